Background: an optimization exercise with open tools, aiming at small area. Do not read the settings as production practice.
RTL that was checked went through simulation tests only; none was proved equivalent to the original.
Runs are listed by start time; runs that overlapped did not see each other's results, and the first one shown may already differ from the original design.
Some runs may be left out. An edit can pass the tests and still lose a function that they never use.
No functional check of the RTL was part of runs 1 and 2.
Power is estimated from default activity; no workload was simulated.

## flow/config.mk

```make
export PLATFORM = sky130hd
export DESIGN_NAME = rvPipelineTop
export DESIGN_NICKNAME = rvPipelineTop
export VERILOG_FILES = /design/flow/design.v
export SDC_FILE = /design/flow/constraint.sdc
export NUM_CORES = 4
export LEC_CHECK = 0
export CAP_MARGIN = 20
export CELL_PAD_IN_SITES_DETAIL_PLACEMENT = 1
export CELL_PAD_IN_SITES_GLOBAL_PLACEMENT = 2
export CORE_MARGIN = 2
export CORE_UTILIZATION = 55
export GPL_TIMING_DRIVEN = 0
export PLACE_DENSITY = 0.65
export SLEW_MARGIN = 20
```

## flow/constraint.sdc

```tcl
create_clock -name core_clock -period 5.0 [get_ports {clk}]
set_input_delay 1.0000 -clock core_clock [delete_from_list [all_inputs] [get_ports {clk}]]
set_output_delay 1.0000 -clock core_clock [all_outputs]
set_load 0.01 [all_outputs]
```

## flow/design.v

```verilog
`timescale 1ns/1ps
`default_nettype none
package rvCorePkg;
    localparam int XLEN        = 32;
    localparam int REG_ADDR_W  = 5;
    localparam int WORD_ADDR_W = 30;
    function automatic logic [XLEN-1:0] byteSwap(input logic [XLEN-1:0] word);
        byteSwap = {word[7:0], word[15:8], word[23:16], word[31:24]};
    endfunction
endpackage
`default_nettype wire
`timescale 1ns/1ps
`default_nettype none
module fetchStage (
    input  wire         clk,
    input  wire         rst_n,
    input  wire         stall,
    output logic [29:0] iAddr,
    input  wire  [31:0] iRdata,
    output logic [2:0]  cls,      
    output logic [31:7] fld       
);
    logic [31:0] inst;
    logic [2:0]  clsNext;
    always_ff @(posedge clk or negedge rst_n) begin
        if (!rst_n) begin
            iAddr <= '0;
        end else begin
            iAddr <= iAddr + {29'd0, ~stall};
        end
    end
    assign inst = rvCorePkg::byteSwap(iRdata);
    always_comb begin
        clsNext = 3'b000;
        if (inst[1:0] == 2'b11) begin
            case (inst[6:2])
                5'b01100: clsNext = 3'b101;
                5'b00100: clsNext = 3'b100;
                5'b00000: clsNext = 3'b110;
                5'b01000: clsNext = 3'b001;
                default:  clsNext = 3'b000;
            endcase
        end
    end
    always_ff @(posedge clk or negedge rst_n) begin
        if (!rst_n) begin
            cls <= '0;
        end else if (!stall) begin
            cls <= clsNext;
        end
    end
    always_ff @(posedge clk) begin
        if (!stall) begin
            fld <= inst[31:7];
        end
    end
endmodule
`default_nettype wire
`timescale 1ns/1ps
`default_nettype none
module regFile (
    input  wire         clk,
    input  wire         rst_n,
    input  wire         wen,
    input  wire  [4:0]  waddr,
    input  wire  [31:0] wdata,
    input  wire  [4:0]  rs1,
    input  wire  [4:0]  rs2,
    output logic [31:0] rdata1,
    output logic [31:0] rdata2
);
    logic [31:1][31:0] regs;
    logic [31:1] written;
    logic [31:1] we;
    logic [31:1] sel1;
    logic [31:1] sel2;
    always_comb begin
        for (int i = 1; i < 32; i++) begin
            we[i]   = wen && (waddr == 5'(i));
            sel1[i] = written[i] && (rs1 == 5'(i));
            sel2[i] = written[i] && (rs2 == 5'(i));
        end
    end
    always_ff @(posedge clk or negedge rst_n) begin
        if (!rst_n) begin
            written <= '0;
        end else begin
            written <= written | we;
        end
    end
    always_ff @(posedge clk) begin
        for (int i = 1; i < 32; i++) begin
            regs[i] <= ({32{we[i]}} & wdata) | ({32{~we[i]}} & regs[i]);
        end
    end
    always_comb begin
        rdata1 = '0;
        rdata2 = '0;
        for (int i = 1; i < 32; i++) begin
            rdata1 = rdata1 | ({32{sel1[i]}} & regs[i]);
            rdata2 = rdata2 | ({32{sel2[i]}} & regs[i]);
        end
    end
endmodule
`default_nettype wire
`timescale 1ns/1ps
`default_nettype none
module decodeStage (
    input  wire         clk,
    input  wire         rst_n,
    input  wire         stall,
    input  wire  [2:0]  cls,
    input  wire  [31:7] fld,
    input  wire         wbEn,
    input  wire  [4:0]  wbAddr,
    input  wire  [31:0] wbData,
    output logic        idW,
    output logic        idL,
    output logic        idS,
    output logic [4:0]  idRd,
    output logic [3:0]  idOp,     
    output logic        idUseImm,
    output logic [11:0] idImm,
    output logic [31:0] idA,
    output logic [31:0] idB       
);
    logic [31:0] rdata1;
    logic [31:0] rdata2;
    logic        isR, isI, isS, useImm, ok;
    logic [2:0]  f3;
    logic        b30;
    logic [3:0]  op;
    regFile uRegFile (
        .clk    (clk),
        .rst_n  (rst_n),
        .wen    (wbEn),
        .waddr  (wbAddr),
        .wdata  (wbData),
        .rs1    (fld[19:15]),
        .rs2    (fld[24:20]),
        .rdata1 (rdata1),
        .rdata2 (rdata2)
    );
    assign isR    = cls[2] & ~cls[1] & cls[0];
    assign isI    = cls[2] & ~cls[1] & ~cls[0];
    assign isS    = ~cls[2] & cls[0];
    assign useImm = cls[1] | (cls[2] ^ cls[0]);
    assign f3     = fld[14:12];
    assign b30    = fld[30];
    assign ok = isI | (isR & ~b30);
    always_comb begin
        op = 4'b0000;
        if (isR & b30 & (f3 == 3'b000)) begin
            op = 4'b1000;
        end else if ((isR | isI) & (f3 == 3'b101)) begin
            op = {b30, 3'b101};
        end else if (ok & (f3 != 3'b011)) begin
            op = {1'b0, f3};
        end
    end
    always_ff @(posedge clk or negedge rst_n) begin
        if (!rst_n) begin
            idW      <= 1'b0;
            idL      <= 1'b0;
            idS      <= 1'b0;
            idOp     <= '0;
            idUseImm <= 1'b0;
            idA      <= '0;
            idB      <= '0;
        end else if (!stall) begin
            idW      <= cls[2];
            idL      <= cls[1];
            idS      <= isS;
            idOp     <= op;
            idUseImm <= useImm;
            idA      <= rdata1;
            idB      <= rdata2;
        end
    end
    always_ff @(posedge clk) begin
        if (!stall) begin
            idRd  <= fld[11:7];
            idImm <= isS ? {fld[31:25], fld[11:7]} : fld[31:20];
        end
    end
endmodule
`default_nettype wire
`timescale 1ns/1ps
`default_nettype none
module aluUnit (
    input  wire  [3:0]  op,       
    input  wire  [31:0] opA,
    input  wire  [31:0] opB,
    output logic [31:0] aluOut
);
    logic        doSub, doSlt, doSh, doLeft, doArith, doXor, doOr, doAnd, doAdd;
    logic [31:0] sum;
    logic        lt;
    logic [31:0] shIn, shOut, shRes;
    logic [4:0]  shamt;
    assign doSub   = op == 4'b1000;
    assign doSlt   = op[2:0] == 3'b010;
    assign doSh    = op[1:0] == 2'b01;
    assign doLeft  = ~op[2];
    assign doArith = op[3];
    assign doXor   = op[2:0] == 3'b100;
    assign doOr    = op[2:0] == 3'b110;
    assign doAnd   = op[2:0] == 3'b111;
    assign doAdd   = op[2:0] == 3'b000;
    assign sum = opA + ((doSub | doSlt) ? ~opB : opB) + {31'd0, doSub | doSlt};
    assign lt  = (opA[31] ^ opB[31]) ? opA[31] : sum[31];
    assign shamt = opB[4:0];
    always_comb begin
        for (int i = 0; i < 32; i++) begin
            shIn[i] = doLeft ? opA[31-i] : opA[i];
        end
        shOut = 32'($signed({doArith & opA[31], shIn}) >>> shamt);
        for (int i = 0; i < 32; i++) begin
            shRes[i] = doLeft ? shOut[31-i] : shOut[i];
        end
    end
    assign aluOut = ({32{doAdd}} & sum)
                  | {31'd0, doSlt & lt}
                  | ({32{doSh}} & shRes)
                  | ({32{doXor}} & (opA ^ opB))
                  | ({32{doOr}}  & (opA | opB))
                  | ({32{doAnd}} & (opA & opB));
endmodule
module executeStage (
    input  wire         clk,
    input  wire         rst_n,
    input  wire         stall,
    input  wire         idW,
    input  wire         idL,
    input  wire         idS,
    input  wire  [4:0]  idRd,
    input  wire  [3:0]  idOp,
    input  wire         idUseImm,
    input  wire  [11:0] idImm,
    input  wire  [31:0] idA,
    input  wire  [31:0] idB,
    output logic        exW,
    output logic        exL,
    output logic        exS,
    output logic [4:0]  exRd,
    output logic [31:0] exAlu,
    output logic [31:0] exSd
);
    logic [31:0] opB;
    logic [31:0] aluOut;
    assign opB = idUseImm ? {{20{idImm[11]}}, idImm} : idB;
    aluUnit uAlu (
        .op     (idOp),
        .opA    (idA),
        .opB    (opB),
        .aluOut (aluOut)
    );
    always_ff @(posedge clk or negedge rst_n) begin
        if (!rst_n) begin
            exW   <= 1'b0;
            exL   <= 1'b0;
            exS   <= 1'b0;
            exAlu <= '0;
            exSd  <= '0;
        end else if (!stall) begin
            exW   <= idW;
            exL   <= idL;
            exS   <= idS;
            exAlu <= aluOut;
            exSd  <= rvCorePkg::byteSwap(idB);
        end
    end
    always_ff @(posedge clk) begin
        if (!stall) begin
            exRd <= idRd;
        end
    end
endmodule
`default_nettype wire
`timescale 1ns/1ps
`default_nettype none
module memWriteback (
    input  wire         clk,
    input  wire         rst_n,
    input  wire         stall,
    input  wire         exW,
    input  wire         exL,
    input  wire         exS,
    input  wire  [4:0]  exRd,
    input  wire  [31:0] exAlu,
    input  wire  [31:0] exSd,
    output logic        dReqRen,
    output logic        dReqWen,
    output logic [29:0] dReqAddr,
    output logic [31:0] dReqWdata,
    input  wire  [31:0] dRdata,
    output logic        wbEn,
    output logic [4:0]  wbAddr,
    output logic [31:0] wbData
);
    assign dReqRen   = exL;
    assign dReqWen   = exS & ~stall;
    assign dReqAddr  = exAlu[31:2];
    assign dReqWdata = exSd;
    always_ff @(posedge clk or negedge rst_n) begin
        if (!rst_n) begin
            wbEn <= 1'b0;
        end else if (!stall) begin
            wbEn <= exW;
        end
    end
    always_ff @(posedge clk) begin
        if (!stall) begin
            wbAddr <= exRd;
            wbData <= exL ? rvCorePkg::byteSwap(dRdata) : exAlu;
        end
    end
endmodule
`default_nettype wire
`timescale 1ns/1ps
`default_nettype none
module rvPipelineTop (
    input  wire         clk,
    input  wire         rst_n,
    output logic [29:0] iAddr,
    input  wire  [31:0] iRdata,
    input  wire         iStall,
    output logic        dReqRen,
    output logic        dReqWen,
    output logic [29:0] dReqAddr,
    output logic [31:0] dReqWdata,
    input  wire  [31:0] dRdata,
    input  wire         dStall
);
    logic        stall;
    logic [2:0]  cls;
    logic [31:7] fld;
    logic        idW, idL, idS, idUseImm;
    logic [4:0]  idRd;
    logic [3:0]  idOp;
    logic [11:0] idImm;
    logic [31:0] idA, idB;
    logic        exW, exL, exS;
    logic [4:0]  exRd;
    logic [31:0] exAlu, exSd;
    logic        wbEn;
    logic [4:0]  wbAddr;
    logic [31:0] wbData;
    assign stall = iStall | dStall;
    fetchStage uFetch (
        .clk    (clk),
        .rst_n  (rst_n),
        .stall  (stall),
        .iAddr  (iAddr),
        .iRdata (iRdata),
        .cls    (cls),
        .fld    (fld)
    );
    decodeStage uDecode (
        .clk      (clk),
        .rst_n    (rst_n),
        .stall    (stall),
        .cls      (cls),
        .fld      (fld),
        .wbEn     (wbEn),
        .wbAddr   (wbAddr),
        .wbData   (wbData),
        .idW      (idW),
        .idL      (idL),
        .idS      (idS),
        .idRd     (idRd),
        .idOp     (idOp),
        .idUseImm (idUseImm),
        .idImm    (idImm),
        .idA      (idA),
        .idB      (idB)
    );
    executeStage uExecute (
        .clk      (clk),
        .rst_n    (rst_n),
        .stall    (stall),
        .idW      (idW),
        .idL      (idL),
        .idS      (idS),
        .idRd     (idRd),
        .idOp     (idOp),
        .idUseImm (idUseImm),
        .idImm    (idImm),
        .idA      (idA),
        .idB      (idB),
        .exW      (exW),
        .exL      (exL),
        .exS      (exS),
        .exRd     (exRd),
        .exAlu    (exAlu),
        .exSd     (exSd)
    );
    memWriteback uMemWb (
        .clk       (clk),
        .rst_n     (rst_n),
        .stall     (stall),
        .exW       (exW),
        .exL       (exL),
        .exS       (exS),
        .exRd      (exRd),
        .exAlu     (exAlu),
        .exSd      (exSd),
        .dReqRen   (dReqRen),
        .dReqWen   (dReqWen),
        .dReqAddr  (dReqAddr),
        .dReqWdata (dReqWdata),
        .dRdata    (dRdata),
        .wbEn      (wbEn),
        .wbAddr    (wbAddr),
        .wbData    (wbData)
    );
endmodule
`default_nettype wire
```

## flow/flow/run.sh

```bash
#!/bin/bash
# Standard layout, with synthesis mapped by an area-oriented ABC script,
# port buffers of the smallest buffer, no CTS dummy loads, and power recovery
# (downsizing of gates off the critical paths) after global routing.
set -uo pipefail
HERE=$(pwd)
export MY_ABC_SCRIPT=$HERE/flow/abc_area.script
sed -e "s#SYNTH_SCRIPT=[^ ]*#SYNTH_SCRIPT=$HERE/flow/my_synth.tcl#" standard.sh > my_standard.sh
bash my_standard.sh \
  "BUFFER_PORTS_ARGS=-buffer_cell sky130_fd_sc_hd__buf_1" \
  "CTS_ARGS=-sink_clustering_enable -repair_clock_nets -dont_use_dummy_load" \
  RECOVER_POWER=100 \
  finish > flow_make.log 2>&1
exit $?
```

## flow/flow/abc_area.script

```
strash
dc2
&get -n
&dch -f
&nf
&put
```

## flow/flow/my_synth.tcl

```tcl
# Standard synthesis (synth_recipe.tcl) with an area-oriented ABC mapping script
proc synth {args} { yosys synth -nofsm -noshare {*}$args }
proc abc {args} {
  set i [lsearch -exact $args -script]
  if { $i >= 0 } {
    set args [lreplace $args [expr {$i + 1}] [expr {$i + 1}] $::env(MY_ABC_SCRIPT)]
  }
  yosys abc {*}$args
}
source $::env(SCRIPTS_DIR)/synth.tcl
# left out here: clear keep_hierarchy, flatten, clean up, hide names made inside functions, write 1_2_yosys.v
```

## flow/standard.sh

```bash
#!/bin/bash
# synth_recipe.tcl (not shown) runs the flow's synth.tcl, then flattens the netlist and writes it again
# the make line also repeats each setting of config.mk as NAME=value (left out here)
make -C /OpenROAD-flow-scripts/flow DESIGN_CONFIG=/design/flow/config.mk WORK_HOME=/design/flow/orfs CLKGATE_MAP_FILE= SYNTH_SCRIPT=/design/flow/synth_recipe.tcl "${@:-finish}"
```

==> results of run 1 <==
layer usage:
layer | overflow | track usage (%)
met1 | 0 | 65.5
met3 | 0 | 41.2
met2 | 1 | 81.2
met4 | 0 | 53.1
met5 | 0 | 15.3
worst min path at each step:
stage | from | to
4_1_cts | rst_n | uFetch.iAddr[21]
3_5_place_dp | uFetch.fld[25] | uDecode.idImm[5]
3_3_place_gp | uDecode.idRd[4] | uExecute.exRd[4]
2_1_floorplan | uFetch.fld[31] | uDecode.idImm[11]
power groups by stage:
stage | logic [mW] | clock network, mW | registers [mW]
after floorplan | 1.99 | 0 | 12.8
after global placement | 3.13 | 0 | 13.1
after detailed placement | 3.31 | 0 | 13.1
after CTS | 3.77 | 8.73 | 12.9
per-stage QoR:
step	cells	worst slack [ns]	util [%]
after floorplan	3900	-0.275	-
after global placement	5359	-12.03	57.7
after detailed placement	5755	-2.53	62.8
after CTS	5956	-0.192	67.1
cell families after synthesis:
| kind of cell | after synthesis |
|---|---|
| buf+inv | 111 |
| compound gates | 1272 |
| simple gates | 994 |
| mux | 79 |
| xor+xnor | 66 |
| fa+ha+maj | 98 |
| flops | 1280 |
what timing repair did:
item / 4_1_cts
cloned: 6
hold endpoints to repair: 0
pin swaps: 35
gates resized for setup: 50
endpoints found under the setup margin: 26
setup buffers: 63
hold buffers: 0
==> results.ini, run 1 <==
[logic_synthesis]
synth.area.mux_share_pct = 1.52
yosys.area_share.adder_pct = 2.23
ys.flop_type = sky130_fd_sc_hd__edfxtp_1
syn_nets = 4066
synth-seq-area-share_pct = 67.8
yosysMostFrequentCell = sky130_fd_sc_hd__edfxtp_1
synthDistinctLibCells = 55
synthesis.yosys.warnings = 6
synth_enable_flop_cells = 1076
synth_top_area_share_pct = 58.5
syn_area_sq_mm = 0.0552
commonest_cells_in_the_synthesized_netlist = 1,076 x sky130_fd_sc_hd__edfxtp_1, 418 x sky130_fd_sc_hd__a222oi_1, 364 x sky130_fd_sc_hd__nand2_1, 204 x sky130_fd_sc_hd__dfrtp_1
synth_comb_area_leader = compound AO/OA/AOI/OAI gates
synth_compound_gate_area_share_pct = 18.1
yosys-top-cells-area = sky130_fd_sc_hd__edfxtp_1 59%, sky130_fd_sc_hd__dfrtp_1 9.2%, sky130_fd_sc_hd__a222oi_1 7.6%, sky130_fd_sc_hd__a22oi_1 2.7%, sky130_fd_sc_hd__nand2_1 2.5%
post_synth.cell_area_avg_sq_um = 14.2
synth_xor_xnor_area_share_pct = 1.05
synth_async_sr_flop_share_pct = 15.9
synthSimpleGateAreaFrac_pct = 8.38
syn_inst = 3900
synth_top_area_cell = sky130_fd_sc_hd__edfxtp_1
ys_ff_latch = 1280

[place]
gpl.final_weighted_congestion = 0.903
placement.io_buffers = 161
dp.final_hpwl_mm = 194
dpl_cell_area_sq_mm = 0.0628

[floorplanning]
initial_util_pct = 55.3
dieWidth_microns = 321
rows = 116
die_height_microns = 321
ios = 162

[clock_tree]
clock-sinks = 1280
cts_made_buffers = 134
clockRootBuffer = sky130_fd_sc_hd__clkbuf_16
clock_path_buffers = 3
htree_num_levels = 4

[outcome]
status = aborted with a tool error
error_line = [ERROR GRT-0232] Routing congestion too high. Check the congestion heatmap in the GUI.
outcome.stop_stage = global routing

[sta]
worst_endpoint = uExecute.exAlu[31]$_DFFE_PN0P_/D
worstEpCategory = register data pin

[global_route]
pin_count_of_the_biggest_net_entering_global_routing = 210
globalRouteOverflowTotal = 1
track_usage_pct = 61.5

==> run 2, diff against run 1 <==
--- a/flow/design.v
+++ b/flow/design.v
@@ -72,11 +72,13 @@
     logic [31:1][31:0] regs;
     logic [31:1] written;
     logic [31:1] we;
+    logic [31:1] keep;
     logic [31:1] sel1;
     logic [31:1] sel2;
     always_comb begin
         for (int i = 1; i < 32; i++) begin
             we[i]   = wen && (waddr == 5'(i));
+            keep[i] = written[i] && !we[i];
             sel1[i] = written[i] && (rs1 == 5'(i));
             sel2[i] = written[i] && (rs2 == 5'(i));
         end
@@ -90,7 +92,7 @@
     end
     always_ff @(posedge clk) begin
         for (int i = 1; i < 32; i++) begin
-            regs[i] <= ({32{we[i]}} & wdata) | ({32{~we[i]}} & regs[i]);
+            regs[i] <= ({32{we[i]}} & wdata) | ({32{keep[i]}} & regs[i]);
         end
     end
     always_comb begin
==> flow/flow/run.sh (replaced) <==
#!/bin/bash
# Standard layout, with synthesis mapped by an area-oriented ABC script,
# port buffers of the smallest buffer, a clock tree of smaller buffers without
# dummy loads, and power recovery (downsizing off the critical paths) after global routing.
set -uo pipefail
HERE=$(pwd)
export MY_ABC_SCRIPT=$HERE/flow/abc_area.script
sed -e "s#SYNTH_SCRIPT=[^ ]*#SYNTH_SCRIPT=$HERE/flow/my_synth.tcl#" standard.sh > my_standard.sh
bash my_standard.sh \
  "BUFFER_PORTS_ARGS=-buffer_cell sky130_fd_sc_hd__buf_1" \
  "CTS_ARGS=-sink_clustering_enable -repair_clock_nets -dont_use_dummy_load -buf_list {sky130_fd_sc_hd__clkbuf_4 sky130_fd_sc_hd__clkbuf_8} -sink_clustering_size 20 -sink_clustering_max_diameter 60" \
  RECOVER_POWER=100 \
  finish > flow_make.log 2>&1
exit $?
--- a/flow/config.mk
+++ b/flow/config.mk
@@ -9,7 +9,6 @@
 export CELL_PAD_IN_SITES_DETAIL_PLACEMENT = 1
 export CELL_PAD_IN_SITES_GLOBAL_PLACEMENT = 2
 export CORE_MARGIN = 2
-export CORE_UTILIZATION = 55
-export GPL_TIMING_DRIVEN = 0
-export PLACE_DENSITY = 0.65
+export CORE_UTILIZATION = 60
+export PLACE_DENSITY = 0.7
 export SLEW_MARGIN = 20
==> results.ini, run 2 <==
[outcome]
status = aborted with a tool error
outcome.stop_stage = global placement without I/O
error_line = [ERROR GPL-0301] Utilization 102.711 % exceeds 100%.

[logic_synthesis]
synthesis.yosys.warnings = 6
post_synth.cell_area_avg_sq_um = 11.0
syn_inst = 4921
synthDistinctLibCells = 56
yosys-top-cells-area = sky130_fd_sc_hd__dfxtp_1 37%, sky130_fd_sc_hd__a22o_1 17%, sky130_fd_sc_hd__dfrtp_1 9.4%, sky130_fd_sc_hd__a222oi_1 7.9%, sky130_fd_sc_hd__edfxtp_1 4.7%
yosysMostFrequentCell = sky130_fd_sc_hd__a22o_1
synth_async_sr_flop_share_pct = 15.9
commonest_cells_in_the_synthesized_netlist = 1,028 x sky130_fd_sc_hd__a22o_1, 992 x sky130_fd_sc_hd__dfxtp_1, 425 x sky130_fd_sc_hd__a222oi_1, 372 x sky130_fd_sc_hd__nand2_1, 209 x sky130_fd_sc_hd__nor2_1
synth_top_area_share_pct = 36.7
synth_top_area_cell = sky130_fd_sc_hd__dfxtp_1
ys_ff_latch = 1280
synth-seq-area-share_pct = 50.8
syn_area_sq_mm = 0.0541
ys.flop_type = sky130_fd_sc_hd__dfxtp_1
syn_nets = 5087
synth_enable_flop_cells = 84

[floorplanning]
dieWidth_microns = 304
initial_util_pct = 60.3
die_height_microns = 304
rows = 110

## run 2: logic make-up after synthesis
family                     Yosys count  synth area share [%]
adders and majority gates           98                  2.28
buffers and inverters              115                  1.01
and+or+nand+nor                   1037                  9.05
xor gates and xnor gates            68                  1.10
AOI/OAI and AO/OA                 2248                  34.3
muxes                               75                  1.47
DFF                               1280                  50.8
==> run 3, diff against run 2 <==
--- a/flow/design.v
+++ b/flow/design.v
@@ -121,6 +121,7 @@
     output logic        idS,
     output logic [4:0]  idRd,
     output logic [3:0]  idOp,     
+    output logic        idInv,    
     output logic        idUseImm,
     output logic [11:0] idImm,
     output logic [31:0] idA,
@@ -165,24 +166,24 @@
             idW      <= 1'b0;
             idL      <= 1'b0;
             idS      <= 1'b0;
-            idOp     <= '0;
-            idUseImm <= 1'b0;
-            idA      <= '0;
+            idOp     <= 4'b0011;
+            idInv    <= 1'b0;
             idB      <= '0;
         end else if (!stall) begin
             idW      <= cls[2];
             idL      <= cls[1];
             idS      <= isS;
             idOp     <= op;
-            idUseImm <= useImm;
-            idA      <= rdata1;
+            idInv    <= (op == 4'b1000) | (op[2:0] == 3'b010);
             idB      <= rdata2;
         end
     end
     always_ff @(posedge clk) begin
         if (!stall) begin
-            idRd  <= fld[11:7];
-            idImm <= isS ? {fld[31:25], fld[11:7]} : fld[31:20];
+            idRd     <= fld[11:7];
+            idImm    <= isS ? {fld[31:25], fld[11:7]} : fld[31:20];
+            idUseImm <= useImm;
+            idA      <= rdata1;
         end
     end
 endmodule
@@ -191,16 +192,16 @@
 `default_nettype none
 module aluUnit (
     input  wire  [3:0]  op,       
+    input  wire         inv,      
     input  wire  [31:0] opA,
     input  wire  [31:0] opB,
     output logic [31:0] aluOut
 );
-    logic        doSub, doSlt, doSh, doLeft, doArith, doXor, doOr, doAnd, doAdd;
-    logic [31:0] sum;
+    logic        doSlt, doSh, doLeft, doArith, doXor, doOr, doAnd, doAdd;
+    logic [31:0] b2, p, g, sum;
     logic        lt;
     logic [31:0] shIn, shOut, shRes;
     logic [4:0]  shamt;
-    assign doSub   = op == 4'b1000;
     assign doSlt   = op[2:0] == 3'b010;
     assign doSh    = op[1:0] == 2'b01;
     assign doLeft  = ~op[2];
@@ -209,7 +210,8 @@
     assign doOr    = op[2:0] == 3'b110;
     assign doAnd   = op[2:0] == 3'b111;
     assign doAdd   = op[2:0] == 3'b000;
-    assign sum = opA + ((doSub | doSlt) ? ~opB : opB) + {31'd0, doSub | doSlt};
+    assign b2  = inv ? ~opB : opB;
+    assign sum = opA + b2 + {31'd0, inv};
     assign lt  = (opA[31] ^ opB[31]) ? opA[31] : sum[31];
     assign shamt = opB[4:0];
     always_comb begin
@@ -218,15 +220,17 @@
         end
         shOut = 32'($signed({doArith & opA[31], shIn}) >>> shamt);
         for (int i = 0; i < 32; i++) begin
-            shRes[i] = doLeft ? shOut[31-i] : shOut[i];
+            shRes[i] = shOut[31-i];
         end
     end
+    assign p = opA ^ b2;
+    assign g = opA & b2;
     assign aluOut = ({32{doAdd}} & sum)
                   | {31'd0, doSlt & lt}
-                  | ({32{doSh}} & shRes)
-                  | ({32{doXor}} & (opA ^ opB))
-                  | ({32{doOr}}  & (opA | opB))
-                  | ({32{doAnd}} & (opA & opB));
+                  | ({32{doSh & ~doLeft}} & shOut)
+                  | ({32{doSh & doLeft}} & shRes)
+                  | ({32{doXor | doOr}} & p)
+                  | ({32{doOr | doAnd}} & g);
 endmodule
 module executeStage (
     input  wire         clk,
@@ -237,6 +241,7 @@
     input  wire         idS,
     input  wire  [4:0]  idRd,
     input  wire  [3:0]  idOp,
+    input  wire         idInv,
     input  wire         idUseImm,
     input  wire  [11:0] idImm,
     input  wire  [31:0] idA,
@@ -253,6 +258,7 @@
     assign opB = idUseImm ? {{20{idImm[11]}}, idImm} : idB;
     aluUnit uAlu (
         .op     (idOp),
+        .inv    (idInv),
         .opA    (idA),
         .opB    (opB),
         .aluOut (aluOut)
@@ -304,19 +310,21 @@
     assign dReqWen   = exS & ~stall;
     assign dReqAddr  = exAlu[31:2];
     assign dReqWdata = exSd;
+    logic wbW;
+    logic moved;
     always_ff @(posedge clk or negedge rst_n) begin
         if (!rst_n) begin
-            wbEn <= 1'b0;
-        end else if (!stall) begin
-            wbEn <= exW;
+            wbW <= 1'b0;
+        end else begin
+            wbW <= exW;
         end
     end
     always_ff @(posedge clk) begin
-        if (!stall) begin
-            wbAddr <= exRd;
-            wbData <= exL ? rvCorePkg::byteSwap(dRdata) : exAlu;
-        end
+        moved  <= ~stall;
+        wbAddr <= exRd;
+        wbData <= exL ? rvCorePkg::byteSwap(dRdata) : exAlu;
     end
+    assign wbEn = wbW & moved;
 endmodule
 `default_nettype wire
 `timescale 1ns/1ps
@@ -340,6 +348,7 @@
     logic        idW, idL, idS, idUseImm;
     logic [4:0]  idRd;
     logic [3:0]  idOp;
+    logic        idInv;
     logic [11:0] idImm;
     logic [31:0] idA, idB;
     logic        exW, exL, exS;
@@ -372,6 +381,7 @@
         .idS      (idS),
         .idRd     (idRd),
         .idOp     (idOp),
+        .idInv    (idInv),
         .idUseImm (idUseImm),
         .idImm    (idImm),
         .idA      (idA),
@@ -386,6 +396,7 @@
         .idS      (idS),
         .idRd     (idRd),
         .idOp     (idOp),
+        .idInv    (idInv),
         .idUseImm (idUseImm),
         .idImm    (idImm),
         .idA      (idA),
==> flow/flow/abc_area.script (replaced) <==
strash
&get -n
&b
&dch -f
&nf
&put
--- a/flow/config.mk
+++ b/flow/config.mk
@@ -9,6 +9,7 @@
 export CELL_PAD_IN_SITES_DETAIL_PLACEMENT = 1
 export CELL_PAD_IN_SITES_GLOBAL_PLACEMENT = 2
 export CORE_MARGIN = 2
-export CORE_UTILIZATION = 60
-export PLACE_DENSITY = 0.7
+export CORE_UTILIZATION = 45
+export PLACE_DENSITY = 0.55
+export SETUP_SLACK_MARGIN = 0.05
 export SLEW_MARGIN = 20
==> results.ini, run 3 <==
[outcome]
status = failed layout checks
failed_layout_checks = max-capacitance violations, max-slew violations

[clock_tree]
cts_setup_buffers = 0
clock_pin_transition_on_the_worst_setup_and_hold_timing_paths_ns = 0.09
clockRootBuffer = sky130_fd_sc_hd__clkbuf_8
clock_path_buffers = 3
post_cts_hold_buffer_count = 0
clock-sinks = 1282
cts_repair_resizes = 0
cts_tree = done
cts_made_buffers = 115
htree_num_levels = 3
worstSkewPairLatency_ns = 0.88

[floorplanning]
rows = 126
ios = 162
die_height_microns = 348
design.core.area_sq_mm = 0.118
initial_util_pct = 45.3
dieWidth_microns = 348
floorplan.die_area_sq_mm = 0.121

[setup_path]
critPathLaunchType = register
cp-end-kind = register
path_delay_family = compound AO/OA/AOI/OAI gates
number_of_buffer_and_inverter_instances_along_the_worst_setup_path = 1
timing.critical_path.from = uFetch.fld[15]
critical_path_class = register to register
worst_ep_arrival_time_ns = 5.18
cp_max_fo = 32
reg2reg_setup_slack_ns = 0.33
crit_chain = and2_0 > and3_1 > clkbuf_1 > a222oi_1 > nand3_1 > a211oi_1 > nand4_1
slowest_delay_ns = 0.93
timing.rr.start = uFetch.fld[15]
critPathRequiredTime_ns = 5.51
cp_slowest_cell = sky130_fd_sc_hd__a211oi_1

[route]
wl_per_cell_microns = 36.7
initialDrtViolationCount = 8392
ant_nets = 0
detail_route.wirelength_mm = 249
detailroute.via_count = 50300
remaining_drc_errors = 0
vias_per_cell = 7.41
dr.pass1.iters = 9

[logic_synthesis]
post_synth.cell_area_avg_sq_um = 11.2
syn_nets = 4838
synth-seq-area-share_pct = 51.3
syn_inst = 4734
synth_async_sr_flop_share_pct = 13.4
commonest_cells_in_the_synthesized_netlist = 1,049 x sky130_fd_sc_hd__a22o_1, 1,030 x sky130_fd_sc_hd__dfxtp_1, 375 x sky130_fd_sc_hd__a22oi_1, 306 x sky130_fd_sc_hd__a222oi_1, 268 x sky130_fd_sc_hd__nor2_1
syn_area_sq_mm = 0.0532
synth_top_area_share_pct = 38.7
synthesis.yosys.warnings = 6
yosys-top-cells-area = sky130_fd_sc_hd__dfxtp_1 39%, sky130_fd_sc_hd__a22o_1 17%, sky130_fd_sc_hd__dfrtp_1 8.0%, sky130_fd_sc_hd__a222oi_1 5.8%, sky130_fd_sc_hd__a22oi_1 5.3%
synthDistinctLibCells = 54
ys.flop_type = sky130_fd_sc_hd__dfxtp_1
synth_top_area_cell = sky130_fd_sc_hd__dfxtp_1
synth_enable_flop_cells = 80
ys_ff_latch = 1282
yosysMostFrequentCell = sky130_fd_sc_hd__a22o_1

[global_route]
pin_count_of_the_biggest_net_entering_global_routing = 95
grt_pass1_wl_mm = 356
antenna_violations_before_repair = 14
vias_in_the_first_global_route = 48700
globalRouteOverflowTotal = 0
track_usage_pct = 39.8

[sta]
grt_setup_unrepaired = false
post-route-worst-setup-slack_ns = 0.329
finalHoldViolCount = 0
achievable-frequency_mhz = 214
maxSlewHeadroom_pct = -103
whs_ns = 0.280
fin_setup_tns_ns = 0
worst-slew-pin-transition_ns = 3.04
setup_skew_ns = 0.112
finalWorstPathRequiredPeriod_ns = 4.67
slew_violations = 1418
final.period_utilization_pct = 93.4
timing.final.setup_violations = 0

[power]
power.ir.vdd_worst_mv = 0.232
totalPowerFinal_mw = 20.5
total_leakage_power_nw = 22.1
ratio_of_total_power_to_cell_area_mw_per_mm2 = 344

[finish]
synthToLayoutAreaGrowth_pct = 11.6
final_util_pct = 50.5
final_common_cell = sky130_fd_sc_hd__a22o_1
final_net_count = 5356
final_layout_size_suffix_gt1_share_pct = 7.89
mostFrequentLayoutCells = 1,049 x sky130_fd_sc_hd__a22o_1, 1,025 x sky130_fd_sc_hd__dfxtp_1, 375 x sky130_fd_sc_hd__a22oi_1, 306 x sky130_fd_sc_hd__a222oi_1, 244 x sky130_fd_sc_hd__nor2_1
largest_register_ffs = 992
max_flop_register = uDecode.uRegFile.regs

[place]
placement.io_buffers = 161
gpl.final_weighted_congestion = 0.922
place_ws_ns = 1.11
dp.final_hpwl_mm = 168

[hold_path]
holdCritStartpoint = iRdata[16]
min_path_type = input port to register

[run]
drv.max_cap_violation_count = 39

==> run 3: cell count changes after synthesis, sizes merged, moves of 76 or more <==
cell	delta
nand2	-175
clkinv	-76
a222oi	-119
a22oi	+172
o21ai	-91
==> run 3: cells by family (layout without fill, tap and decap cells) <==
logic type | after synthesis | after routing | share of synthesized area (%)
flops | 1282 | 1282 | 51.3
other cells | 0 | 5 | 0
simple gates | 958 | 958 | 8.90
compound gates | 2161 | 2161 | 33.6
mux | 174 | 174 | 3.45
buf+inv | 39 | 555 | 0.487
xor+xnor | 84 | 84 | 1.38
fa+ha+maj | 36 | 36 | 0.860
==> run 3: worst paths after layout <==
kind,end,cells after the start
worst max-delay path,uDecode.idA[4],7
worst min-delay path,uFetch.fld[8],1
worst max register to register,uDecode.idA[4],7
worst min register to register,uMemWb.wbAddr[2],0
max in group asynchronous,uDecode.idInv,1
min in group asynchronous,uExecute.exSd[21],1
==> run 3: cell type report <==
type                    count  area (sq um)
fillers                 12800         58200
clock buffers             115          1580
diodes                      5          12.5
multi-input cells        3413         26000
repair buffers            431          2540
well taps                1536          1920
flip-flops and latches   1282         27300
inverters                   9          41.3
==> run 3: where the power goes <==
part           leakage, nW  internal, mW  switching [mW]
clock network        0.827          2.03            3.56
logic                 10.1          1.02            2.71
registers             11.2          10.7           0.464
total                 22.1          13.7            6.73
==> run 3: metrics by stage <==
stage	instances	instance area, sq um
2_1_floorplan	4734	53200
3_3_place_gp	6668	58100
3_5_place_dp	6670	58100
4_1_cts	6785	59700
5_1_grt	6787	59400
6_report	6791	59400
==> run 3: metal layers <==
metal	wire length [microns]	up-vias	GRT usage (%)	part of all wire, %
met5	52	-	0	0.021
met4	11300	8	17.1	4.5
met3	26600	609	9.85	11
met2	111000	3069	61.5	45
met1	100000	25600	52.9	40
li1	-	21000	-	-
==> run 3: worst register-to-register path, delay by kind of cell, from the launching register on <==
family | cells | cell delay [ns]
buffers and inverters | 1 | 0.91
flip-flops | 1 | 0.42
AND/OR/NAND/NOR | 4 | 1.39
AO/OA/AOI/OAI | 2 | 1.65
==> run 4, diff against run 3 <==
==> flow/flow/run.sh (replaced) <==
#!/bin/bash
# Standard layout, with synthesis mapped by an area-oriented ABC script,
# port buffers of the smallest buffer, a clock tree of larger clusters without
# dummy loads.
set -uo pipefail
HERE=$(pwd)
export MY_ABC_SCRIPT=$HERE/flow/abc_area.script
sed -e "s#SYNTH_SCRIPT=[^ ]*#SYNTH_SCRIPT=$HERE/flow/my_synth.tcl#" standard.sh > my_standard.sh
bash my_standard.sh \
  "BUFFER_PORTS_ARGS=-buffer_cell sky130_fd_sc_hd__buf_1" \
  "CTS_ARGS=-sink_clustering_enable -repair_clock_nets -dont_use_dummy_load -buf_list {sky130_fd_sc_hd__clkbuf_16} -sink_clustering_size 24 -sink_clustering_max_diameter 100" \
  finish > flow_make.log 2>&1
exit $?
==> flow/flow/abc_area.script (replaced) <==
strash
&get -n
&b
&dch -f
&nf
&put
strash
&get -n
&dch -f
&nf
&put
--- a/flow/config.mk
+++ b/flow/config.mk
@@ -9,7 +9,7 @@
 export CELL_PAD_IN_SITES_DETAIL_PLACEMENT = 1
 export CELL_PAD_IN_SITES_GLOBAL_PLACEMENT = 2
 export CORE_MARGIN = 2
-export CORE_UTILIZATION = 45
-export PLACE_DENSITY = 0.55
+export CORE_UTILIZATION = 50
+export PLACE_DENSITY = 0.6
 export SETUP_SLACK_MARGIN = 0.05
 export SLEW_MARGIN = 20
==> results.ini, run 4 <==
[logic_synthesis]
ys.flop_type = sky130_fd_sc_hd__dfxtp_1
syn_area_sq_mm = 0.0530
synth_top_area_share_pct = 38.9
yosysMostFrequentCell = sky130_fd_sc_hd__dfxtp_1
synth_async_sr_flop_share_pct = 13.4
synthesis.yosys.warnings = 6
syn_inst = 4720
synth-seq-area-share_pct = 51.5
synth_enable_flop_cells = 80
post_synth.cell_area_avg_sq_um = 11.2
ys_ff_latch = 1282
synth_top_area_cell = sky130_fd_sc_hd__dfxtp_1
synthDistinctLibCells = 58
syn_nets = 4824
commonest_cells_in_the_synthesized_netlist = 1,030 x sky130_fd_sc_hd__dfxtp_1, 1,008 x sky130_fd_sc_hd__a22o_1, 375 x sky130_fd_sc_hd__a222oi_1, 337 x sky130_fd_sc_hd__nand2_1, 311 x sky130_fd_sc_hd__a22oi_1
yosys-top-cells-area = sky130_fd_sc_hd__dfxtp_1 39%, sky130_fd_sc_hd__a22o_1 17%, sky130_fd_sc_hd__dfrtp_1 8.0%, sky130_fd_sc_hd__a222oi_1 7.1%, sky130_fd_sc_hd__edfxtp_1 4.5%

[power]
ratio_of_total_power_to_cell_area_mw_per_mm2 = 345
total_leakage_power_nw = 22.4
power.ir.vdd_worst_mv = 0.338

[floorplanning]
design.core.area_sq_mm = 0.105
initial_util_pct = 50.4
dieWidth_microns = 330
rows = 119
ios = 162
floorplan.die_area_sq_mm = 0.109
die_height_microns = 330

[sta]
fin_setup_tns_ns = 0
worst-slew-pin-transition_ns = 1.37
achievable-frequency_mhz = 233
final.period_utilization_pct = 85.9
setup_skew_ns = 0.0739
finalHoldViolCount = 0
finalWorstPathRequiredPeriod_ns = 4.29
slew_violations = 0
maxSlewHeadroom_pct = 8.66
grt_setup_unrepaired = false
whs_ns = 0.298
timing.final.setup_violations = 0

[clock_tree]
cts_made_buffers = 61
worstSkewPairLatency_ns = 0.76
cts_tree = done
clock_pin_transition_on_the_worst_setup_and_hold_timing_paths_ns = 0.09
post_cts_hold_buffer_count = 0
clockRootBuffer = sky130_fd_sc_hd__clkbuf_16
cts_setup_buffers = 0
clock-sinks = 1282
cts_repair_resizes = 0
clock_path_buffers = 3
htree_num_levels = 2

[route]
remaining_drc_errors = 0
dr.pass1.iters = 13
initialDrtViolationCount = 11800
detailroute.via_count = 53400
ant_nets = 0
vias_per_cell = 8.11
detail_route.wirelength_mm = 274
wl_per_cell_microns = 41.5

[finish]
final_layout_size_suffix_gt1_share_pct = 7.98
mostFrequentLayoutCells = 1,027 x sky130_fd_sc_hd__dfxtp_1, 1,008 x sky130_fd_sc_hd__a22o_1, 375 x sky130_fd_sc_hd__a222oi_1, 337 x sky130_fd_sc_hd__nand2_1, 311 x sky130_fd_sc_hd__a22oi_1
final_net_count = 5291
final_common_cell = sky130_fd_sc_hd__dfxtp_1
max_flop_register = uDecode.uRegFile.regs
synthToLayoutAreaGrowth_pct = 11.9
final_util_pct = 56.4
largest_register_ffs = 992

[outcome]
status = complete, no violations

[run]
drv.max_cap_violation_count = 0

[setup_path]
cp_max_fo = 10
number_of_buffer_and_inverter_instances_along_the_worst_setup_path = 2
slowest_delay_ns = 0.68
crit_chain = buf_4 > mux2i_1 > xnor2_1 > ha_1 > a21oi_1 > o21ai_0 > a211oi_1 > buf_4 > a2111oi_0 > nor3b_1 > o21ai_0 > a21oi_1 > o21ai_0 > a31oi_1
timing.critical_path.depth = 14
critPathRequiredTime_ns = 5.62
critical_path_class = register to register
worst_ep_arrival_time_ns = 4.91
cp_slowest_cell = sky130_fd_sc_hd__edfxtp_1
cpMostUsedCell = sky130_fd_sc_hd__o21ai_0
critPathLaunchType = register
reg2reg_setup_slack_ns = 0.71
path_delay_family = compound AO/OA/AOI/OAI gates
r2r_cells = 14
cp-end-kind = register

[hold_path]
min_path_type = input port to asynchronous set/reset pin

[place]
dp.final_hpwl_mm = 182
placement.io_buffers = 161
gpl.final_weighted_congestion = 1.01

[global_route]
globalRouteOverflowTotal = 0
grt_pass1_wl_mm = 385
pin_count_of_the_biggest_net_entering_global_routing = 99
track_usage_pct = 48.6
antenna_violations_before_repair = 25
vias_in_the_first_global_route = 51100

run 4: changes by cell type in the layout (fill, tap and decap cells not counted), moves of 12 or more:
cell and change:
sky130_fd_sc_hd__nand4_1 -23, sky130_fd_sc_hd__a22oi_1 -64, sky130_fd_sc_hd__clkbuf_16 +61, sky130_fd_sc_hd__a222oi_1 +69
sky130_fd_sc_hd__nor3_1 +15, sky130_fd_sc_hd__nor2_1 -136, sky130_fd_sc_hd__clkbuf_2 -18, sky130_fd_sc_hd__nand2_1 +140
sky130_fd_sc_hd__a21oi_1 +21, sky130_fd_sc_hd__clkbuf_8 -115, sky130_fd_sc_hd__clkbuf_1 -46, sky130_fd_sc_hd__buf_4 +62
sky130_fd_sc_hd__nand3_1 +12, sky130_fd_sc_hd__a22o_1 -41
run 4: worst paths after layout:
check | from | end
max | uDecode.idUseImm | uExecute.exAlu[24]
min | rst_n | uExecute.exSd[7]
max reg2reg | uDecode.idUseImm | uExecute.exAlu[24]
min reg2reg | uExecute.exRd[0] | uMemWb.wbAddr[0]
max in group asynchronous | rst_n | uDecode.uRegFile.written[26]
min in group core_clock | uExecute.exRd[0] | uMemWb.wbAddr[0]
run 4: per-stage QoR:
stage,instances,power [mW],area (sq um),setup WS (ns)
after floorplan,4720,13.1,53100,0.302
after global placement,6514,14.8,57800,0.782
after detailed placement,6515,14.9,57800,0.807
after CTS,6576,20.2,59300,0.778
after global routing,6577,20.9,59300,0.461
final,6586,20.5,59400,0.707
run 4: where the power goes:
| part | total [mW] | internal [mW] | leakage (nW) | switching [mW] |
|---|---|---|---|---|
| Sequential | 11.1 | 10.7 | 11.2 | 0.444 |
| Combinational | 3.75 | 0.971 | 10.4 | 2.78 |
| Clock | 5.61 | 2.17 | 0.752 | 3.44 |
| Total | 20.5 | 13.8 | 22.4 | 6.66 |
run 4: kinds of logic after synthesis:
group / after synthesis / share of synthesized area [%]
DFF: 1282 / 51.5
xor gates and xnor gates: 79 / 1.30
muxes: 170 / 3.36
and+or+nand+nor: 952 / 8.70
adders and majority gates: 36 / 0.863
AOI/OAI and AO/OA: 2159 / 33.7
buffers and inverters: 42 / 0.509
run 4: layout make-up:
type                       instances  area (sq um)
fill                           11200         45900
sequential                      1282         27300
multi-input combinational       3396         25800
timing repair buffer             434          2850
tap                             1391          1740
clock buffer                      61          1530
inverter                          12          52.6
antenna                           10          25.0
run 4: layer usage:
metal	track usage (%)	share of wire, %
met5	0.826	0.097
met4	31.5	7.9
met3	19.3	15
met2	70.6	42
met1	59.8	36
==> run 5, diff against run 4 <==
--- a/flow/config.mk
+++ b/flow/config.mk
@@ -9,7 +9,7 @@
 export CELL_PAD_IN_SITES_DETAIL_PLACEMENT = 1
 export CELL_PAD_IN_SITES_GLOBAL_PLACEMENT = 2
 export CORE_MARGIN = 2
-export CORE_UTILIZATION = 50
-export PLACE_DENSITY = 0.6
+export CORE_UTILIZATION = 45
+export PLACE_DENSITY = 0.55
 export SETUP_SLACK_MARGIN = 0.05
 export SLEW_MARGIN = 20
==> results.ini, run 5 <==
[setup_path]
critPathRequiredTime_ns = 5.62
slowest_delay_ns = 0.80
cp_slowest_cell = sky130_fd_sc_hd__edfxtp_1
crit_chain = buf_4 > mux2i_1 > xnor2_1 > ha_1 > a21oi_1 > o21ai_0 > o21ba_1 > o21a_1 > o31ai_1 > a31oi_1 > xor2_1 > a2111o_1 > a21oi_1
worst_ep_arrival_time_ns = 5.33
critPathLaunchType = register
critical_path_class = register to register
number_of_buffer_and_inverter_instances_along_the_worst_setup_path = 1
cp-end-kind = register
path_delay_family = compound AO/OA/AOI/OAI gates
cp_max_fo = 10
cpMostUsedCell = sky130_fd_sc_hd__a21oi_1

[logic_synthesis]
synth_enable_flop_cells = 80
commonest_cells_in_the_synthesized_netlist = 1,030 x sky130_fd_sc_hd__dfxtp_1, 1,008 x sky130_fd_sc_hd__a22o_1, 375 x sky130_fd_sc_hd__a222oi_1, 337 x sky130_fd_sc_hd__nand2_1, 311 x sky130_fd_sc_hd__a22oi_1
yosysMostFrequentCell = sky130_fd_sc_hd__dfxtp_1
post_synth.cell_area_avg_sq_um = 11.2
synth_top_area_cell = sky130_fd_sc_hd__dfxtp_1
synth_top_area_share_pct = 38.9
syn_nets = 4824
synth_xor_xnor_area_share_pct = 1.30
synthesis.yosys.warnings = 6
synth_async_sr_flop_share_pct = 13.4
ys.flop_type = sky130_fd_sc_hd__dfxtp_1
syn_inst = 4720
syn_area_sq_mm = 0.0530
yosys.area_share.adder_pct = 0.863
yosys-top-cells-area = sky130_fd_sc_hd__dfxtp_1 39%, sky130_fd_sc_hd__a22o_1 17%, sky130_fd_sc_hd__dfrtp_1 8.0%, sky130_fd_sc_hd__a222oi_1 7.1%, sky130_fd_sc_hd__edfxtp_1 4.5%
ys_ff_latch = 1282
synth-seq-area-share_pct = 51.5
synth_compound_gate_area_share_pct = 33.7
synth.area.mux_share_pct = 3.36
synth_comb_area_leader = compound AO/OA/AOI/OAI gates
synthSimpleGateAreaFrac_pct = 8.70
synthDistinctLibCells = 58

[global_route]
track_usage_pct = 44.7
globalRouteOverflowTotal = 0
pin_count_of_the_biggest_net_entering_global_routing = 173
antenna_violations_before_repair = 21
vias_in_the_first_global_route = 50200
grt_pass1_wl_mm = 392

[sta]
slew_violations = 0
achievable-frequency_mhz = 212
final.period_utilization_pct = 94.2
maxSlewHeadroom_pct = 8.01
finalWorstPathRequiredPeriod_ns = 4.71
fin_setup_tns_ns = 0
post-route-worst-setup-slack_ns = 0.288
grt_setup_unrepaired = false
timing.final.setup_violations = 0
setup_skew_ns = 0.0882
worst-slew-pin-transition_ns = 1.38
finalHoldViolCount = 0

[run]
drv.max_cap_violation_count = 0

[clock_tree]
clock_path_buffers = 3
post_cts_hold_buffer_count = 0
cts_made_buffers = 61
cts_repair_resizes = 0
worstSkewPairLatency_ns = 0.77
clock-sinks = 1282
clock_pin_transition_on_the_worst_setup_and_hold_timing_paths_ns = 0.09
clockRootBuffer = sky130_fd_sc_hd__clkbuf_16
cts_setup_buffers = 0
cts_tree = done
htree_num_levels = 2

[place]
placement.io_buffers = 161
place_ws_ns = 0.414
dp.final_hpwl_mm = 189
gpl.final_weighted_congestion = 0.985
dpl_cell_area_sq_mm = 0.0579

[floorplanning]
ios = 162
design.core.area_sq_mm = 0.117
rows = 125
floorplan.die_area_sq_mm = 0.121
initial_util_pct = 45.5
dieWidth_microns = 347
die_height_microns = 347

[finish]
fin_area_sq_mm = 0.0595
max_flop_register = uDecode.uRegFile.regs
final_layout_size_suffix_gt1_share_pct = 8.10
synthToLayoutAreaGrowth_pct = 12.2
final_net_count = 5288
mostFrequentLayoutCells = 1,028 x sky130_fd_sc_hd__dfxtp_1, 1,008 x sky130_fd_sc_hd__a22o_1, 375 x sky130_fd_sc_hd__a222oi_1, 337 x sky130_fd_sc_hd__nand2_1, 311 x sky130_fd_sc_hd__a22oi_1
final_common_cell = sky130_fd_sc_hd__dfxtp_1
largest_register_ffs = 992

[power]
totalPowerFinal_mw = 20.6
power.ir.vdd_worst_mv = 0.287
ratio_of_total_power_to_cell_area_mw_per_mm2 = 345
total_leakage_power_nw = 22.3

[route]
remaining_drc_errors = 0
dr.pass1.iters = 14
ant_nets = 0
vias_per_cell = 7.81
initialDrtViolationCount = 11100
wl_per_cell_microns = 41.7
detailroute.via_count = 52400
detail_route.wirelength_mm = 280

[outcome]
status = complete, no violations

[hold_path]
min_path_type = input port to asynchronous set/reset pin

==> run 5: cell count changes in the layout (fill, tap and decap cells not counted), sizes merged <==
cell    delta
diode      +1
clkbuf     +2
buf        -5
==> run 5: worst paths after layout <==
path	from	end	slack (ns)	depth (start not counted)
max	uDecode.idUseImm	uExecute.exAlu[0]	0.29	13
min	rst_n	uExecute.exAlu[27]	0.29	1
max reg2reg	uDecode.idUseImm	uExecute.exAlu[0]	0.29	13
min reg2reg	uExecute.exRd[4]	uMemWb.wbAddr[4]	0.35	0
max in group asynchronous	rst_n	uDecode.uRegFile.written[7]	3.77	2
min in group core_clock	uExecute.exRd[4]	uMemWb.wbAddr[4]	0.35	0
==> run 5: stage by stage <==
stage                     util, %  instances  hold slack, ns
after floorplan                 -       4720           0.323
after global placement       49.7       6642           0.324
after detailed placement     49.7       6642           0.329
after CTS                    51.0       6703           0.287
after global routing         51.1       6706           0.308
final                        51.1       6717           0.293
==> run 5: cell families after synthesis <==
| group | after synthesis |
|---|---|
| compound gates | 2159 |
| flops | 1282 |
| simple gates | 952 |
| mux | 170 |
| xor+xnor | 79 |
| buf+inv | 42 |
| fa+ha+maj | 36 |
==> run 5: worst register-to-register path: stages (launching register included) <==
cell and delay (ns):
sky130_fd_sc_hd__edfxtp_1 0.80, sky130_fd_sc_hd__buf_4 0.32, sky130_fd_sc_hd__mux2i_1 0.30, sky130_fd_sc_hd__xnor2_1 0.20
sky130_fd_sc_hd__ha_1 0.23, sky130_fd_sc_hd__a21oi_1 0.09, sky130_fd_sc_hd__o21ai_0 0.15, sky130_fd_sc_hd__o21ba_1 0.24
sky130_fd_sc_hd__o21a_1 0.27, sky130_fd_sc_hd__o31ai_1 0.75, sky130_fd_sc_hd__a31oi_1 0.46, sky130_fd_sc_hd__xor2_1 0.27
sky130_fd_sc_hd__a2111o_1 0.44, sky130_fd_sc_hd__a21oi_1 0.12
==> run 5: power by group <==
group          leakage, nW  internal [mW]  total [mW]  switching (mW)
Sequential            11.2           10.7        11.1           0.440
Combinational         10.3          0.976        3.81            2.83
Clock                0.752           2.17        5.66            3.48
==> run 5: layer usage <==
metal	routed length (microns)	global-route usage, %	share of wire, %	vias up
met1	105000	56.9	37	26500
met3	37600	15.5	13	923
met5	338	0.960	0.12	-
met4	18100	24.6	6.5	28
met2	119000	66.2	43	4124
li1	-	-	-	20900
==> run 5: final cells by class <==
| type | instances | area (sq um) |
|---|---|---|
| Sequential cell | 1282 | 27300 |
| Fill cell | 12500 | 57000 |
| Multi-Input combinational cell | 3396 | 25900 |
| Clock buffer | 61 | 1530 |
| Inverter | 12 | 52.6 |
| Tap cell | 1524 | 1910 |
| Antenna cell | 11 | 27.5 |
| Timing Repair Buffer | 431 | 2760 |
==> run 6, diff against run 5 <==
--- a/flow/design.v
+++ b/flow/design.v
@@ -95,12 +95,24 @@
             regs[i] <= ({32{we[i]}} & wdata) | ({32{keep[i]}} & regs[i]);
         end
     end
+    logic [10:0][31:0] grp1;
+    logic [10:0][31:0] grp2;
     always_comb begin
+        for (int k = 0; k < 11; k++) begin
+            grp1[k] = '0;
+            grp2[k] = '0;
+            for (int j = 0; j < 3; j++) begin
+                if (3*k + j >= 1 && 3*k + j <= 31) begin
+                    grp1[k] = grp1[k] | ({32{sel1[3*k+j]}} & regs[3*k+j]);
+                    grp2[k] = grp2[k] | ({32{sel2[3*k+j]}} & regs[3*k+j]);
+                end
+            end
+        end
         rdata1 = '0;
         rdata2 = '0;
-        for (int i = 1; i < 32; i++) begin
-            rdata1 = rdata1 | ({32{sel1[i]}} & regs[i]);
-            rdata2 = rdata2 | ({32{sel2[i]}} & regs[i]);
+        for (int k = 0; k < 11; k++) begin
+            rdata1 = rdata1 | grp1[k];
+            rdata2 = rdata2 | grp2[k];
         end
     end
 endmodule
==> flow/flow/abc_area.script (replaced) <==
strash
&get -n
&nf
&put
strash
&get -n
&nf
&put
--- a/flow/config.mk
+++ b/flow/config.mk
@@ -9,7 +9,7 @@
 export CELL_PAD_IN_SITES_DETAIL_PLACEMENT = 1
 export CELL_PAD_IN_SITES_GLOBAL_PLACEMENT = 2
 export CORE_MARGIN = 2
-export CORE_UTILIZATION = 45
-export PLACE_DENSITY = 0.55
+export CORE_UTILIZATION = 50
+export PLACE_DENSITY = 0.6
 export SETUP_SLACK_MARGIN = 0.05
 export SLEW_MARGIN = 20
==> results.ini, run 6 <==
[hold_path]
min_path_type = input port to asynchronous set/reset pin

[clock_tree]
clock_pin_transition_on_the_worst_setup_and_hold_timing_paths_ns = 0.10
clock_path_buffers = 3
cts_made_buffers = 60
cts_tree = done
clock-sinks = 1282
post_cts_hold_buffer_count = 0
worstSkewPairLatency_ns = 0.75
cts_repair_resizes = 0
clockRootBuffer = sky130_fd_sc_hd__clkbuf_16
cts_setup_buffers = 0
htree_num_levels = 2

[floorplanning]
initial_util_pct = 50.3
dieWidth_microns = 329
floorplan.die_area_sq_mm = 0.108
design.core.area_sq_mm = 0.105
die_height_microns = 329
ios = 162
rows = 119

[outcome]
status = complete, no violations

[logic_synthesis]
syn_nets = 4725
synth_top_area_share_pct = 39.0
syn_inst = 4621
synthDistinctLibCells = 57
post_synth.cell_area_avg_sq_um = 11.4
yosys.area_share.adder_pct = 0.884
synth_xor_xnor_area_share_pct = 1.51
synth_top_area_cell = sky130_fd_sc_hd__dfxtp_1
synthesis.yosys.warnings = 6
ys_ff_latch = 1282
synth_async_sr_flop_share_pct = 13.4
ys.flop_type = sky130_fd_sc_hd__dfxtp_1
yosys-top-cells-area = sky130_fd_sc_hd__dfxtp_1 39%, sky130_fd_sc_hd__a22o_1 16%, sky130_fd_sc_hd__a222oi_1 11%, sky130_fd_sc_hd__dfrtp_1 8.0%, sky130_fd_sc_hd__edfxtp_1 4.5%
synth_enable_flop_cells = 80
synth-seq-area-share_pct = 51.7
syn_area_sq_mm = 0.0529
synth.area.mux_share_pct = 3.32
synth_compound_gate_area_share_pct = 33.6
yosysMostFrequentCell = sky130_fd_sc_hd__dfxtp_1
synth_comb_area_leader = compound AO/OA/AOI/OAI gates
commonest_cells_in_the_synthesized_netlist = 1,030 x sky130_fd_sc_hd__dfxtp_1, 993 x sky130_fd_sc_hd__a22o_1, 593 x sky130_fd_sc_hd__a222oi_1, 330 x sky130_fd_sc_hd__nand2_1, 180 x sky130_fd_sc_hd__nor2_1
synthSimpleGateAreaFrac_pct = 8.47

[sta]
final.period_utilization_pct = 95.0
setup_skew_ns = 0.0495
grt_setup_unrepaired = false
fin_setup_tns_ns = 0
timing.final.setup_violations = 0
finalWorstPathRequiredPeriod_ns = 4.75
finalHoldViolCount = 0
maxSlewHeadroom_pct = 16.0
whs_ns = 0.114
worst-slew-pin-transition_ns = 1.26
achievable-frequency_mhz = 210
slew_violations = 0

[finish]
mostFrequentLayoutCells = 1,030 x sky130_fd_sc_hd__dfxtp_1, 993 x sky130_fd_sc_hd__a22o_1, 593 x sky130_fd_sc_hd__a222oi_1, 330 x sky130_fd_sc_hd__nand2_1, 181 x sky130_fd_sc_hd__buf_4
final_common_cell = sky130_fd_sc_hd__dfxtp_1
synthToLayoutAreaGrowth_pct = 11.4
final_layout_size_suffix_gt1_share_pct = 7.85
largest_register_ffs = 992
max_flop_register = uDecode.uRegFile.regs
final_net_count = 5113
fill_cells = 11100

[setup_path]
critical_path_class = register to register
worst_ep_arrival_time_ns = 5.33
r2r_cells = 9
cp_max_fo = 19
critPathRequiredTime_ns = 5.58
cp-end-kind = register
timing.rr.start = uFetch.fld[22]
reg2reg_setup_slack_ns = 0.25
critPathLaunchType = register
timing.critical_path.from = uFetch.fld[22]

[route]
wl_per_cell_microns = 39.9
ant_nets = 0
dr.pass1.iters = 13
initialDrtViolationCount = 10600
remaining_drc_errors = 0
detail_route.wirelength_mm = 255
detailroute.via_count = 51500
vias_per_cell = 8.05

[power]
ratio_of_total_power_to_cell_area_mw_per_mm2 = 311
total_leakage_power_nw = 21.3
power.ir.vdd_worst_mv = 0.305

[global_route]
globalRouteOverflowTotal = 0
vias_in_the_first_global_route = 50300
grt_pass1_wl_mm = 362
antenna_violations_before_repair = 10
pin_count_of_the_biggest_net_entering_global_routing = 111
track_usage_pct = 45.5

[place]
placement.io_buffers = 161
gpl.final_weighted_congestion = 1.03
dp.final_hpwl_mm = 157

[run]
drv.max_cap_violation_count = 0

run 6: critical path, cell delays in order (launching register included):
cell                       delay [ns]
sky130_fd_sc_hd__edfxtp_1        1.03
sky130_fd_sc_hd__nor2_1          0.38
sky130_fd_sc_hd__and4_1          0.62
sky130_fd_sc_hd__buf_4           0.39
sky130_fd_sc_hd__a222oi_1        0.27
sky130_fd_sc_hd__nand3_1         0.66
sky130_fd_sc_hd__nor2_1          0.46
sky130_fd_sc_hd__nand4_1         0.29
sky130_fd_sc_hd__a221oi_1        0.36
sky130_fd_sc_hd__o21ai_0         0.12
run 6: worst paths after layout:
kind | endpoint
min | uFetch.iAddr[21]
min in group core_clock | uMemWb.wbAddr[4]
max in group asynchronous | uDecode.uRegFile.written[18]
max reg2reg | uDecode.idB[13]
max | uDecode.idB[13]
min reg2reg | uMemWb.wbAddr[4]
run 6: kinds of logic (layout without fill, tap and decap cells):
kind of cell / Yosys count / after routing
mux: 155 / 155
compound gates: 2064 / 2064
other cells: 0 / 4
flops: 1282 / 1282
fa+ha+maj: 37 / 37
buf+inv: 51 / 437
xor+xnor: 91 / 91
simple gates: 941 / 941
run 6: report_power, final:
part	total, mW	internal (mW)	switching (mW)
logic	2.10	0.468	1.63
registers	10.7	10.5	0.219
clock network	5.52	2.14	3.38
total	18.3	13.1	5.24
run 6: per-stage QoR:
stage	power [mW]	util (%)	cells	instance area [sq um]	setup slack, ns
floorplan	11.9	-	4621	52900	0.347
global placement	12.9	54.4	6327	57200	0.629
detailed placement	12.9	54.5	6330	57300	0.519
CTS	18.2	55.9	6390	58800	0.537
global route	18.7	56.1	6398	59000	0.270
finish	18.3	56.1	6402	59000	0.249
run 6: final cells by class:
cell class	instances	area [sq um]	area share, %
multi-input cells	3288	26000	44.1
repair buffers	356	2280	3.86
well taps	1391	1740	2.95
diodes	4	10.0	0.0170
flip-flops and latches	1282	27300	46.4
clock buffers	60	1500	2.55
inverters	21	83.8	0.142
run 6: metal layers:
layer  track usage [%]  vias up  part of all wire [%]
li1                  -    20700                     -
met1              56.2    25700                    36
met2              66.8     4033                    42
met3              14.0     1024                    13
met4              33.9       10                   8.8
met5                 0        -                 0.027
==> run 7, diff against run 6 <==
--- a/flow/config.mk
+++ b/flow/config.mk
@@ -9,7 +9,7 @@
 export CELL_PAD_IN_SITES_DETAIL_PLACEMENT = 1
 export CELL_PAD_IN_SITES_GLOBAL_PLACEMENT = 2
 export CORE_MARGIN = 2
-export CORE_UTILIZATION = 50
-export PLACE_DENSITY = 0.6
+export CORE_UTILIZATION = 45
+export PLACE_DENSITY = 0.55
 export SETUP_SLACK_MARGIN = 0.05
 export SLEW_MARGIN = 20
==> results.ini, run 7 <==
[outcome]
status = complete, no violations

[logic_synthesis]
synthesis.yosys.warnings = 6
synth_enable_flop_cells = 80
synth_top_area_share_pct = 39.0
post_synth.cell_area_avg_sq_um = 11.4
yosysMostFrequentCell = sky130_fd_sc_hd__dfxtp_1
commonest_cells_in_the_synthesized_netlist = 1,030 x sky130_fd_sc_hd__dfxtp_1, 993 x sky130_fd_sc_hd__a22o_1, 593 x sky130_fd_sc_hd__a222oi_1, 330 x sky130_fd_sc_hd__nand2_1, 180 x sky130_fd_sc_hd__nor2_1
ys_ff_latch = 1282
syn_inst = 4621
syn_area_sq_mm = 0.0529
synth_async_sr_flop_share_pct = 13.4
synthDistinctLibCells = 57
ys.flop_type = sky130_fd_sc_hd__dfxtp_1
yosys-top-cells-area = sky130_fd_sc_hd__dfxtp_1 39%, sky130_fd_sc_hd__a22o_1 16%, sky130_fd_sc_hd__a222oi_1 11%, sky130_fd_sc_hd__dfrtp_1 8.0%, sky130_fd_sc_hd__edfxtp_1 4.5%
synth_top_area_cell = sky130_fd_sc_hd__dfxtp_1
synth-seq-area-share_pct = 51.7
syn_nets = 4725

[place]
dpl_cell_area_sq_mm = 0.0576
dp.final_hpwl_mm = 162
placement.io_buffers = 161
gpl.final_weighted_congestion = 1.01

[finish]
fill_cells = 12400
synthToLayoutAreaGrowth_pct = 11.7
sequential_area_sq_mm = 0.0273
largest_register_ffs = 992
fin_area_sq_mm = 0.0591
final_net_count = 5120
area_of_the_multi_input_gates_sq_mm = 0.0260
mostFrequentLayoutCells = 1,030 x sky130_fd_sc_hd__dfxtp_1, 993 x sky130_fd_sc_hd__a22o_1, 593 x sky130_fd_sc_hd__a222oi_1, 330 x sky130_fd_sc_hd__nand2_1, 193 x sky130_fd_sc_hd__buf_4
final_layout_size_suffix_gt1_share_pct = 8.00
final_common_cell = sky130_fd_sc_hd__dfxtp_1
max_flop_register = uDecode.uRegFile.regs

[route]
detail_route.wirelength_mm = 265
initialDrtViolationCount = 10200
detailroute.via_count = 50900
dr.pass1.iters = 11
remaining_drc_errors = 0
wl_per_cell_microns = 40.5
vias_per_cell = 7.77
ant_nets = 0

[floorplanning]
initial_util_pct = 45.5
design.core.area_sq_mm = 0.116
dieWidth_microns = 347
rows = 125
floorplan.die_area_sq_mm = 0.120
ios = 162
die_height_microns = 347

[clock_tree]
cts_tree = done
post_cts_hold_buffer_count = 0
worstSkewPairLatency_ns = 0.76
cts_made_buffers = 61
clock_pin_transition_on_the_worst_setup_and_hold_timing_paths_ns = 0.10
clock-sinks = 1282
clock_path_buffers = 3
htree_num_levels = 2
cts_setup_buffers = 0
clockRootBuffer = sky130_fd_sc_hd__clkbuf_16
cts_repair_resizes = 0

[sta]
whs_ns = 0.318
fin_setup_tns_ns = 0
timing.final.setup_violations = 0
setup_skew_ns = 0.0851
finalWorstPathRequiredPeriod_ns = 4.49
grt_setup_unrepaired = false
final.period_utilization_pct = 89.9
worst-slew-pin-transition_ns = 1.19
finalHoldViolCount = 0
slew_violations = 0
maxSlewHeadroom_pct = 20.2
achievable-frequency_mhz = 223

[global_route]
globalRouteOverflowTotal = 0
grt_pass1_wl_mm = 372
antenna_violations_before_repair = 2
vias_in_the_first_global_route = 49800
track_usage_pct = 42.3
pin_count_of_the_biggest_net_entering_global_routing = 80

[setup_path]
critical_path_class = register to register
worst_ep_arrival_time_ns = 4.97
cp_max_fo = 18
critPathLaunchType = register
critPathRequiredTime_ns = 5.48
cp-end-kind = register

[power]
power.ir.vdd_worst_mv = 0.304
total_leakage_power_nw = 21.3
ratio_of_total_power_to_cell_area_mw_per_mm2 = 312

[run]
drv.max_cap_violation_count = 0

[hold_path]
min_path_type = input port to asynchronous set/reset pin

==> run 7: cell types whose count changed in the layout (fill, tap and decap cells not counted), sizes merged <==
cell / previous run / this run
diode: 4 / 3
buf: 355 / 361
clkbuf: 61 / 62
==> run 7: power breakdown <==
group          total (mW)  switching [mW]  internal (mW)
logic                2.11            1.65          0.464
clock network        5.58            3.42           2.17
registers            10.7           0.222           10.5
total                18.4            5.28           13.1
==> run 7: layer usage <==
metal | track usage (%) | share of wire (%)
met5 | 1.16 | 0.073
met4 | 27.3 | 7.3
met3 | 11.1 | 12
met2 | 64.2 | 44
met1 | 53.2 | 37
==> run 7: kinds of logic (layout without fill, tap and decap cells) <==
kind of cell	Yosys count	count (layout)	synth area share, %
flip-flops	1282	1282	51.7
adder cells (fa/ha/maj)	37	37	0.884
XOR/XNOR	91	91	1.51
AND/OR/NAND/NOR	941	941	8.47
multiplexers	155	155	3.32
buffers and inverters	51	444	0.575
other	0	3	0
AO/OA/AOI/OAI	2064	2064	33.6
==> run 7: metrics by stage <==
stage	power (mW)	setup WS [ns]	cells	util, %
floorplan	11.9	0.347	4621	-
global placement	13.0	0.635	6474	49.4
detailed placement	13.0	0.636	6476	49.5
CTS	18.4	0.674	6537	50.8
global route	18.9	0.386	6538	50.8
finish	18.4	0.507	6541	50.8
==> run 7: area by class of cell <==
cell class / count / area share [%]
timing repair buffer: 362 / 3.75
antenna: 3 / 0.0127
tap: 1524 / 3.23
multi-input combinational: 3288 / 44.0
clock buffer: 61 / 2.58
inverter: 21 / 0.142
sequential: 1282 / 46.2
==> run 7: worst max-delay path: stages, from the launching register on <==
cell and delay [ns]:
sky130_fd_sc_hd__edfxtp_1 0.84, sky130_fd_sc_hd__nor2_1 0.34, sky130_fd_sc_hd__and4_1 0.65, sky130_fd_sc_hd__buf_4 0.42
sky130_fd_sc_hd__a222oi_1 0.29, sky130_fd_sc_hd__nand3_1 0.57, sky130_fd_sc_hd__nor2_1 0.52, sky130_fd_sc_hd__nand4_1 0.24
sky130_fd_sc_hd__a221o_1 0.31
==> run 7: path summary, 6_finish.rpt <==
kind                                      end  cells past startpoint             start  slack, ns
max                           uDecode.idA[14]                      8    uFetch.fld[18]       0.51
min reg2reg                  uMemWb.wbAddr[1]                      0  uExecute.exRd[1]       0.34
min                          uFetch.iAddr[29]                      1             rst_n       0.32
max in group asynchronous  uExecute.exAlu[31]                      2             rst_n       3.75
max reg2reg                   uDecode.idA[14]                      8    uFetch.fld[18]       0.51
min in group core_clock      uMemWb.wbAddr[1]                      0  uExecute.exRd[1]       0.34
==> run 8, diff against run 7 <==
==> flow/flow/run.sh (replaced) <==
#!/bin/bash
# Standard layout, with synthesis mapped by an area-oriented ABC script,
# port buffers of the smallest buffer, a clock tree of larger clusters without
# dummy loads, and power recovery (downsizing off the critical paths) after
# global routing followed by a second slew and capacitance repair.
set -uo pipefail
HERE=$(pwd)
export MY_ABC_SCRIPT=$HERE/flow/abc_area.script
sed -e "s#SYNTH_SCRIPT=[^ ]*#SYNTH_SCRIPT=$HERE/flow/my_synth.tcl#" standard.sh > my_standard.sh
bash my_standard.sh \
  "BUFFER_PORTS_ARGS=-buffer_cell sky130_fd_sc_hd__buf_1" \
  "CTS_ARGS=-sink_clustering_enable -repair_clock_nets -dont_use_dummy_load -buf_list {sky130_fd_sc_hd__clkbuf_16} -sink_clustering_size 24 -sink_clustering_max_diameter 100" \
  RECOVER_POWER=100 \
  POST_GLOBAL_ROUTE_TCL=$HERE/flow/post_grt.tcl \
  finish > flow_make.log 2>&1
exit $?
==> flow/flow/post_grt.tcl (new file) <==
# After power recovery: repair max slew and capacitance again, since downsizing
# can leave nets (such as heavily loaded port buffers) over their limits.
puts "POST_GLOBAL_ROUTE: repair_design after power recovery"
log_cmd global_route -start_incremental
log_cmd estimate_parasitics -global_routing
repair_design_helper
log_cmd detailed_placement
log_cmd global_route -end_incremental
log_cmd estimate_parasitics -global_routing
write_guides $::env(RESULTS_DIR)/route.guide
==> results.ini, run 8 <==
[sta]
finalWorstPathRequiredPeriod_ns = 4.81
setup_skew_ns = 0.0750
post-route-worst-setup-slack_ns = 0.189
final.period_utilization_pct = 96.2
worst-slew-pin-transition_ns = 1.25
timing.final.setup_violations = 0
maxSlewHeadroom_pct = 16.8
whs_ns = 0.231
finalHoldViolCount = 0
achievable-frequency_mhz = 208
fin_setup_tns_ns = 0
slew_violations = 0

[power]
ratio_of_total_power_to_cell_area_mw_per_mm2 = 310
total_leakage_power_nw = 21.6
totalPowerFinal_mw = 18.4
power.ir.vdd_worst_mv = 0.300

[floorplanning]
initial_util_pct = 45.5
floorplan.die_area_sq_mm = 0.120
ios = 162
die_height_microns = 347
dieWidth_microns = 347
rows = 125
design.core.area_sq_mm = 0.116

[finish]
final_layout_size_suffix_gt1_share_pct = 8.20
sequential_area_sq_mm = 0.0273
largest_register_ffs = 992
final_common_cell = sky130_fd_sc_hd__dfxtp_1
fin_area_sq_mm = 0.0596
mostFrequentLayoutCells = 1,030 x sky130_fd_sc_hd__dfxtp_1, 993 x sky130_fd_sc_hd__a22o_1, 593 x sky130_fd_sc_hd__a222oi_1, 330 x sky130_fd_sc_hd__nand2_1, 167 x sky130_fd_sc_hd__dfrtp_1
synthToLayoutAreaGrowth_pct = 12.6
final_net_count = 5152
fin_cells = 6573
area_of_the_multi_input_gates_sq_mm = 0.0259
max_flop_register = uDecode.uRegFile.regs
final_util_pct = 51.2
fill_cells = 12300

[logic_synthesis]
synth_top_area_cell = sky130_fd_sc_hd__dfxtp_1
commonest_cells_in_the_synthesized_netlist = 1,030 x sky130_fd_sc_hd__dfxtp_1, 993 x sky130_fd_sc_hd__a22o_1, 593 x sky130_fd_sc_hd__a222oi_1, 330 x sky130_fd_sc_hd__nand2_1, 180 x sky130_fd_sc_hd__nor2_1
synth_enable_flop_cells = 80
syn_inst = 4621
synth_top_area_share_pct = 39.0
synthDistinctLibCells = 57
post_synth.cell_area_avg_sq_um = 11.4
yosysMostFrequentCell = sky130_fd_sc_hd__dfxtp_1
ys_ff_latch = 1282
synth_async_sr_flop_share_pct = 13.4
synthesis.yosys.warnings = 6
syn_nets = 4725
ys.flop_type = sky130_fd_sc_hd__dfxtp_1
yosys-top-cells-area = sky130_fd_sc_hd__dfxtp_1 39%, sky130_fd_sc_hd__a22o_1 16%, sky130_fd_sc_hd__a222oi_1 11%, sky130_fd_sc_hd__dfrtp_1 8.0%, sky130_fd_sc_hd__edfxtp_1 4.5%
synth-seq-area-share_pct = 51.7
syn_area_sq_mm = 0.0529

[clock_tree]
clockRootBuffer = sky130_fd_sc_hd__clkbuf_16
htree_num_levels = 2
clock_pin_transition_on_the_worst_setup_and_hold_timing_paths_ns = 0.10
post_cts_hold_buffer_count = 0
cts_tree = done
worstSkewPairLatency_ns = 0.76
clock_path_buffers = 3
clock-sinks = 1282
cts_repair_resizes = 0
cts_made_buffers = 61
cts_setup_buffers = 0

[setup_path]
cp-end-kind = register
critical_path_class = register to register
critPathLaunchType = register
cp_max_fo = 18
worst_ep_arrival_time_ns = 5.30
critPathRequiredTime_ns = 5.48

[global_route]
vias_in_the_first_global_route = 49800
grt_pass1_wl_mm = 372
antenna_violations_before_repair = 2
globalRouteOverflowTotal = 0
track_usage_pct = 42.3
pin_count_of_the_biggest_net_entering_global_routing = 80

[route]
ant_nets = 0
vias_per_cell = 7.81
remaining_drc_errors = 0
detailroute.via_count = 51300
wl_per_cell_microns = 40.4
detail_route.wirelength_mm = 266
initialDrtViolationCount = 10300
dr.pass1.iters = 14

[place]
placement.io_buffers = 161
gpl.final_weighted_congestion = 1.01
dp.final_hpwl_mm = 162
dpl_cell_area_sq_mm = 0.0576
place_ws_ns = 0.636
dp.cells = 6476

[hold_path]
min_path_type = input port to asynchronous set/reset pin

[run]
drv.max_cap_violation_count = 0

[outcome]
status = complete, no violations

## run 8: cell counts after synthesis
No cell type changed its count.
## run 8: cells by family (layout without fill, tap and decap cells)
group | Yosys count | count (layout) | synth area share (%)
multiplexers | 155 | 155 | 3.32
other | 0 | 3 | 0
buffers and inverters | 51 | 476 | 0.575
AND/OR/NAND/NOR | 941 | 941 | 8.47
AO/OA/AOI/OAI | 2064 | 2064 | 33.6
flip-flops | 1282 | 1282 | 51.7
XOR/XNOR | 91 | 91 | 1.51
adder cells (fa/ha/maj) | 37 | 37 | 0.884
## run 8: cell type report
cell class	instances	share of cell area (%)
Multi-Input combinational cell	3288	43.5
Tap cell	1524	3.20
Inverter	21	0.134
Sequential cell	1282	45.9
Timing Repair Buffer	394	4.73
Antenna cell	3	0.0126
Clock buffer	61	2.56
## run 8: worst paths after layout
path                                       start                to  slack [ns]  cells after the start
worst min-delay path                       rst_n  uFetch.iAddr[29]        0.23                      1
worst min register to register  uExecute.exRd[1]  uMemWb.wbAddr[1]        0.34                      0
worst max register to register    uFetch.fld[18]   uDecode.idA[14]        0.19                      8
worst max-delay path              uFetch.fld[18]   uDecode.idA[14]        0.19                      8
min in group core_clock         uExecute.exRd[1]  uMemWb.wbAddr[1]        0.34                      0
max in group asynchronous                  rst_n   uDecode.idOp[1]        3.46                      4
## run 8: metal layers
metal,vias up,global-route usage [%],share of wire [%]
li1,20800,-,-
met1,26000,53.2,37
met2,3689,64.2,43
met3,826,11.1,12
met4,4,27.3,7.3
met5,-,1.16,0.078
## run 8: where the power goes
part	switching (mW)	internal, mW	leakage [nW]
Combinational	1.65	0.478	9.43
Sequential	0.222	10.5	11.4
Clock	3.42	2.17	0.752
## run 8: critical path, stage by stage, from the launching register on
cell and delay, ns:
sky130_fd_sc_hd__edfxtp_1 0.85, sky130_fd_sc_hd__nor2_1 0.35, sky130_fd_sc_hd__and4_1 0.66, sky130_fd_sc_hd__clkbuf_2 0.56, sky130_fd_sc_hd__a222oi_1 0.39, sky130_fd_sc_hd__nand3_1 0.57, sky130_fd_sc_hd__nor2_1 0.56, sky130_fd_sc_hd__nand4_1 0.25
sky130_fd_sc_hd__a221o_1 0.32

static timing again, ports no longer ideal:
The flow's constraints put no driver on any port. The routed layouts listed below were extracted and timed again, unchanged, in two steps. Step 1 (the two cells are an assumption about what drives the block):
set clk [get_ports {clk}]
set_driving_cell -lib_cell sky130_fd_sc_hd__clkbuf_16 $clk
set_driving_cell -lib_cell sky130_fd_sc_hd__buf_2 [delete_from_list [all_inputs] $clk]
Step 2 moves the port delays by t, midway between the first and last clock arrival at a register: inputs arrive t later, outputs are due t later. That takes back most of the time a late clock gives input paths. Three values: ideal, step 1, step 2; two values: the first two.
| run | t (ns) | slack for setup (ns) | slew at the worst register clock pin (ns) | worst data-port slew with drivers (ns) |
|---|---|---|---|---|
| run 3 | 0.901 | 0.329 / 0.329 / -0.164 | 0.12 / 0.12 | 0.08 |
| run 4 | 0.797 | 0.707 / 0.707 / 0.707 | 0.11 / 0.11 | 0.06 |
| run 5 | 0.814 | 0.288 / 0.288 / 0.288 | 0.11 / 0.11 | 0.07 |
| run 6 | 0.795 | 0.249 / 0.249 / 0.249 | 0.11 / 0.11 | 0.06 |
| run 7 | 0.806 | 0.507 / 0.507 / 0.507 | 0.11 / 0.11 | 0.05 |
| run 8 | 0.806 | 0.189 / 0.189 / 0.189 | 0.11 / 0.11 | 0.05 |
The setup slack of run 3, which loses most, moves by 0.000 ns with the drivers and by -0.493 ns with both steps.
